Background: an optimization exercise with open tools, aiming at a short achievable clock period and few clock cycles. Do not read the settings as production practice. Only simulation tests tie the RTL to the original design; equivalence was not proved. The runs stand in the order in which they began. Some may have run side by side, so a run need not build on the results above it, and the first need not be the original design. Not every run is shown, and edits may drop behaviour that the tests do not exercise. Power is estimated from default activity; no workload was simulated.

===== design.v =====
`timescale 1ns/1ps
package mipsIsaPkg;
    typedef logic [4:0] regIdx_t;
    typedef struct packed {
        logic [5:0] opcode;
        regIdx_t    rs;
        regIdx_t    rt;
        regIdx_t    rd;
        logic [4:0] shamt;
        logic [5:0] funct;
    } instr_t;
    localparam logic [5:0] opRtype = 6'h00;
    localparam logic [5:0] opJ     = 6'h02;
    localparam logic [5:0] opBeq   = 6'h04;
    localparam logic [5:0] opBne   = 6'h05;
    localparam logic [5:0] opAddi  = 6'h08;
    localparam logic [5:0] opAndi  = 6'h0c;
    localparam logic [5:0] opOri   = 6'h0d;
    localparam logic [5:0] fnSll   = 6'h00;
    localparam logic [5:0] fnSrl   = 6'h02;
    localparam logic [5:0] fnAdd   = 6'h20;
    localparam logic [5:0] fnSub   = 6'h22;
    localparam logic [5:0] fnAnd   = 6'h24;
    localparam logic [5:0] fnOr    = 6'h25;
    localparam logic [5:0] fnXor   = 6'h26;
    localparam logic [5:0] fnSlt   = 6'h2a;
    typedef enum logic [2:0] {
        aluAdd, aluSub, aluAnd, aluOr, aluXor, aluSlt, aluSll, aluSrl
    } aluOp_t;
endpackage
`timescale 1ns/1ps
package mipsPipePkg;
    typedef struct packed {
        logic [2:0] aluOp;       
        logic   useImm;      
        logic   regWrite;
        logic   beq;
        logic   bne;
        logic   jump;
    } ctrl_t;
    typedef struct packed {
        logic                    valid;
        ctrl_t                   ctrl;
        logic [4:0]              rs;
        logic [4:0]              rt;
        logic [32-1:0] rsVal;
        logic [32-1:0] rtVal;
        logic [32-1:0] imm;       
        logic [4:0]              dest;
        logic [4:0]              shamt;
        logic [32-1:0] nextPc;    
        logic [25:0]             jumpIdx;
    } idEx_t;
    typedef struct packed {
        logic                    valid;
        logic [4:0]              dest;
        logic [32-1:0] data;
    } wbPort_t;
endpackage
`timescale 1ns/1ps
module fetchUnit (
    input  logic                    clk,
    input  logic                    rst_n,
    input  logic                    redirect,
    input  logic [32-1:0] redirectPc,
    input  mipsIsaPkg::instr_t      instr,
    output logic [32-1:0] instrAddr,
    output mipsIsaPkg::instr_t      ifInstr,
    output logic                    ifValid,
    output logic [32-1:0] ifNextPc
);
    logic [32-1:0] pc;
    logic [32-1:0] pcPlus4;
    assign pcPlus4   = pc + 32'(4);
    assign instrAddr = pc;
    always_ff @(posedge clk or negedge rst_n) begin
        if (!rst_n) begin
            pc      <= 32'h0000_0000;
            ifValid <= 1'b0;
        end else begin
            pc      <= redirect ? {redirectPc[32-1:2], 2'b00} : pcPlus4;
            ifValid <= !redirect;    
        end
    end
    always_ff @(posedge clk) begin
        ifInstr  <= instr;
        ifNextPc <= pcPlus4;
    end
endmodule
`timescale 1ns/1ps
module decodeUnit (
    input  logic                    clk,
    input  logic                    rst_n,
    input  mipsIsaPkg::instr_t      ifInstr,
    input  logic                    ifValid,
    input  logic [32-1:0] ifNextPc,
    input  logic                    redirect,
    output mipsIsaPkg::regIdx_t     rsAddr,
    output mipsIsaPkg::regIdx_t     rtAddr,
    input  logic [32-1:0] rsData,
    input  logic [32-1:0] rtData,
    output mipsPipePkg::idEx_t      idEx
);
    mipsPipePkg::ctrl_t                   ctrl;
    logic [15:0]             imm16;
    logic                    zeroExt;
    logic [32-1:0] immExt;
    mipsIsaPkg::regIdx_t                 dest;
    assign rsAddr = ifInstr.rs;
    assign rtAddr = ifInstr.rt;
    always_comb begin
        ctrl       = '0;     
        ctrl.aluOp = mipsIsaPkg::aluAdd;
        case (ifInstr.opcode)
            mipsIsaPkg::opRtype: begin
                ctrl.regWrite = 1'b1;
                case (ifInstr.funct)
                    mipsIsaPkg::fnAdd:   ctrl.aluOp = mipsIsaPkg::aluAdd;
                    mipsIsaPkg::fnSub:   ctrl.aluOp = mipsIsaPkg::aluSub;
                    mipsIsaPkg::fnAnd:   ctrl.aluOp = mipsIsaPkg::aluAnd;
                    mipsIsaPkg::fnOr:    ctrl.aluOp = mipsIsaPkg::aluOr;
                    mipsIsaPkg::fnXor:   ctrl.aluOp = mipsIsaPkg::aluXor;
                    mipsIsaPkg::fnSlt:   ctrl.aluOp = mipsIsaPkg::aluSlt;
                    mipsIsaPkg::fnSll:   ctrl.aluOp = mipsIsaPkg::aluSll;
                    mipsIsaPkg::fnSrl:   ctrl.aluOp = mipsIsaPkg::aluSrl;
                    default: ctrl.regWrite = 1'b0;
                endcase
            end
            mipsIsaPkg::opAddi: begin
                ctrl.useImm   = 1'b1;
                ctrl.regWrite = 1'b1;
            end
            mipsIsaPkg::opAndi: begin
                ctrl.aluOp    = mipsIsaPkg::aluAnd;
                ctrl.useImm   = 1'b1;
                ctrl.regWrite = 1'b1;
            end
            mipsIsaPkg::opOri: begin
                ctrl.aluOp    = mipsIsaPkg::aluOr;
                ctrl.useImm   = 1'b1;
                ctrl.regWrite = 1'b1;
            end
            mipsIsaPkg::opBeq:   ctrl.beq  = 1'b1;
            mipsIsaPkg::opBne:   ctrl.bne  = 1'b1;
            mipsIsaPkg::opJ:     ctrl.jump = 1'b1;
            default: ;
        endcase
    end
    assign imm16   = {ifInstr.rd, ifInstr.shamt, ifInstr.funct};
    assign zeroExt = (ifInstr.opcode == mipsIsaPkg::opAndi) || (ifInstr.opcode == mipsIsaPkg::opOri);
    assign immExt  = zeroExt ? {{(32-16){1'b0}}, imm16}
                             : {{(32-16){imm16[15]}}, imm16};
    assign dest    = (ifInstr.opcode == mipsIsaPkg::opRtype) ? ifInstr.rd : ifInstr.rt;
    always_ff @(posedge clk or negedge rst_n) begin
        if (!rst_n) begin
            idEx <= '0;
        end else begin
            idEx.valid   <= ifValid && !redirect;    
            idEx.ctrl    <= ctrl;
            idEx.rs      <= ifInstr.rs;
            idEx.rt      <= ifInstr.rt;
            idEx.rsVal   <= rsData;
            idEx.rtVal   <= rtData;
            idEx.imm     <= immExt;
            idEx.dest    <= dest;
            idEx.shamt   <= ifInstr.shamt;
            idEx.nextPc  <= ifNextPc;
            idEx.jumpIdx <= {ifInstr.rs, ifInstr.rt, ifInstr.rd, ifInstr.shamt, ifInstr.funct};
        end
    end
endmodule
`timescale 1ns/1ps
module regFile (
    input  logic                    clk,
    input  logic                    rst_n,
    input  mipsIsaPkg::regIdx_t     rsAddr,
    input  mipsIsaPkg::regIdx_t     rtAddr,
    output logic [32-1:0] rsData,
    output logic [32-1:0] rtData,
    input  mipsPipePkg::wbPort_t    wb
);
    logic [32-1:0] regs [32];
    assign rsData = (rsAddr == 5'd0)                    ? {32{1'b0}} :
                    (wb.valid && wb.dest == rsAddr)     ? wb.data : regs[rsAddr];
    assign rtData = (rtAddr == 5'd0)                    ? {32{1'b0}} :
                    (wb.valid && wb.dest == rtAddr)     ? wb.data : regs[rtAddr];
    always_ff @(posedge clk or negedge rst_n) begin
        if (!rst_n) begin
            for (int i = 0; i < 32; i++) begin
                regs[i] <= '0;
            end
        end else if (wb.valid && wb.dest != '0) begin
            regs[wb.dest] <= wb.data;
        end
    end
endmodule
`timescale 1ns/1ps
module executeUnit (
    input  logic                    clk,
    input  logic                    rst_n,
    input  mipsPipePkg::idEx_t      idEx,
    output mipsPipePkg::wbPort_t    wb,
    output logic                    redirect,
    output logic [32-1:0] redirectPc
);
    logic [32-1:0] opA;
    logic [32-1:0] opB;
    logic [32-1:0] aluB;
    logic [32-1:0] aluResult;
    logic                    operandsEq;
    logic                    taken;
    logic [32-1:0] branchTarget;
    logic [32-1:0] jumpTarget;
    assign opA  = (wb.valid && wb.dest == idEx.rs) ? wb.data : idEx.rsVal;
    assign opB  = (wb.valid && wb.dest == idEx.rt) ? wb.data : idEx.rtVal;
    assign aluB = idEx.ctrl.useImm ? idEx.imm : opB;
    always_comb begin
        case (idEx.ctrl.aluOp)
            mipsIsaPkg::aluAdd:  aluResult = opA + aluB;
            mipsIsaPkg::aluSub:  aluResult = opA - aluB;
            mipsIsaPkg::aluAnd:  aluResult = opA & aluB;
            mipsIsaPkg::aluOr:   aluResult = opA | aluB;
            mipsIsaPkg::aluXor:  aluResult = opA ^ aluB;
            mipsIsaPkg::aluSlt: begin
                aluResult = ($signed(opA) < $signed(aluB)) ? 32'(1) : '0;
            end
            mipsIsaPkg::aluSll:  aluResult = opB << idEx.shamt;    
            mipsIsaPkg::aluSrl:  aluResult = opB >> idEx.shamt;
            default: aluResult = '0;
        endcase
    end
    assign operandsEq = (opA == opB);
    assign taken      = idEx.valid && ((idEx.ctrl.beq && operandsEq) ||
                                       (idEx.ctrl.bne && !operandsEq) ||
                                       idEx.ctrl.jump);
    assign branchTarget = idEx.nextPc + {idEx.imm[32-3:0], 2'b00};
    assign jumpTarget   = {idEx.nextPc[32-1 -: 4], idEx.jumpIdx, 2'b00};
    assign redirect   = taken;    
    assign redirectPc = idEx.ctrl.jump ? jumpTarget : branchTarget;
    always_ff @(posedge clk or negedge rst_n) begin
        if (!rst_n) begin
            wb <= '0;
        end else begin
            wb.valid <= idEx.valid && idEx.ctrl.regWrite && (idEx.dest != '0);
            wb.dest  <= idEx.dest;
            wb.data  <= aluResult;
        end
    end
endmodule
`timescale 1ns/1ps
module mipsCore (
    input  logic                    clk,
    input  logic                    rst_n,
    input  logic [31:0]             instr,
    output logic [32-1:0] instrAddr,
    output logic                    wbValid,
    output logic [4:0]              wbDest,
    output logic [32-1:0] wbData
);
    mipsIsaPkg::instr_t                  ifInstr;
    logic                    ifValid;
    logic [32-1:0] ifNextPc;
    mipsIsaPkg::regIdx_t                 rsAddr;
    mipsIsaPkg::regIdx_t                 rtAddr;
    logic [32-1:0] rsData;
    logic [32-1:0] rtData;
    mipsPipePkg::idEx_t                   idEx;
    logic                    redirect;        
    logic [32-1:0] redirectPc;
    mipsPipePkg::wbPort_t                 wb;
    assign wbValid = wb.valid;
    assign wbDest  = wb.dest;
    assign wbData  = wb.data;
    fetchUnit i_fetch (
        .clk(clk), .rst_n(rst_n),
        .redirect(redirect), .redirectPc(redirectPc),
        .instr(instr), .instrAddr(instrAddr),
        .ifInstr(ifInstr), .ifValid(ifValid), .ifNextPc(ifNextPc)
    );
    decodeUnit i_decode (
        .clk(clk), .rst_n(rst_n),
        .ifInstr(ifInstr), .ifValid(ifValid), .ifNextPc(ifNextPc),
        .redirect(redirect),
        .rsAddr(rsAddr), .rtAddr(rtAddr), .rsData(rsData), .rtData(rtData),
        .idEx(idEx)
    );
    regFile i_regFile (
        .clk(clk), .rst_n(rst_n),
        .rsAddr(rsAddr), .rtAddr(rtAddr), .rsData(rsData), .rtData(rtData),
        .wb(wb)
    );
    executeUnit i_execute (
        .clk(clk), .rst_n(rst_n),
        .idEx(idEx), .wb(wb),
        .redirect(redirect), .redirectPc(redirectPc)
    );
endmodule

===== run.sh =====
#!/bin/bash
# synth_recipe.tcl (not shown) runs the flow's synth.tcl, then flattens the netlist and writes it again
# the make line also repeats each setting of config.mk as NAME=value (left out here)
make -C /OpenROAD-flow-scripts/flow DESIGN_CONFIG=/design/flow/config.mk WORK_HOME=/design/flow/orfs CLKGATE_MAP_FILE= SYNTH_SCRIPT=/design/flow/synth_recipe.tcl finish

===== config.mk =====
export PLATFORM = sky130hd
export DESIGN_NAME = mipsCore
export DESIGN_NICKNAME = mipsCore
export VERILOG_FILES = /design/flow/design.v
export SDC_FILE = /design/flow/constraint.sdc
export NUM_CORES = 4
export LEC_CHECK = 0
export CAP_MARGIN = 20
export CORE_MARGIN = 2
export CORE_UTILIZATION = 40
export PLACE_DENSITY = 0.6
export SLEW_MARGIN = 20

===== constraint.sdc =====
create_clock -name core_clock -period 6.5 [get_ports {clk}]
set_input_delay 1.3000 -clock core_clock [delete_from_list [all_inputs] [get_ports {clk}]]
set_output_delay 1.3000 -clock core_clock [all_outputs]
set_load 0.01 [all_outputs]

==> results of run 1 <==
## power groups by stage
stage,clock network (W),logic (W),registers [W]
5_1_grt,0.00876,0.00306,0.00868
6_report,0.00839,0.00286,0.00863
2_1_floorplan,0,0.00160,0.00869
3_5_place_dp,0,0.00277,0.00877
3_3_place_gp,0,0.00274,0.00877
4_1_cts,0.00843,0.00279,0.00863
## final cells by class
cell class | instances | area [um^2]
fill | 15300 | 90700
multi-input combinational | 4122 | 34600
sequential | 1258 | 31200
clock buffer | 200 | 4130
timing repair buffer | 349 | 3070
tap | 2204 | 2760
clock inverter | 58 | 699
inverter | 125 | 469
antenna | 9 | 22.5
## registers in the layout (all words and copies together) (netlist names)
register / cells
i_fetch.ifNextPc: 30
i_fetch.ifInstr: 32
i_execute.wb: 38
i_regFile.regs: 992
i_fetch.ifValid: 1
i_decode.idEx: 135
i_fetch.pc: 30
## cells by family (layout without fill, tap and decap cells)
logic type	after synthesis	after routing	share of synthesized area, %
muxes	1233	1233	21.0
xor gates and xnor gates	134	134	1.73
buffers and inverters	705	732	3.99
and+or+nand+nor	973	973	7.04
DFF	1258	1258	46.1
adders and majority gates	129	129	2.42
AOI/OAI and AO/OA	1651	1651	17.8
other	1	11	0.00554
## metrics by stage
step	instances	worst slack, ps
2_1_floorplan	6085	1320
3_3_place_gp	8056	811
3_5_place_dp	8057	775
4_1_cts	8315	755
5_1_grt	8318	393
6_report	8325	654
## cells in the mapped netlist, types with 58 or more instances
cell,count,share of area (%)
nor2_1,281,1.6
dfxtp_1,62,1.8
nand3_1,122,0.90
nor3_1,58,0.43
xor2_1,60,0.78
nor4_1,62,0.57
clkbuf_1,502,2.8
inv_1,122,0.68
a22o_1,124,1.6
buf_1,59,0.33
mux2i_1,141,2.1
a21oi_1,201,1.5
nand4_1,153,1.4
dfrtp_1,1196,44
xnor2_1,74,0.96
a221oi_1,191,2.5
a222oi_1,64,0.95
o21ai_0,184,1.4
a22oi_1,626,6.9
mux2_2,1048,17
ha_1,126,2.3
nand2_1,176,0.98
## critical path: cells and delay by family, from the launching register on
kind,cells,cell delay [ps]
compound gates,9,2270
simple gates,6,1540
buf+inv,3,580
fa+ha+maj,1,430
flops,1,380
mux,1,340
xor+xnor,1,170
## worst max path at each step
stage / from / to
floorplan: i_decode.idEx[75]$_DFF_PN0_ / i_execute.wb[28]$_DFF_PN0_
global placement: i_execute.wb[35]$_DFF_PN0_ / i_execute.wb[28]$_DFF_PN0_
detailed placement: i_execute.wb[35]$_DFF_PN0_ / i_execute.wb[28]$_DFF_PN0_
CTS: i_execute.wb[35]$_DFF_PN0_ / i_execute.wb[28]$_DFF_PN0_
global route: i_execute.wb[35]$_DFF_PN0_ / i_execute.wb[28]$_DFF_PN0_
finish: i_execute.wb[35]$_DFF_PN0_ / i_execute.wb[28]$_DFF_PN0_
## cell usage in the layout (no fill, tap or decap), drive strengths merged, types with 15 or more instances in the layout
master         netlist  layout
a211oi              24      24
a21o                32      32
a21oi              201     201
a221oi             191     191
a222oi              64      64
a22o               124     124
a22oi              626     626
a31oi               18      18
and3                20      20
buf                 77     249
clkbuf             503     200
clkdlybuf4s50        0     100
clkinv               1      31
dfrtp             1196    1196
dfxtp               62      62
ha                 126     126
inv                124     136
mux2              1048    1048
mux2i              141     141
mux4                44      44
nand2              176     176
nand2b              22      22
nand3              122     122
nand4              153     153
nor2               281     281
nor2b               19      19
nor3                58      58
nor4                63      63
o211ai              16      16
o21ai              184     184
o21bai              20      20
o22ai               45      45
o31ai               15      15
or3                 18      18
xnor2               74      74
xor2                60      60
## per-layer routing
metal  share of wire (%)  vias to the layer above
li1                    -                    23100
met1                  36                    30100
met2                  41                     4963
met3                  15                     1726
met4                 8.4                       37
met5                0.11                        -
==> results.json, run 1 <==
{
  "first_pass_iters": 13,
  "vdd_ir_drop_max_mv": 0.237,
  "cts_setup_buffers": 0,
  "gp_congestion": 1.01,
  "gr-usage-met3_pct": 16.4,
  "fmax_mhz": 171,
  "status": "finished clean",
  "nets": 6161,
  "rsz0062_at_grt": "false",
  "p_seq_share_pct": 43.4,
  "die_h_um": 415,
  "hold_depth": 0,
  "hold_viol": 0,
  "die_w_um": 415,
  "synth-seq-cells": 1258,
  "io_pins": 104,
  "netSwitchingFraction_pct": 28.4,
  "cts_hold_buf": 0,
  "root_buffer": "clkbuf_16",
  "switching_power_w": 0.00565,
  "clock_path_buffers": 3,
  "maxSlewViolCount": 0,
  "slew_headroom_pct": 11.5,
  "r2r_start": "i_execute.wb[35]$_DFF_PN0_",
  "seq_area_frac_synth_pct": 46.1,
  "drt-initial-drc-count": 10500,
  "start_util_pct": 40.4,
  "gr-total-overflow": 0,
  "reg2reg_depth": 21,
  "core_area_um2": 168000,
  "worstPathArrival_ps": 6540,
  "reg2reg_to": "i_execute.wb[28]$_DFF_PN0_",
  "cp_data_required_time_ps": 7200,
  "clkTransAtPathRegs_ps": 60,
  "cts.sinks": 1258,
  "worstSkewPairLatency_ps": 820,
  "crit_type": "register to register",
  "p_int_w": 0.0142,
  "syn2layout_area_growth_pct": 13.7,
  "htreeDepth": 4,
  "netlist_instances": 6084,
  "ys_async_sr_fraction_pct": 95.1,
  "drv_cap": 0,
  "grt_usage_pct": 35.6,
  "hold_path_class": "register to register",
  "rows": 150,
  "grt_use_met2_pct": 50.5,
  "synth_cell_type_count": 76,
  "drive_gt1_share_pct": 28.1,
  "drc": 0,
  "total_power_w": 0.0199,
  "cts_resized": 0,
  "crit_slowest_cell": "nand3_4",
  "utilization_pct": 45.9,
  "antenna_left": 0,
  "holdPathEnd": "i_decode.idEx[55]$_DFF_PN0_",
  "period_minus_slack_ps": 5850,
  "tightest_slew_ps": 1320,
  "grt_use_met1_pct": 43.3,
  "setup_viol": 0,
  "mappedNetlistArea_um2": 67700,
  "design_area_um2": 76900,
  "synth-edff-count": 0,
  "syn_avg_cell_area_um2": 11.1,
  "io_buffers": 101,
  "final.setup.tns_ps": 0,
  "cts_made_buffers": 142,
  "clkPwrFrac_pct": 42.2,
  "grt_max_degree": 168,
  "cp_slowest_stage_delay_ps": 470,
  "detail_route.wirelength_um": 316000,
  "reg2reg_slack_ps": 650,
  "fin_crit_sh_pct": 89.9,
  "antenna_found_initial": 17,
  "grt-busiest-layer": "met2",
  "powerDensity_nw_per_um2": 258,
  "grt_pass1_vias": 58000,
  "place_area_um2": 72000,
  "cp_cell_sequence": "buf_4 > xor2_1 > nor4_2 > nand3_4 > mux2i_1 > nand2_1 > a21boi_0 > inv_1 > fa_1 > nor2b_1 > o21ai_0 > a21o_1 > a31oi_1 > a21oi_1 > o41ai_1 > buf_4 > or2_2 > a221o_1 > a2111oi_0 > or3_1 > a211o_1",
  "crit_path_max_fanout": 27,
  "wl_per_cell_um": 37.9,
  "path_common_cell": "buf_4",
  "grt_pass1_wl_um": 442000,
  "vias": 59900,
  "leakagePower_nw": 34.7,
  "die_area_um2": 173000,
  "cp-start-kind": "register",
  "hpwl_um": 190000,
  "yosys_warnings": 5,
  "viasPerCell": 7.19,
  "skew_ps": 41.2,
  "synth_ff_type": "dfrtp_1",
  "hold_slack_ps": 315,
  "tritoncts": "built",
  "min_from": "i_fetch.ifNextPc[29]$_DFF_P_",
  "end_kind": "register",
  "power.share.combinational_pct": 14.4
}
Testbench counts, summed over its fixed seeds: cycles 30,128.
==> run 2, diff against run 1 <==
==> design.v (replaced) <==
`timescale 1ns/1ps
package mipsIsaPkg;
    typedef logic [4:0] regIdx_t;
    typedef struct packed {
        logic [5:0] opcode;
        regIdx_t    rs;
        regIdx_t    rt;
        regIdx_t    rd;
        logic [4:0] shamt;
        logic [5:0] funct;
    } instr_t;
    localparam logic [5:0] opRtype = 6'h00;
    localparam logic [5:0] opJ     = 6'h02;
    localparam logic [5:0] opBeq   = 6'h04;
    localparam logic [5:0] opBne   = 6'h05;
    localparam logic [5:0] opAddi  = 6'h08;
    localparam logic [5:0] opAndi  = 6'h0c;
    localparam logic [5:0] opOri   = 6'h0d;
    localparam logic [5:0] fnSll   = 6'h00;
    localparam logic [5:0] fnSrl   = 6'h02;
    localparam logic [5:0] fnAdd   = 6'h20;
    localparam logic [5:0] fnSub   = 6'h22;
    localparam logic [5:0] fnAnd   = 6'h24;
    localparam logic [5:0] fnOr    = 6'h25;
    localparam logic [5:0] fnXor   = 6'h26;
    localparam logic [5:0] fnSlt   = 6'h2a;
    typedef enum logic [2:0] {
        aluAdd, aluSub, aluAnd, aluOr, aluXor, aluSlt, aluSll, aluSrl
    } aluOp_t;
endpackage
`timescale 1ns/1ps
package mipsPipePkg;
    typedef struct packed {
        logic [2:0] aluOp;       
        logic   useImm;      
        logic   regWrite;
        logic   beq;
        logic   bne;
        logic   jump;
    } ctrl_t;
    typedef struct packed {
        logic                    valid;
        ctrl_t                   ctrl;
        logic [4:0]              rs;
        logic [4:0]              rt;
        logic [32-1:0] rsVal;
        logic [32-1:0] rtVal;
        logic [32-1:0] imm;       
        logic [4:0]              dest;
        logic [4:0]              shamt;
        logic [32-1:0] nextPc;    
        logic [25:0]             jumpIdx;
    } idEx_t;
    typedef struct packed {
        logic                    valid;
        logic [4:0]              dest;
        logic [32-1:0] data;
    } wbPort_t;
endpackage
`timescale 1ns/1ps
`timescale 1ns/1ps
`timescale 1ns/1ps
`timescale 1ns/1ps
module ksAdd #(
    parameter int W = 32,
    parameter int L = 5                  
) (
    input  logic [W-1:0] a,
    input  logic [W-1:0] b,
    input  logic         cin,
    output logic [W-1:0] sum,
    output logic         cout
);
    logic [(L+1)*W-1:0] g;
    logic [(L+1)*W-1:0] p;
    logic [W-1:0]       x;
    assign x        = a ^ b;
    assign g[W-1:0] = (a & b) | {{(W-1){1'b0}}, cin & x[0]};
    assign p[W-1:0] = x;
    for (genvar l = 0; l < L; l++) begin : g_lvl
        for (genvar i = 0; i < W; i++) begin : g_bit
            if (i >= (1 << l)) begin : g_op
                assign g[(l+1)*W+i] = g[l*W+i] | (p[l*W+i] & g[l*W+i-(1<<l)]);
                assign p[(l+1)*W+i] = p[l*W+i] & p[l*W+i-(1<<l)];
            end else begin : g_pass
                assign g[(l+1)*W+i] = g[l*W+i];
                assign p[(l+1)*W+i] = p[l*W+i];
            end
        end
    end
    assign sum  = x ^ {g[L*W +: W-1], cin};
    assign cout = g[L*W+W-1];
endmodule
`timescale 1ns/1ps
module mipsCore (
    input  logic                    clk,
    input  logic                    rst_n,
    input  logic [31:0]             instr,
    output logic [32-1:0] instrAddr,
    output logic                    wbValid,
    output logic [4:0]              wbDest,
    output logic [32-1:0] wbData
);
    logic [29:0] pcOut;                  
    logic [29:0] pcInv;                  
    logic [29:0] pcW;
    logic        exWr;                   
    logic        exBr;                   
    logic        exBne;
    logic        exPredT;                
    logic [29:0] exAlt;                  
    logic [31:0] exA;                    
    logic [31:0] exB;                    
    logic [4:0]  exDest;
    logic [4:0]  exSh;
    logic [7:0]  exSel;                  
    logic [31:0] regs [1:31];
    logic [29:0] pcW1;
    logic [5:0]  op;
    logic [5:0]  fn;
    logic [4:0]  rs, rt, rd;
    logic [15:0] imm;
    logic        isR, isJ, isBeq, isBne, isAddi, isAndi, isOri, useImm;
    logic [7:0]  sel;
    logic [4:0]  dest;
    logic        wr;
    logic        sameReg, isBr, brPredT, brStatic;
    logic [29:0] brTgt, jTgt, pcNext;
    logic [31:0] immExt;
    logic [31:0] rsRead, rtRead;
    logic        mispredict;
    logic [31:0] res;                    
    logic        fwdA, fwdB;
    assign instrAddr = {pcOut, 2'b00};
    assign pcW       = ~pcInv;
    ksAdd #(.W(30), .L(5)) i_pcInc (.a(pcW), .b(30'd0), .cin(1'b1), .sum(pcW1), .cout());
    assign op  = instr[31:26];
    assign rs  = instr[25:21];
    assign rt  = instr[20:16];
    assign rd  = instr[15:11];
    assign fn  = instr[5:0];
    assign imm = instr[15:0];
    assign isR    = (op == 6'h00);
    assign isJ    = (op == 6'h02);
    assign isBeq  = (op == 6'h04);
    assign isBne  = (op == 6'h05);
    assign isAddi = (op == 6'h08);
    assign isAndi = (op == 6'h0c);
    assign isOri  = (op == 6'h0d);
    assign useImm = isAddi | isAndi | isOri;
    assign sel[0] = (isR && fn == 6'h20) || isAddi;
    assign sel[1] =  isR && fn == 6'h22;
    assign sel[2] = (isR && fn == 6'h24) || isAndi;
    assign sel[3] = (isR && fn == 6'h25) || isOri;
    assign sel[4] =  isR && fn == 6'h26;
    assign sel[5] =  isR && fn == 6'h2a;
    assign sel[6] =  isR && fn == 6'h00;
    assign sel[7] =  isR && fn == 6'h02;
    assign dest   = isR ? rd : rt;
    assign wr     = (|sel) && (dest != 5'd0);
    assign immExt = isAddi ? {{16{imm[15]}}, imm} : {16'd0, imm};
    assign sameReg  = (rs == rt);
    assign brStatic = sameReg;
    assign isBr     = (isBeq || isBne) && !brStatic;
    localparam int BrPred = 1;
    assign brPredT  = (isBeq && sameReg) ||
                      (isBr && ((BrPred >= 1 && imm[15]) || (BrPred >= 2 && isBne)));
    logic [15:0] tgtLo;
    logic        tgtC;
    logic [13:0] pcHi, pcHiP1, pcHiM1;
    ksAdd #(.W(16), .L(4)) i_tgtAdd (.a(pcW[15:0]), .b(imm), .cin(1'b1), .sum(tgtLo), .cout(tgtC));
    assign pcHi   = pcW[29:16];
    ksAdd #(.W(14), .L(4)) i_hiInc (.a(pcHi), .b(14'd0),      .cin(1'b1), .sum(pcHiP1), .cout());
    ksAdd #(.W(14), .L(4)) i_hiDec (.a(pcHi), .b(14'h3fff),   .cin(1'b0), .sum(pcHiM1), .cout());
    assign brTgt  = {(tgtC == imm[15]) ? pcHi : (tgtC ? pcHiP1 : pcHiM1), tgtLo};
    assign jTgt   = {pcW1[29:26], instr[25:0]};
    always_comb begin
        if (mispredict)   pcNext = exAlt;
        else if (isJ)     pcNext = jTgt;
        else if (brPredT) pcNext = brTgt;
        else              pcNext = pcW1;
    end
    always_comb begin
        rsRead = (rs == 5'd0) ? 32'd0 : regs[rs];
        rtRead = (rt == 5'd0) ? 32'd0 : regs[rt];
        if (wbValid && wrDest == rs) rsRead = wrData;
        if (wbValid && wrDest == rt) rtRead = wrData;
    end
    always_ff @(posedge clk or negedge rst_n) begin
        if (!rst_n) begin
            pcOut <= 30'h0000_0000;       
            pcInv <= 30'h3fff_ffff;
            exWr  <= 1'b0;
            exBr  <= 1'b0;
        end else begin
            pcOut <= pcNext;
            pcInv <= ~pcNext;
            exWr  <= wr && !mispredict;      
            exBr  <= isBr && !mispredict;
        end
    end
    assign fwdA = exWr && exDest == rs;
    assign fwdB = exWr && exDest == rt && !useImm;
    always_ff @(posedge clk) begin
        exBne   <= isBne;
        exPredT <= brPredT;
        exAlt   <= brPredT ? pcW1 : brTgt;
        exA     <= fwdA ? res : rsRead;
        exB     <= fwdB ? res : (useImm ? immExt : rtRead);
        exDest  <= dest;
        exSh    <= instr[10:6];
        exSel   <= sel;
    end
    logic [31:0] a, b, sum, diff;
    logic        eq, taken, lt;
    logic [31:0] wrData;                 
    logic [4:0]  wrDest;                 
    assign a = exA;
    assign b = exB;
    ksAdd #(.W(32), .L(5)) i_add (.a(a), .b(b),  .cin(1'b0), .sum(sum),  .cout());
    ksAdd #(.W(32), .L(5)) i_sub (.a(a), .b(~b), .cin(1'b1), .sum(diff), .cout());
    assign lt = (a[31] ^ b[31]) ? a[31] : diff[31];
    assign eq         = (a == b);
    assign taken      = exBne ? !eq : eq;
    assign mispredict = exBr && (taken != exPredT);
    assign res = ({32{exSel[0]}} & sum)
               | ({32{exSel[1]}} & diff)
               | ({32{exSel[2]}} & (a & b))
               | ({32{exSel[3]}} & (a | b))
               | ({32{exSel[4]}} & (a ^ b))
               | ({32{exSel[5]}} & {31'd0, lt})
               | ({32{exSel[6]}} & (b << exSh))
               | ({32{exSel[7]}} & (b >> exSh));
    always_ff @(posedge clk or negedge rst_n) begin
        if (!rst_n) begin
            wbValid <= 1'b0;
            wbDest  <= 5'd0;
            wbData  <= 32'd0;
        end else begin
            wbValid <= exWr;
            wbDest  <= exDest;
            wbData  <= res;
        end
    end
    always_ff @(posedge clk) begin
        wrData <= res;
        wrDest <= exDest;
    end
    always_ff @(posedge clk or negedge rst_n) begin
        if (!rst_n) begin
            for (int i = 1; i < 32; i++) regs[i] <= 32'd0;
        end else if (wbValid) begin
            regs[wrDest] <= wrData;
        end
    end
endmodule
==> flow/run.sh (new file) <==
#!/bin/bash
# Layout flow: the standard ORFS flow (standard.sh, all steps) with two changes to how
# synthesis maps the logic; registers, constraints and every later step are unchanged.
#  - adders are not extracted into full/half-adder cells (ADDER_MAP_FILE empty), so ABC sees
#    and times the whole adder logic
#  - ABC maps for delay (abc_speed.script here: strash; dch; map -D) instead of ORFS's default
#    script, which recovers area on paths it wrongly believes are short
# Each tool's full output is in orfs/logs/ (ORFS's per-step logs); make's output is in flow_make.log.
set -euo pipefail
W=$PWD
rm -rf "$W/scripts_local"
cp -r "$FLOW_HOME/scripts" "$W/scripts_local"
cp "$W/flow/abc_speed.script" "$W/scripts_local/abc_speed.script"
bash "$W/standard.sh" SCRIPTS_DIR="$W/scripts_local" ADDER_MAP_FILE= finish > "$W/flow_make.log" 2>&1
==> flow/abc_speed.script (new file) <==
strash
dch
map -D 1500
buffer -c
topo
stime -c
upsize -c
dnsize -c
==> standard.sh (new file) <==
#!/bin/bash
# synth_recipe.tcl (not shown) runs the flow's synth.tcl, then flattens the netlist and writes it again
# the make line also repeats each setting of config.mk as NAME=value (left out here)
make -C /OpenROAD-flow-scripts/flow DESIGN_CONFIG=/design/flow/config.mk WORK_HOME=/design/flow/orfs CLKGATE_MAP_FILE= SYNTH_SCRIPT=/design/flow/synth_recipe.tcl "${@:-finish}"
--- a/config.mk
+++ b/config.mk
@@ -5,8 +5,11 @@
 export SDC_FILE = /design/flow/constraint.sdc
 export NUM_CORES = 4
 export LEC_CHECK = 0
+export ABC_CLOCK_PERIOD_IN_PS = 2500
 export CAP_MARGIN = 20
 export CORE_MARGIN = 2
 export CORE_UTILIZATION = 40
 export PLACE_DENSITY = 0.6
+export SETUP_SLACK_MARGIN = 3.5
 export SLEW_MARGIN = 20
+export TNS_END_PERCENT = 100
removed: run.sh
==> results.json, run 2 <==
{
  "netlist_instances": 8359,
  "antenna_found_initial": 16,
  "syn2layout_area_growth_pct": 23.5,
  "clock_path_buffers": 3,
  "hold_path_class": "register to register",
  "fill_cells": 15500,
  "synth_top_cells_by_count": "1431 x nand2_1, 1187 x o21ai_0, 1062 x dfrtp_1",
  "die_area_um2": 168000,
  "synth.largest_area_cell": "dfrtp_1",
  "die_h_um": 410,
  "crit_path_max_fanout": 13,
  "setup_viol": 0,
  "synth_cell_type_count": 88,
  "synth-edff-count": 0,
  "tightest_slew_ps": 1040,
  "hold_depth": 1,
  "mostFrequentLayoutCell": "nand2_1",
  "synth-xor-area-share_pct": 0.665,
  "nets": 8609,
  "drive_gt1_share_pct": 17.9,
  "largest_register": "regs",
  "io_pins": 104,
  "period_minus_slack_ps": 3310,
  "cts_made_buffers": 144,
  "hold_viol": 0,
  "detail_route.wirelength_um": 348000,
  "viasPerCell": 6.44,
  "cp-start-kind": "primary input",
  "root_buffer": "clkbuf_16",
  "layout_common_cells": "1387 x nand2_1, 1123 x o21ai_0, 1062 x dfrtp_1, 971 x inv_1, 495 x o22ai_1",
  "cp_slowest_stage_delay_ps": 690,
  "antenna_left": 0,
  "rows": 148,
  "crit_buf_inv": 5,
  "wl_per_cell_um": 32.0,
  "reg2reg_depth": 9,
  "crit_type": "primary input to register",
  "yosys.area_share.simple_pct": 15.6,
  "vias": 70000,
  "drv_cap": 0,
  "grt_max_degree": 145,
  "netSwitchingFraction_pct": 29.0,
  "grt_pass1_vias": 64800,
  "die_w_um": 410,
  "synth-seq-cells": 1243,
  "worstPathArrival_ps": 3990,
  "yosysTopAreaCellShare_pct": 40.4,
  "tritoncts": "built",
  "status": "finished clean",
  "synth-compound-area-share_pct": 27.3,
  "skew_ps": 40.8,
  "maxSlewViolCount": 0,
  "worstSetupPathDepth": 12,
  "core_area_um2": 163000,
  "p_seq_share_pct": 42.5,
  "cts_hold_buf": 0,
  "yosys_warnings": 2,
  "fmax_mhz": 302,
  "io_buffers": 101,
  "synth_ff_type": "dfrtp_1",
  "cp_cell_sequence": "buf_16 > clkinv_16 > buf_4 > nor2_4 > buf_12 > buf_8 > a221oi_4 > nand4_1 > o311ai_2 > o21ai_1 > a21oi_2 > a41oi_2",
  "cts.sinks": 1243,
  "seq_area_frac_synth_pct": 46.2,
  "slew_headroom_pct": 29.0,
  "syn_avg_cell_area_um2": 7.87,
  "mappedNetlistArea_um2": 65800,
  "gr-total-overflow": 0,
  "htreeDepth": 4,
  "worstSkewPairLatency_ps": 820,
  "drc": 0,
  "rsz0062_at_grt": "true",
  "crit_slowest_cell": "nand4_1",
  "drt-initial-drc-count": 11900,
  "synthMuxAreaShare_pct": 0.502,
  "largest_register_ffs": 992,
  "switching_power_w": 0.00579,
  "grt_usage_pct": 39.8,
  "final.setup.tns_ps": 0,
  "synth_comb_area_leader": "compound AO/OA/AOI/OAI gates",
  "grt_pass1_wl_um": 480000,
  "gp_congestion": 1.06,
  "hpwl_um": 230000,
  "ys_async_sr_fraction_pct": 87.9,
  "synth.area.top_cells": "dfrtp_1 40%, o21ai_0 9.0%, nand2_1 8.2%, inv_1 5.7%, o22ai_1 4.8%",
  "powerDensity_nw_per_um2": 245,
  "yosysMostFrequentCell": "nand2_1",
  "start_util_pct": 40.3,
  "synth_adder_area_share_pct": 0,
  "first_pass_iters": 14,
  "vdd_ir_drop_max_mv": 0.236,
  "reg2reg_slack_ps": 3500,
  "crit_family": "compound AO/OA/AOI/OAI gates",
  "leakagePower_nw": 33.0,
  "cp_data_required_time_ps": 7180,
  "clkPwrFrac_pct": 42.2,
  "total_power_w": 0.0199,
  "p_int_w": 0.0141,
  "clkTransAtPathRegs_ps": 60,
  "end_kind": "register",
  "power.share.combinational_pct": 15.3,
  "fin_crit_sh_pct": 50.9
}
## run 2: changes by cell type in the layout (fill, tap and decap cells not counted), sizes merged, moves of 134 or more
cell and delta:
nand2 +1274, mux2 -1048, o21ai +1045, inv +928, a22oi -505, o22ai +460, nor2 +339, buf +279
a21oi +210, dfrtp -134
## run 2: metal layers
metal  wire [um]  GRT usage [%]  vias up
met5         301              0        -
met2      143000           57.6     5438
met3       47900           14.4     1474
met4       29300           26.3       18
met1      127000           49.7    33600
li1            -              -    29500
## run 2: repair_timing
action                                  CTS  global route
pin swaps                                96           156
setup buffers                           161           111
endpoints found under the setup margin  265           217
gates resized for setup                 636           437
cloned                                   10             7
endpoints found under the hold margin     0             0
## run 2: logic make-up (layout without fill, tap and decap cells)
kind of cell           after synthesis  in the layout
AO/OA/AOI/OAI                     2922           2923
AND/OR/NAND/NOR                   2456           2457
multiplexers                        33             33
XOR/XNOR                            50             50
buffers and inverters             1654           1980
flip-flops                        1243           1243
other                                1              9
## run 2: area by class of cell
type,instances,area [um^2],area share [%]
diodes,7,17.5,0.0216
clock buffers,207,4150,5.11
clock inverters,52,627,0.772
inverters,1088,4570,5.63
multi-input cells,5465,32400,39.9
flip-flops and latches,1243,30500,37.5
well taps,2175,2720,3.35
repair buffers,626,6210,7.64
repair inverters,7,78.8,0.0970
## run 2: metrics by stage
stage | hold WS (ps) | setup slack (ps) | std cells | util [%] | area (um^2)
6_report | 393 | 3190 | 10900 | 49.8 | 81200
5_1_grt | 404 | 3300 | 10900 | 49.8 | 81200
4_1_cts | 398 | 3440 | 10700 | 48.0 | 78300
3_5_place_dp | 384 | 664 | 10300 | 43.0 | 70100
3_3_place_gp | 384 | 728 | 10300 | 42.9 | 70000
2_1_floorplan | 354 | 3390 | 8360 | - | 66600
## run 2: power by group through the flow
stage / logic [W] / registers, W / clock network [W]
after detailed placement: 0.00263 / 0.00859 / 0
after floorplan: 0.00165 / 0.00853 / 0
after global placement: 0.00260 / 0.00858 / 0
after CTS: 0.00281 / 0.00845 / 0.00844
after global routing: 0.00326 / 0.00850 / 0.00874
final: 0.00305 / 0.00847 / 0.00841
## run 2: final timing paths
check / start / to
setup reg to reg: exB[26]$_DFF_P_ / wbData[18]$_DFF_PN0_
setup / recovery: instr[20] / exB[29]$_DFF_P_
min in group asynchronous: rst_n / regs[27][16]$_DFFE_PN0P_
hold reg to reg: exAlt[4]$_DFF_P_ / pcInv[4]$_DFF_PN1_
hold / removal: exAlt[4]$_DFF_P_ / pcInv[4]$_DFF_PN1_
max in group asynchronous: rst_n / wbDest[4]$_DFF_PN0_
Testbench counts for the RTL of run 2, summed over its fixed seeds: cycles 26,061.
==> run 3, diff against run 2 <==
--- a/config.mk
+++ b/config.mk
@@ -5,11 +5,10 @@
 export SDC_FILE = /design/flow/constraint.sdc
 export NUM_CORES = 4
 export LEC_CHECK = 0
-export ABC_CLOCK_PERIOD_IN_PS = 2500
 export CAP_MARGIN = 20
 export CORE_MARGIN = 2
 export CORE_UTILIZATION = 40
 export PLACE_DENSITY = 0.6
-export SETUP_SLACK_MARGIN = 3.5
+export SETUP_SLACK_MARGIN = 4.2
 export SLEW_MARGIN = 20
 export TNS_END_PERCENT = 100
==> results.json, run 3 <==
{
  "status": "finished clean",
  "grt_usage_pct": 42.8,
  "drive_gt1_share_pct": 31.0,
  "grt_pass1_wl_um": 514000,
  "viasPerCell": 6.57,
  "pre_cts_slack_ps": 283,
  "start_util_pct": 40.3,
  "drv_cap": 0,
  "synth_top_cells_by_count": "1431 x nand2_1, 1187 x o21ai_0, 1062 x dfrtp_1",
  "syn_avg_cell_area_um2": 7.87,
  "grt_max_degree": 161,
  "drt-initial-drc-count": 12500,
  "crit_type": "primary input to register",
  "synth.largest_area_cell": "dfrtp_1",
  "synth-edff-count": 0,
  "syn2layout_area_growth_pct": 40.9,
  "root_buffer": "clkbuf_16",
  "synth_ff_type": "dfrtp_1",
  "reg2reg_depth": 15,
  "finalWorstSetupSlack_ps": 3130,
  "worstSkewPairLatency_ps": 830,
  "antenna_found_initial": 20,
  "io_buffers": 101,
  "rsz0062_at_grt": "true",
  "wl_per_cell_um": 33.3,
  "cts_made_buffers": 140,
  "die_area_um2": 168000,
  "total_power_w": 0.0210,
  "yosys_warnings": 2,
  "fin_crit_sh_pct": 51.8,
  "fmax_mhz": 297,
  "first_pass_iters": 10,
  "tightest_slew_ps": 1100,
  "antenna_left": 0,
  "detail_route.wirelength_um": 378000,
  "seq_area_frac_synth_pct": 46.2,
  "cts_hold_buf": 0,
  "largest_register": "regs",
  "powerDensity_nw_per_um2": 226,
  "netlist_instances": 8359,
  "crit_path_max_fanout": 28,
  "utilization_pct": 56.8,
  "synth_cell_type_count": 88,
  "tritoncts": "built",
  "hold_path_class": "register to register",
  "htreeDepth": 4,
  "skew_ps": 33.9,
  "synth-seq-cells": 1243,
  "mappedNetlistArea_um2": 65800,
  "setup_viol": 0,
  "maxSlewViolCount": 0,
  "cts.sinks": 1243,
  "cp_data_required_time_ps": 7160,
  "yosysMostFrequentCell": "nand2_1",
  "grt_pass1_vias": 68400,
  "ys_async_sr_fraction_pct": 87.9,
  "hold_depth": 1,
  "r2r_start": "exB[12]$_DFF_P_",
  "final.setup.tns_ps": 0,
  "core_area_um2": 163000,
  "vdd_ir_drop_max_mv": 0.214,
  "largest_register_ffs": 992,
  "period_minus_slack_ps": 3370,
  "hpwl_um": 234000,
  "gp_congestion": 1.06,
  "nets": 9090,
  "worstPathArrival_ps": 4020,
  "min_from": "exAlt[26]$_DFF_P_",
  "slew_headroom_pct": 26.7,
  "end_kind": "register",
  "clkTransAtPathRegs_ps": 60,
  "die_w_um": 410,
  "yosysTopAreaCellShare_pct": 40.4,
  "clock_path_buffers": 3,
  "vias": 74600,
  "io_pins": 104,
  "cp-start-kind": "primary input",
  "rows": 148,
  "hold_viol": 0,
  "mostFrequentLayoutCell": "nand2_1",
  "die_h_um": 410,
  "synth.area.top_cells": "dfrtp_1 40%, o21ai_0 9.0%, nand2_1 8.2%, inv_1 5.7%, o22ai_1 4.8%",
  "leakagePower_nw": 37.4,
  "worstSetupStartpoint": "instr[21]",
  "drc": 0,
  "layout_common_cells": "1286 x nand2_1, 1061 x dfrtp_1, 988 x o21ai_0, 915 x inv_1, 609 x buf_4",
  "gr-total-overflow": 0
}
-- run 3: cell type report --
type                    count  area (um^2)
fillers                 14100        70400
repair inverters           15          224
diodes                      9         22.5
repair buffers           1097        11700
multi-input cells        5471        37900
clock inverters            48          671
clock buffers             208         4110
inverters                1088         4750
well taps                2175         2720
flip-flops and latches   1243        30600
-- run 3: cell families after synthesis --
kind of cell | count (synthesis) | synth area share (%)
flops | 1243 | 46.2
mux | 33 | 0.502
xor+xnor | 50 | 0.665
compound gates | 2922 | 27.3
other cells | 1 | 0.00570
buf+inv | 1654 | 9.74
simple gates | 2456 | 15.6
-- run 3: path summary, 6_finish.rpt --
kind / end / slack [ps]
max: exA[29]$_DFF_P_ / 3130
min: pcInv[26]$_DFF_PN1_ / 400
max reg2reg: exB[0]$_DFF_P_ / 3470
min reg2reg: pcInv[26]$_DFF_PN1_ / 400
max in group asynchronous: regs[25][25]$_DFFE_PN0P_ / 4330
min in group asynchronous: wbData[21]$_DFF_PN0_ / 490
-- run 3: metrics by stage --
stage	hold WS [ps]	instances	area (um^2)
finish	396	11400	92700
global route	410	11300	92700
CTS	395	11100	87700
detailed placement	389	10300	70600
global placement	375	10300	70600
floorplan	354	8360	67700
-- run 3: routing by layer --
metal	up-vias	routed length, um	track usage [%]
li1	30500	-	-
met2	6202	151000	59.5
met5	-	541	0.661
met3	1946	56300	17.5
met1	35900	131000	52.0
met4	24	39300	33.6
-- run 3: timing repair --
item / in CTS / in global routing
setup endpoints to repair: 889 / 878
cloned: 37 / 10
pin swaps: 446 / 390
setup buffers: 543 / 189
gates resized for setup: 2198 / 682
-- run 3: worst max-delay path, stage by stage --
cell and delay (ps):
buf_6 200, nor2_4 150, nand3_4 200, inv_6 180, a221oi_1 390, nand4_1 620, o311ai_2 500, o21ai_2 170
nor2_1 160, a41oi_1 60
-- run 3: where the power goes --
group | internal (W) | switching [W] | total, W | leakage, nW
Clock | 0.00489 | 0.00353 | 0.00842 | 2.36
Combinational | 0.00156 | 0.00248 | 0.00404 | 18.7
Sequential | 0.00814 | 0.000388 | 0.00853 | 16.3
==> run 4, diff against run 3 <==
--- a/design.v
+++ b/design.v
@@ -115,6 +115,15 @@
     logic [4:0]  exSh;
     logic [7:0]  exSel;                  
     logic [31:0] regs [1:31];
+    logic [29:0] exPc;                   
+    logic        exBack;                 
+    logic        lpNew;                  
+    logic [29:0] lpNewPc;
+    logic [31:0] lpNewX;                 
+    logic        lpValid;
+    logic [29:0] lpPc;                   
+    logic [31:0] lpX;                    
+    logic        lpExit;                 
     logic [29:0] pcW1;
     logic [5:0]  op;
     logic [5:0]  fn;
@@ -163,8 +172,18 @@
     assign brStatic = sameReg;
     assign isBr     = (isBeq || isBne) && !brStatic;
     localparam int BrPred = 1;
+    logic        lpHit;
+    logic [31:0] bht;
+    always_ff @(posedge clk or negedge rst_n) begin
+        if (!rst_n) begin
+            bht <= '0;
+        end else if (exBr && !exBack) begin
+            bht[exPc[4:0]] <= taken;
+        end
+    end
     assign brPredT  = (isBeq && sameReg) ||
-                      (isBr && ((BrPred >= 1 && imm[15]) || (BrPred >= 2 && isBne)));
+                      (isBr && (imm[15] ? (lpHit ? isBeq : 1'b1)
+                                        : bht[pcW[4:0]]));
     logic [15:0] tgtLo;
     logic        tgtC;
     logic [13:0] pcHi, pcHiP1, pcHiM1;
@@ -210,6 +229,8 @@
         exDest  <= dest;
         exSh    <= instr[10:6];
         exSel   <= sel;
+        exPc    <= pcW;
+        exBack  <= imm[15];
     end
     logic [31:0] a, b, sum, diff;
     logic        eq, taken, lt;
@@ -233,6 +254,29 @@
                | ({32{exSel[7]}} & (b >> exSh));
     always_ff @(posedge clk or negedge rst_n) begin
         if (!rst_n) begin
+            lpNew   <= 1'b0;
+            lpValid <= 1'b0;
+            lpExit  <= 1'b0;
+        end else begin
+            lpNew <= exBr && exBack;
+            if (lpNew) begin
+                lpValid <= 1'b1;
+                lpExit  <= (lpValid && lpPc == lpNewPc) ? {lpNewX[30:0], 1'b0} == lpX
+                                                        : lpNewX == 32'd1;
+            end
+        end
+    end
+    always_ff @(posedge clk) begin
+        lpNewPc <= exPc;
+        lpNewX  <= diff;
+        if (lpNew) begin
+            lpPc <= lpNewPc;
+            lpX  <= lpNewX;
+        end
+    end
+    assign lpHit = lpExit && pcW == lpPc;
+    always_ff @(posedge clk or negedge rst_n) begin
+        if (!rst_n) begin
             wbValid <= 1'b0;
             wbDest  <= 5'd0;
             wbData  <= 32'd0;
--- a/config.mk
+++ b/config.mk
@@ -5,10 +5,11 @@
 export SDC_FILE = /design/flow/constraint.sdc
 export NUM_CORES = 4
 export LEC_CHECK = 0
+export ABC_CLOCK_PERIOD_IN_PS = 2500
 export CAP_MARGIN = 20
 export CORE_MARGIN = 2
 export CORE_UTILIZATION = 40
 export PLACE_DENSITY = 0.6
-export SETUP_SLACK_MARGIN = 4.2
+export SETUP_SLACK_MARGIN = 3.5
 export SLEW_MARGIN = 20
 export TNS_END_PERCENT = 100
==> results.json, run 4 <==
{
  "final.setup.tns_ps": 0,
  "gr-total-overflow": 0,
  "rows": 156,
  "hpwl_um": 251000,
  "grt_max_degree": 127,
  "fin_crit_sh_pct": 52.0,
  "powerDensity_nw_per_um2": 255,
  "cts_made_buffers": 159,
  "crit_type": "primary input to register",
  "hold_slack_ps": 325,
  "cp_slowest_stage_delay_ps": 660,
  "cp-start-kind": "primary input",
  "tightest_slew_ps": 1290,
  "dp.cells": 11100,
  "yosysMostFrequentCell": "nand2_1",
  "die_area_um2": 186000,
  "yosys_warnings": 2,
  "slew_headroom_pct": 14.1,
  "vdd_ir_drop_max_mv": 0.213,
  "synth-xor-area-share_pct": 1.40,
  "grt_pass1_vias": 70700,
  "core_area_um2": 181000,
  "synth_ff_type": "dfrtp_1",
  "io_buffers": 101,
  "mappedNetlistArea_um2": 73200,
  "nets": 9507,
  "synth_adder_area_share_pct": 0,
  "drv_cap": 0,
  "largest_register": "regs",
  "grt_use_met1_pct": 51.4,
  "drive_gt1_share_pct": 21.4,
  "die_h_um": 432,
  "crit_buf_inv": 5,
  "netlist_instances": 8995,
  "reg2reg_depth": 5,
  "cts.sinks": 1433,
  "setup_viol": 0,
  "end_kind": "register",
  "cp_data_required_time_ps": 7210,
  "syn_avg_cell_area_um2": 8.13,
  "synth.largest_area_cell": "dfrtp_1",
  "path_common_cell": "buf_6",
  "grt-busiest-layer": "met2",
  "gr-usage-met3_pct": 11.7,
  "synth-seq-cells": 1433,
  "grt_usage_pct": 39.9,
  "final_cells": 12000,
  "crit_path_max_fanout": 11,
  "synth_comb_area_leader": "compound AO/OA/AOI/OAI gates",
  "synth-compound-area-share_pct": 25.7,
  "worstPathArrival_ps": 4090,
  "drt-initial-drc-count": 12400,
  "leakagePower_nw": 38.0,
  "syn2layout_area_growth_pct": 28.7,
  "mostFrequentLayoutCell": "nand2_1",
  "clock_path_buffers": 3,
  "synthMuxAreaShare_pct": 0.219,
  "grt_pass1_wl_um": 534000,
  "antenna_left": 0,
  "crit_family": "simple AND/OR/NAND/NOR gates",
  "design_area_um2": 94200,
  "drc": 0,
  "die_w_um": 432,
  "cp_cell_sequence": "buf_16 > inv_12 > nor2_4 > buf_6 > buf_6 > buf_4 > nand3_4 > o21ai_0 > nor4_2 > nand4_1 > a32oi_1 > o221ai_1",
  "tritoncts": "built",
  "synth_top_cells_by_count": "1530 x nand2_1, 1219 x o21ai_0, 1097 x dfrtp_1",
  "layout_common_cells": "1479 x nand2_1, 1148 x o21ai_0, 1093 x dfrtp_1, 979 x inv_1, 538 x buf_4",
  "seq_area_frac_synth_pct": 47.8,
  "hold_depth": 0,
  "worstSetupPathDepth": 12,
  "maxSlewViolCount": 0,
  "detail_route.wirelength_um": 392000,
  "first_pass_iters": 10,
  "antenna_found_initial": 15,
  "synth_cell_type_count": 94,
  "fmax_mhz": 296,
  "vias": 77000,
  "synth.area.top_cells": "dfrtp_1 38%, o21ai_0 8.3%, nand2_1 7.8%, dfxtp_1 6.7%, inv_1 5.4%",
  "ys_async_sr_fraction_pct": 78.6,
  "hold_path_class": "register to register",
  "grt_use_met2_pct": 57.8,
  "root_buffer": "clkbuf_16",
  "wl_per_cell_um": 32.7,
  "yosysTopAreaCellShare_pct": 37.5,
  "rsz0062_at_grt": "true",
  "skew_ps": 54.6,
  "worstSkewPairLatency_ps": 860,
  "synth-edff-count": 62,
  "io_pins": 104,
  "largest_register_ffs": 992,
  "start_util_pct": 40.3,
  "cts_hold_buf": 0,
  "viasPerCell": 6.42,
  "gp_congestion": 1.02,
  "clkTransAtPathRegs_ps": 70,
  "htreeDepth": 4,
  "place_area_um2": 77400,
  "hold_viol": 0,
  "crit_slowest_cell": "nor4_2",
  "period_minus_slack_ps": 3380,
  "status": "finished clean",
  "yosys.area_share.simple_pct": 15.7
}
[run 4: changes by cell type after synthesis, sizes merged, moves of 26 or more]
| cell | previous run | this run |
|---|---|---|
| dfrtp | 1062 | 1097 |
| nor2 | 620 | 681 |
| edfxtp | 0 | 62 |
| inv | 1070 | 1101 |
| a22oi | 121 | 147 |
| buf | 121 | 159 |
| o21ai | 1228 | 1264 |
| xor2 | 36 | 91 |
| a21oi | 411 | 467 |
| dfxtp | 151 | 244 |
| nand2 | 1449 | 1548 |
[run 4: cell type report]
type / instances / area [um^2]
timing repair buffer: 875 / 9170
multi-input combinational: 5879 / 36500
antenna: 9 / 22.5
fill: 16800 / 87200
inverter: 1118 / 4760
tap: 2370 / 2970
timing repair inverter: 7 / 56.3
clock buffer: 246 / 4930
clock inverter: 51 / 637
sequential: 1433 / 35100
[run 4: logic make-up (layout without fill, tap and decap cells)]
| logic type | count (synthesis) | count (layout) |
|---|---|---|
| AOI/OAI and AO/OA | 3042 | 3042 |
| xor gates and xnor gates | 116 | 116 |
| buffers and inverters | 1701 | 2297 |
| DFF | 1433 | 1433 |
| muxes | 16 | 16 |
| other | 1 | 11 |
| and+or+nand+nor | 2686 | 2703 |
[run 4: metal layers]
layer  share of wire [%]  vias up
met5               0.039        -
met4                 8.7       14
met3                  13     1584
met2                  41     5945
met1                  37    37200
li1                    -    32300
[run 4: final timing paths]
kind	start	to	slack [ps]
worst max-delay path	instr[16]	exB[3]$_DFF_P_	3120
worst min-delay path	exPc[19]$_DFF_P_	lpNewPc[19]$_DFF_P_	320
worst max register to register	wrDest[3]$_DFF_P_	regs[24][23]$_DFFE_PN0P_	3330
worst min register to register	exPc[19]$_DFF_P_	lpNewPc[19]$_DFF_P_	320
max in group asynchronous	rst_n	regs[9][14]$_DFFE_PN0P_	4400
min in group asynchronous	rst_n	regs[27][8]$_DFFE_PN0P_	480
[run 4: through the flow]
stage | utilization (%) | power, W | worst slack (ps)
floorplan | - | 0.0124 | 3450
global placement | 42.7 | 0.0137 | 356
detailed placement | 42.7 | 0.0138 | 432
CTS | 49.4 | 0.0237 | 3300
global route | 51.9 | 0.0248 | 3180
finish | 51.9 | 0.0241 | 3120
[run 4: repair_timing]
| item | 4_1_cts | 5_1_grt |
|---|---|---|
| pin swaps | 174 | 244 |
| setup buffers | 294 | 210 |
| gates cloned | 26 | 16 |
| endpoints found under the setup margin | 816 | 394 |
| resized for setup | 987 | 539 |
[run 4: worst register-to-register path, stage by stage, from the launching register on]
cell and delay, ps:
dfxtp_1 550, inv_1 270, nor2_1 330, nand2_1 680, nor2_2 990, o21ai_0 190
[run 4: power by group]
| group | switching, W | internal (W) |
|---|---|---|
| logic | 0.00260 | 0.00145 |
| registers | 0.000621 | 0.00971 |
| clock network | 0.00413 | 0.00555 |
| total | 0.00735 | 0.0167 |
Testbench counts for the RTL of run 4, summed over its fixed seeds: cycles 25,495.
==> run 5, diff against run 4 <==
==> config.mk (replaced) <==
export PLATFORM = sky130hd
export DESIGN_NAME = mipsCore
export DESIGN_NICKNAME = mipsCore
export VERILOG_FILES = /design/flow/design.v
export SDC_FILE = /design/flow/constraint.sdc
export NUM_CORES = 4
export LEC_CHECK = 0
export CAP_MARGIN = 20
export CORE_MARGIN = 2
export CORE_UTILIZATION = 35
export PLACE_DENSITY = 0.5
export SETUP_SLACK_MARGIN = 3.5
export SLEW_MARGIN = 20
export TNS_END_PERCENT = 100
==> results.json, run 5 <==
{
  "crit_family": "simple AND/OR/NAND/NOR gates",
  "hold_path_class": "register to register",
  "setup_viol": 0,
  "clkPwrFrac_pct": 40.6,
  "start_util_pct": 35.3,
  "core_area_um2": 207000,
  "crit_type": "primary input to register",
  "vdd_ir_drop_max_mv": 0.261,
  "end_kind": "register",
  "drive_gt1_share_pct": 20.8,
  "grt_pass1_vias": 69100,
  "leakagePower_nw": 37.6,
  "vias": 75900,
  "slew_headroom_pct": 12.1,
  "rsz0062_at_grt": "true",
  "seq_area_frac_synth_pct": 47.8,
  "reg2reg_depth": 15,
  "grt_usage_pct": 35.8,
  "synth.largest_area_cell": "dfrtp_1",
  "cp_data_required_time_ps": 7210,
  "skew_ps": 47.5,
  "status": "finished clean",
  "maxSlewViolCount": 0,
  "die_h_um": 461,
  "yosys_warnings": 2,
  "synth-seq-cells": 1433,
  "cts.sinks": 1433,
  "wl_per_cell_um": 32.2,
  "yosysMostFrequentCell": "nand2_1",
  "ys_async_sr_fraction_pct": 78.6,
  "power.share.combinational_pct": 16.1,
  "final.setup.tns_ps": 0,
  "hpwl_um": 261000,
  "hold_depth": 0,
  "drc": 0,
  "drv_cap": 0,
  "fmax_mhz": 307,
  "detail_route.wirelength_um": 399000,
  "tightest_slew_ps": 1320,
  "powerDensity_nw_per_um2": 256,
  "syn2layout_area_growth_pct": 28.2,
  "largest_register_ffs": 992,
  "cp_slowest_stage_delay_ps": 390,
  "fin_crit_sh_pct": 50.1,
  "gr-total-overflow": 0,
  "grt_max_degree": 164,
  "clock_path_buffers": 3,
  "final_cells": 12400,
  "io_buffers": 101,
  "root_buffer": "clkbuf_16",
  "largest_register": "regs",
  "synth-edff-count": 62,
  "period_minus_slack_ps": 3260,
  "rows": 167,
  "p_int_w": 0.0167,
  "clkTransAtPathRegs_ps": 60,
  "grt_pass1_wl_um": 541000,
  "mostFrequentLayoutCell": "nand2_1",
  "antenna_found_initial": 21,
  "pre_cts_slack_ps": 621,
  "hold_slack_ps": 323,
  "synth_cell_type_count": 94,
  "die_w_um": 461,
  "syn_avg_cell_area_um2": 8.13,
  "synth.area.top_cells": "dfrtp_1 38%, o21ai_0 8.3%, nand2_1 7.8%, dfxtp_1 6.7%, inv_1 5.4%",
  "worstPathArrival_ps": 3970,
  "synth_top_cells_by_count": "1530 x nand2_1, 1219 x o21ai_0, 1097 x dfrtp_1",
  "cp-start-kind": "primary input",
  "p_seq_share_pct": 43.3,
  "netSwitchingFraction_pct": 30.2,
  "crit_path_max_fanout": 5,
  "worstSetupPathDepth": 17,
  "synth_ff_type": "dfrtp_1",
  "yosysTopAreaCellShare_pct": 37.5,
  "cts_made_buffers": 167,
  "antenna_left": 0,
  "cts_hold_buf": 0,
  "worstSkewPairLatency_ps": 860,
  "gp_congestion": 0.994,
  "finalWorstSetupSlack_ps": 3240,
  "dp.cells": 11600,
  "layout_common_cells": "1493 x nand2_1, 1145 x o21ai_0, 1091 x dfrtp_1, 986 x inv_1, 528 x buf_4",
  "mappedNetlistArea_um2": 73200,
  "utilization_pct": 45.2,
  "netlist_instances": 8995,
  "first_pass_iters": 10,
  "tritoncts": "built",
  "crit_buf_inv": 7,
  "io_pins": 104,
  "die_area_um2": 213000,
  "nets": 9473,
  "hold_viol": 0,
  "cp_cell_sequence": "buf_6 > buf_12 > inv_16 > nor2_4 > nand3_4 > clkinvlp_4 > buf_12 > buf_8 > buf_8 > a22oi_2 > nand4_1 > nor4_2 > nand4_1 > o211ai_1 > o21ai_1 > a21oi_1 > a41oi_1",
  "crit_slowest_cell": "nor4_2",
  "htreeDepth": 4,
  "viasPerCell": 6.13,
  "switching_power_w": 0.00724,
  "drt-initial-drc-count": 11600
}
[run 5: cell counts after synthesis]
No cell type changed its count.
[run 5: power groups by stage]
stage | sequential [W] | clock [W] | combinational (W)
after floorplan | 0.0102 | 0 | 0.00213
final | 0.0104 | 0.00972 | 0.00387
after detailed placement | 0.0105 | 0 | 0.00330
after CTS | 0.0104 | 0.00982 | 0.00356
after global routing | 0.0104 | 0.0102 | 0.00416
after global placement | 0.0105 | 0 | 0.00329
[run 5: layer usage]
layer	global-route usage (%)	wire, um	vias to the layer above	part of all wire [%]
li1	-	-	32200	-
met1	46.8	156000	37200	39
met2	52.8	167000	5270	42
met3	9.78	45100	1273	11
met4	21.4	30600	12	7.7
met5	0	83	-	0.021
[run 5: area by class of cell]
cell class	instances	area [um^2]
fill	20200	114000
multi-input combinational	5877	36200
sequential	1433	35100
timing repair buffer	836	8630
clock buffer	258	5040
inverter	1118	4690
tap	2788	3490
clock inverter	45	536
timing repair inverter	6	55.1
antenna	10	25.0
[run 5: worst paths after layout]
| kind | startpoint | end | slack, ps |
|---|---|---|---|
| max | instr[16] | exB[19]$_DFF_P_ | 3240 |
| min | exPc[15]$_DFF_P_ | lpNewPc[15]$_DFF_P_ | 320 |
| max reg2reg | exA[18]$_DFF_P_ | pcOut[18]$_DFF_PN0_ | 3370 |
| min reg2reg | exPc[15]$_DFF_P_ | lpNewPc[15]$_DFF_P_ | 320 |
| max in group asynchronous | rst_n | lpNew$_DFF_PN0_ | 4360 |
| min in group asynchronous | rst_n | regs[18][21]$_DFFE_PN0P_ | 410 |
[run 5: cell families after synthesis]
group	after synthesis	synth area share [%]
AOI/OAI and AO/OA	3042	25.7
muxes	16	0.219
and+or+nand+nor	2686	15.7
buffers and inverters	1701	9.14
xor gates and xnor gates	116	1.40
other	1	0.00513
DFF	1433	47.8
[run 5: metrics by stage]
| stage | instance area [um^2] | power [W] |
|---|---|---|
| after floorplan | 73700 | 0.0124 |
| after global placement | 78200 | 0.0138 |
| after detailed placement | 78200 | 0.0138 |
| after CTS | 89400 | 0.0237 |
| after global routing | 93800 | 0.0248 |
| final | 93800 | 0.0240 |
[run 5: what timing repair did]
| item | CTS | global route |
|---|---|---|
| resized for setup | 903 | 484 |
| gates cloned | 21 | 16 |
| setup endpoints to repair | 785 | 377 |
| pin swaps | 160 | 218 |
| setup buffers | 242 | 204 |
==> run 6, diff against run 5 <==
--- a/config.mk
+++ b/config.mk
@@ -7,8 +7,8 @@
 export LEC_CHECK = 0
 export CAP_MARGIN = 20
 export CORE_MARGIN = 2
-export CORE_UTILIZATION = 35
-export PLACE_DENSITY = 0.5
-export SETUP_SLACK_MARGIN = 3.5
+export CORE_UTILIZATION = 40
+export PLACE_DENSITY = 0.6
+export SETUP_SLACK_MARGIN = 3.2
 export SLEW_MARGIN = 20
 export TNS_END_PERCENT = 100
==> results.json, run 6 <==
{
  "cts.sinks": 1433,
  "yosysMostFrequentCell": "nand2_1",
  "gp_congestion": 1.04,
  "leakagePower_nw": 35.1,
  "worstSetupStartpoint": "instr[19]",
  "first_pass_iters": 10,
  "vias": 75300,
  "seq_area_frac_synth_pct": 47.8,
  "die_area_um2": 186000,
  "cp_data_required_time_ps": 7150,
  "slew_headroom_pct": 18.2,
  "wl_per_cell_um": 31.8,
  "detail_route.wirelength_um": 372000,
  "hold_path_class": "register to register",
  "drive_gt1_share_pct": 15.3,
  "syn2layout_area_growth_pct": 19.7,
  "worstPathArrival_ps": 4200,
  "grt_pass1_vias": 70000,
  "cp-start-kind": "primary input",
  "grt_pass1_wl_um": 518000,
  "synth.largest_area_cell": "dfrtp_1",
  "p_seq_share_pct": 43.6,
  "drv_cap": 0,
  "maxSlewViolCount": 0,
  "clkPwrFrac_pct": 40.9,
  "reg2reg_depth": 10,
  "io_pins": 104,
  "root_buffer": "clkbuf_16",
  "clkTransAtPathRegs_ps": 60,
  "viasPerCell": 6.44,
  "die_h_um": 432,
  "switching_power_w": 0.00697,
  "mappedNetlistArea_um2": 73200,
  "crit_path_max_fanout": 14,
  "hold_depth": 0,
  "core_area_um2": 181000,
  "netSwitchingFraction_pct": 29.5,
  "synth_cell_type_count": 94,
  "antenna_left": 0,
  "utilization_pct": 48.3,
  "drt-initial-drc-count": 12000,
  "power.share.combinational_pct": 15.6,
  "clock_path_buffers": 3,
  "worstSkewPairLatency_ps": 850,
  "fmax_mhz": 282,
  "setup_viol": 0,
  "reg2reg_slack_ps": 3130,
  "rows": 156,
  "drc": 0,
  "grt_max_degree": 152,
  "gr-total-overflow": 0,
  "antenna_found_initial": 20,
  "synth-seq-cells": 1433,
  "hold_viol": 0,
  "r2r_start": "exA[14]$_DFF_P_",
  "tritoncts": "built",
  "end_kind": "register",
  "grt_usage_pct": 38.6,
  "powerDensity_nw_per_um2": 270,
  "layout_common_cells": "1511 x nand2_1, 1187 x o21ai_0, 1095 x dfrtp_1, 994 x inv_1, 541 x nor2_1",
  "ys_async_sr_fraction_pct": 78.6,
  "synth_ff_type": "dfrtp_1",
  "syn_avg_cell_area_um2": 8.13,
  "fill_cells": 17300,
  "htreeDepth": 4,
  "skew_ps": 39.9,
  "final.setup.tns_ps": 0,
  "total_power_w": 0.0236,
  "fin_crit_sh_pct": 54.6,
  "mostFrequentLayoutCell": "nand2_1",
  "netlist_instances": 8995,
  "start_util_pct": 40.3,
  "period_minus_slack_ps": 3550,
  "p_int_w": 0.0167,
  "io_buffers": 101,
  "cts_made_buffers": 158,
  "yosysTopAreaCellShare_pct": 37.5,
  "synth-edff-count": 62,
  "largest_register": "regs",
  "synth_top_cells_by_count": "1530 x nand2_1, 1219 x o21ai_0, 1097 x dfrtp_1",
  "status": "finished clean",
  "yosys_warnings": 2,
  "largest_register_ffs": 992,
  "synth.area.top_cells": "dfrtp_1 38%, o21ai_0 8.3%, nand2_1 7.8%, dfxtp_1 6.7%, inv_1 5.4%",
  "min_from": "exPc[17]$_DFF_P_",
  "die_w_um": 432,
  "rsz0062_at_grt": "true",
  "tightest_slew_ps": 1230,
  "crit_type": "primary input to register",
  "nets": 9214,
  "vdd_ir_drop_max_mv": 0.282,
  "hpwl_um": 248000
}
run 6: cell counts after synthesis:
No cell type changed its count.
run 6: power groups by stage:
stage               Sequential [W]  Clock, W  Combinational, W
global placement            0.0104         0           0.00323
CTS                         0.0103   0.00971           0.00346
finish                      0.0103   0.00966           0.00368
global route                0.0104    0.0101           0.00394
detailed placement          0.0105         0           0.00325
floorplan                   0.0102         0           0.00206
run 6: worst max-delay path, stage by stage:
cell and delay, ps:
clkbuf_4 220, inv_4 140, nor2_4 90, nand2_2 120, nor2_4 80, buf_4 240, nand2_1 80, o21ai_0 90
a221oi_1 330, nand4_1 390, o311ai_0 930, a221oi_1 160
run 6: area by class of cell:
cell class,instances,area (um^2),share of cell area (%)
clock inverter,54,783,0.894
inverter,1118,4500,5.14
clock buffer,239,4790,5.47
antenna,14,35.0,0.0400
sequential,1433,35100,40.0
timing repair inverter,3,18.8,0.0214
timing repair buffer,595,5730,6.54
tap,2370,2970,3.39
multi-input combinational,5871,33700,38.5
run 6: kinds of logic (layout without fill, tap and decap cells):
family,after synthesis,after routing,synth area share (%)
buf+inv,1701,2009,9.14
xor+xnor,116,116,1.40
other cells,1,16,0.00513
compound gates,3042,3043,25.7
simple gates,2686,2694,15.7
mux,16,16,0.219
flops,1433,1433,47.8
run 6: repair_timing:
| item | 4_1_cts | 5_1_grt |
|---|---|---|
| hold buffers | 0 | 0 |
| setup buffers | 151 | 46 |
| endpoints found under the setup margin | 705 | 144 |
| gates cloned | 14 | 4 |
| pin swaps | 87 | 70 |
| gates resized for setup | 506 | 230 |
run 6: path summary, 6_finish.rpt:
check | end
setup / recovery | exB[5]$_DFF_P_
hold / removal | lpNewPc[17]$_DFF_P_
setup reg to reg | wbData[15]$_DFF_PN0_
hold reg to reg | lpNewPc[17]$_DFF_P_
max in group asynchronous | regs[13][15]$_DFFE_PN0P_
min in group asynchronous | regs[20][2]$_DFFE_PN0P_
run 6: per-layer routing:
metal / global-route usage [%] / up-vias / share of wire, %
met3: 13.0 / 1663 / 13
li1: - / 31600 / -
met1: 48.4 / 36200 / 37
met5: 0.494 / - / 0.053
met2: 56.0 / 5847 / 41
met4: 26.7 / 14 / 8.7
run 6: through the flow:
stage / setup slack (ps) / std cells / instance area, um^2 / hold WS, ps
2_1_floorplan: 3290 / 8996 / 73200 / 310
3_3_place_gp: 993 / 11200 / 77400 / 310
3_5_place_dp: 1030 / 11200 / 77400 / 312
4_1_cts: 3160 / 11600 / 86400 / 321
5_1_grt: 3110 / 11700 / 87500 / 328
6_report: 2950 / 11700 / 87600 / 325
==> run 7, diff against run 6 <==
--- a/config.mk
+++ b/config.mk
@@ -7,8 +7,8 @@
 export LEC_CHECK = 0
 export CAP_MARGIN = 20
 export CORE_MARGIN = 2
-export CORE_UTILIZATION = 40
-export PLACE_DENSITY = 0.6
-export SETUP_SLACK_MARGIN = 3.2
+export CORE_UTILIZATION = 30
+export PLACE_DENSITY = 0.45
+export SETUP_SLACK_MARGIN = 3.5
 export SLEW_MARGIN = 20
 export TNS_END_PERCENT = 100
==> results.json, run 7 <==
{
  "core_area_um2": 243000,
  "switching_power_w": 0.00745,
  "synth-edff-count": 62,
  "io_pins": 104,
  "synth.largest_area_cell": "dfrtp_1",
  "gp_congestion": 1.02,
  "die_w_um": 498,
  "synth.area.top_cells": "dfrtp_1 38%, o21ai_0 8.3%, nand2_1 7.8%, dfxtp_1 6.7%, inv_1 5.4%",
  "worstPathArrival_ps": 4090,
  "antenna_left": 0,
  "period_minus_slack_ps": 3350,
  "htreeDepth": 4,
  "antenna_found_initial": 25,
  "io_buffers": 101,
  "pre_cts_slack_ps": -32.6,
  "worstSetupStartpoint": "instr[20]",
  "rsz0062_at_grt": "true",
  "hold_depth": 0,
  "die_h_um": 498,
  "nets": 9485,
  "netlist_instances": 8995,
  "syn2layout_area_growth_pct": 28.2,
  "r2r_start": "exB[30]$_DFF_P_",
  "synth_ff_type": "dfrtp_1",
  "mostFrequentLayoutCell": "nand2_1",
  "fill_cells": 24600,
  "cp-start-kind": "primary input",
  "grt_pass1_vias": 71100,
  "power.share.combinational_pct": 16.2,
  "layout_common_cells": "1481 x nand2_1, 1152 x o21ai_0, 1093 x dfrtp_1, 982 x inv_1, 552 x buf_4",
  "synth_top_cells_by_count": "1530 x nand2_1, 1219 x o21ai_0, 1097 x dfrtp_1",
  "grt_max_degree": 159,
  "synth_cell_type_count": 94,
  "worstSkewPairLatency_ps": 870,
  "setup_viol": 0,
  "maxSlewViolCount": 0,
  "fmax_mhz": 299,
  "root_buffer": "clkbuf_16",
  "cp_data_required_time_ps": 7240,
  "clkTransAtPathRegs_ps": 70,
  "p_int_w": 0.0169,
  "crit_type": "primary input to register",
  "tightest_slew_ps": 1220,
  "viasPerCell": 5.95,
  "slew_headroom_pct": 18.8,
  "vias": 76200,
  "netSwitchingFraction_pct": 30.6,
  "largest_register": "regs",
  "yosysTopAreaCellShare_pct": 37.5,
  "clkPwrFrac_pct": 41.2,
  "grt_pass1_wl_um": 577000,
  "design_area_um2": 93800,
  "clock_path_buffers": 3,
  "detail_route.wirelength_um": 425000,
  "grt_usage_pct": 32.8,
  "leakagePower_nw": 37.4,
  "cts_made_buffers": 167,
  "wl_per_cell_um": 33.2,
  "ys_async_sr_fraction_pct": 78.6,
  "status": "finished clean",
  "powerDensity_nw_per_um2": 259,
  "reg2reg_depth": 17,
  "first_pass_iters": 7,
  "utilization_pct": 38.6,
  "total_power_w": 0.0243,
  "tritoncts": "built",
  "synth-seq-cells": 1433,
  "cts.sinks": 1433,
  "mappedNetlistArea_um2": 73200,
  "gr-total-overflow": 0,
  "yosysMostFrequentCell": "nand2_1",
  "largest_register_ffs": 992,
  "hold_viol": 0,
  "end_kind": "register",
  "drc": 0,
  "skew_ps": 57.6,
  "die_area_um2": 248000,
  "yosys_warnings": 2,
  "cts_hold_buf": 0,
  "min_from": "exPc[15]$_DFF_P_",
  "vdd_ir_drop_max_mv": 0.308,
  "fin_crit_sh_pct": 51.5,
  "drive_gt1_share_pct": 20.6,
  "finalWorstSetupSlack_ps": 3150,
  "syn_avg_cell_area_um2": 8.13,
  "hold_path_class": "register to register",
  "drt-initial-drc-count": 11800,
  "seq_area_frac_synth_pct": 47.8,
  "start_util_pct": 30.1,
  "p_seq_share_pct": 42.6,
  "hpwl_um": 282000,
  "final.setup.tns_ps": 0,
  "drv_cap": 0,
  "place_area_um2": 78900,
  "crit_path_max_fanout": 7,
  "rows": 181
}
[run 7: per-stage QoR]
step / instances / hold slack [ps]
floorplan: 8996 / 310
global placement: 12000 / 310
detailed placement: 12000 / 312
CTS: 12600 / 324
global route: 12800 / 327
finish: 12800 / 324
[run 7: worst max-delay path, cell delays in order]
cell and delay, ps:
buf_16 140, buf_12 160, nand3_4 100, clkinvlp_4 250, buf_12 230, a22oi_2 130, nand4_1 230, nor4_4 560
nand4_1 360, o211ai_1 200, o21ai_1 90, a21oi_1 210, a41oi_2 50
[run 7: layer usage]
metal | track usage, % | share of wire [%] | vias to the layer above
met2 | 49.3 | 43 | 5246
met3 | 9.35 | 11 | 1329
met5 | 0 | 0.011 | -
met4 | 19.4 | 7.2 | 6
met1 | 41.7 | 39 | 37400
li1 | - | - | 32200
[run 7: final timing paths]
check	endpoint	slack, ps
max in group asynchronous	regs[2][3]$_DFFE_PN0P_	4380
worst max-delay path	exB[19]$_DFF_P_	3150
worst max register to register	pcOut[18]$_DFF_PN0_	3450
min in group asynchronous	regs[18][2]$_DFFE_PN0P_	470
worst min-delay path	lpNewPc[15]$_DFF_P_	320
worst min register to register	lpNewPc[15]$_DFF_P_	320
[run 7: final cells by class]
type / count / area [um^2] / share of cell area [%]
Clock buffer: 245 / 4840 / 5.17
Timing Repair Buffer: 848 / 8370 / 8.93
Timing Repair inverter: 5 / 40.0 / 0.0427
Antenna cell: 7 / 17.5 / 0.0187
Clock inverter: 66 / 890 / 0.949
Tap cell: 3202 / 4010 / 4.27
Sequential cell: 1433 / 35100 / 37.5
Inverter: 1118 / 4670 / 4.98
Multi-Input combinational cell: 5878 / 35800 / 38.2
[run 7: cell families (layout without fill, tap and decap cells)]
logic type	Yosys count	after routing	share of synthesized area [%]
compound gates	3042	3042	25.7
simple gates	2686	2702	15.7
buf+inv	1701	2282	9.14
flops	1433	1433	47.8
xor+xnor	116	116	1.40
mux	16	16	0.219
other cells	1	9	0.00513
[run 7: repair_timing]
action	4_1_cts	5_1_grt
pin swaps	137	193
endpoints found under the setup margin	798	339
setup buffers	246	186
gates resized for setup	871	447
hold endpoints to repair	0	0
cloned	23	12
[run 7: power by group through the flow]
| stage | registers [W] | clock network, W | logic, W |
|---|---|---|---|
| after global routing | 0.0104 | 0.0105 | 0.00424 |
| after detailed placement | 0.0105 | 0 | 0.00337 |
| after CTS | 0.0103 | 0.0101 | 0.00366 |
| final | 0.0103 | 0.0100 | 0.00393 |
| after floorplan | 0.0102 | 0 | 0.00213 |
| after global placement | 0.0105 | 0 | 0.00335 |

what the ideal ports hide:
The results above use ideal ports. As a check the final layouts listed here were re-extracted and re-timed, cells and wires unchanged. Step 1: set_driving_cell puts a clkbuf_16 on clk and a buf_2 on each other input, an assumption about the parent block. Step 2 times the ports against the registers' clock, not the clock port: input delays grow and output delays shrink by t, the midpoint of the rising clock arrivals with the driver on. Slacks: ideal ports / drivers / drivers and shift; pairs: ideal ports / drivers.
run | shift t [ns] | slack for setup (ns) | hold slack, ns | clock arrival spread, ns
run 1 | 0.891 | 0.654 / 0.654 / 0.654 | 0.315 / 0.315 / 0.315 | 0.050 / 0.049
run 2 | 0.885 | 3.192 / 3.106 / 2.221 | 0.393 / 0.393 / 0.393 | 0.041 / 0.041
run 3 | 0.889 | 3.135 / 3.157 / 2.268 | 0.396 / 0.396 / 0.396 | 0.038 / 0.038
run 4 | 0.930 | 3.122 / 2.910 / 1.980 | 0.325 / 0.325 / 0.325 | 0.055 / 0.055
run 5 | 0.934 | 3.241 / 3.065 / 2.130 | 0.323 / 0.323 / 0.323 | 0.052 / 0.053
run 6 | 0.920 | 2.953 / 3.012 / 2.092 | 0.325 / 0.325 / 0.325 | 0.046 / 0.045
run 7 | 0.936 | 3.152 / 3.111 / 2.174 | 0.324 / 0.324 / 0.324 | 0.059 / 0.059
After both steps setup and hold are still met in every run listed. For run 4, which loses most, drivers alone change the setup slack by -0.212 ns; drivers and shift together by -1.142 ns.
